This design comes from an exercise in tuning for a short achievable clock period and few clock cycles per item on the open sky130 flow, not from production work. In this exercise RTL edits were held to simulation tests only and were not proved equivalent to the original. The runs stand in the order in which they began. Some may have run side by side, so a run need not build on the results above it, and the first need not be the original design. Some runs may be left out. An edit can pass the tests and still lose a function that they never use. Power figures rest on the tool's default switching activity, not on a simulated workload.

==> flow/design.v <==
package rv_isa_pkg;
    typedef logic [2:0] funct3_t;   
    typedef logic [4:0] reg_idx_t;  
    typedef enum logic [6:0] {
        opc_op     = 7'b0110011,  
        opc_op_imm = 7'b0010011,  
        opc_load   = 7'b0000011,
        opc_store  = 7'b0100011,
        opc_branch = 7'b1100011,
        opc_jal    = 7'b1101111,
        opc_jalr   = 7'b1100111,
        opc_lui    = 7'b0110111,
        opc_auipc  = 7'b0010111,
        opc_other  = 7'b0000000   
    } opcode_t;
    typedef enum logic [3:0] {
        alu_add,
        alu_sub,
        alu_sll,
        alu_slt,
        alu_sltu,
        alu_xor,
        alu_srl,
        alu_sra,
        alu_or,
        alu_and,
        alu_pass_b  
    } alu_op_t;
    typedef enum logic [1:0] {
        wb_alu,
        wb_load,
        wb_pc_plus4
    } wb_sel_t;
endpackage
package cpu_types_pkg;
    typedef logic [31:0] word_t;      
    typedef logic [3:0]  byte_mask_t;  
    typedef enum logic [2:0] {
        st_fetch_req,   
        st_fetch_wait,  
        st_decode,      
        st_execute,     
        st_mem_wait,    
        st_load_wb,     
        st_next         
    } seq_state_t;
    localparam int CYCLES_PER_INSTR = 7;
endpackage
`timescale 1ns/1ps
module cpu_top #(
    parameter cpu_types_pkg::word_t RESET_PC = '0
) (
    input  logic                      clk,
    input  logic                      rst,
    input  cpu_types_pkg::word_t      instr_out,
    input  cpu_types_pkg::word_t      data_out,
    output logic                      instr_read,
    output logic                      data_read,
    output cpu_types_pkg::word_t      instr_addr,
    output cpu_types_pkg::word_t      data_addr,
    output cpu_types_pkg::word_t      data_in,
    output cpu_types_pkg::byte_mask_t data_write
);
    localparam logic [6:0] OPC_OP     = 7'b0110011;
    localparam logic [6:0] OPC_OP_IMM = 7'b0010011;
    localparam logic [6:0] OPC_LOAD   = 7'b0000011;
    localparam logic [6:0] OPC_STORE  = 7'b0100011;
    localparam logic [6:0] OPC_BRANCH = 7'b1100011;
    localparam logic [6:0] OPC_JAL    = 7'b1101111;
    localparam logic [6:0] OPC_JALR   = 7'b1100111;
    localparam logic [6:0] OPC_LUI    = 7'b0110111;
    localparam logic [6:0] OPC_AUIPC  = 7'b0010111;
    localparam int BI = 4;
    localparam int BN = 1 << BI;
    localparam int TW = 10;
    logic [31:2] pc_f;        
    logic [31:2] i_pc;        
    logic        i_valid;     
    logic        i_hit;       
    logic        i_pt;
    logic [31:2] i_ptgt;
    logic [1:0]  i_cnt;
    logic          bt_v   [BN];
    logic [TW-1:0] bt_tag [BN];
    logic [31:2]   bt_tgt [BN];
    logic [1:0]    bt_cnt [BN];
    logic        d_valid;
    logic [31:0] d_iw;
    logic [31:2] d_pc;
    logic [31:1] d_sel1;      
    logic [31:1] d_sel2;
    logic        d_hit;       
    logic        d_pt;        
    logic [31:2] d_ptgt;
    logic        d_itake;     
    logic [1:0]  d_cnt;
    logic        ex_valid;
    logic [31:2] ex_pc;
    logic [4:0]  ex_rd;
    logic        ex_wen;      
    logic [31:0] ex_a;        
    logic [31:0] ex_b;        
    logic [31:0] ex_rs2;
    logic [31:0] ex_imm;
    logic [2:0]  ex_f3;
    logic        ex_is_load;
    logic        ex_is_store;
    logic        ex_is_branch;
    logic        ex_is_jal;
    logic        ex_is_jalr;
    logic        ex_pt;       
    logic [31:2] ex_ptgt;
    logic [31:2] ex_btgt;     
    logic        ex_tgt_ok;   
    logic        ex_hit;
    logic [1:0]  ex_cnt;
    logic        ex_sel_alu;
    logic        ex_sel_lui;
    logic        ex_sel_auipc;
    logic        ex_sel_link;
    logic        ex_op_add, ex_op_sub, ex_op_sll, ex_op_slt, ex_op_sltu;
    logic        ex_op_xor, ex_op_srl, ex_op_sra, ex_op_or, ex_op_and;
    logic [31:0] m_addr;
    logic [3:0]  m_mask;
    logic [31:0] m_wdata;
    logic        m_read;
    logic        m_ld;        
    logic [4:0]  m_rd;
    logic [2:0]  m_f3;
    logic        w_ld;
    logic [4:0]  w_rd;
    logic [2:0]  w_f3;
    logic [1:0]  w_off;
    logic [31:0] regs [1:31];
    assign instr_addr = {pc_f, 2'b00};
    assign instr_read = 1'b1;
    assign data_addr  = m_addr;
    assign data_write = m_mask;
    assign data_in    = m_wdata;
    assign data_read  = m_read;
    logic [7:0]  ld_byte;
    logic [15:0] ld_half;
    logic [31:0] ld_val;
    always_comb
    begin
        case (w_off)
            2'd0:    ld_byte = data_out[7:0];
            2'd1:    ld_byte = data_out[15:8];
            2'd2:    ld_byte = data_out[23:16];
            default: ld_byte = data_out[31:24];
        endcase
        ld_half = w_off[1] ? data_out[31:16] : data_out[15:0];
        case (w_f3)
            3'b000:  ld_val = {{24{ld_byte[7]}}, ld_byte};
            3'b001:  ld_val = {{16{ld_half[15]}}, ld_half};
            3'b100:  ld_val = {24'b0, ld_byte};
            3'b101:  ld_val = {16'b0, ld_half};
            default: ld_val = data_out;
        endcase
    end
    logic [31:0] add_res;
    logic [31:0] sub_res;
    logic        eq, lt, ltu;
    logic [31:0] alu_res;
    logic [31:0] ex_res;
    logic [31:0] agu;
    logic        taken;
    logic        ex_ctl;
    logic        act_t;
    logic [31:2] act_tgt;
    logic        ex_redirect;
    logic [31:2] ex_target;
    logic [31:2] ex_pc4;
    logic [31:0] ex_aux;
    logic [3:0]  st_mask;
    logic [31:0] st_data;
    logic        ex_wr;       
    assign add_res = ex_a + ex_b;
    assign sub_res = ex_a - ex_b;
    assign eq      = (ex_a == ex_b);
    assign lt      = ($signed(ex_a) < $signed(ex_b));
    assign ltu     = (ex_a < ex_b);
    assign alu_res = ({32{ex_op_add}}  & add_res)
                   | ({32{ex_op_sub}}  & sub_res)
                   | ({32{ex_op_sll}}  & (ex_a << ex_b[4:0]))
                   | ({32{ex_op_slt}}  & {31'b0, lt})
                   | ({32{ex_op_sltu}} & {31'b0, ltu})
                   | ({32{ex_op_xor}}  & (ex_a ^ ex_b))
                   | ({32{ex_op_srl}}  & (ex_a >> ex_b[4:0]))
                   | ({32{ex_op_sra}}  & 32'($signed(ex_a) >>> ex_b[4:0]))
                   | ({32{ex_op_or}}   & (ex_a | ex_b))
                   | ({32{ex_op_and}}  & (ex_a & ex_b));
    assign ex_aux = (ex_sel_auipc ? {ex_pc, 2'b00} : 32'b0) + ex_imm;
    assign ex_pc4 = ex_pc + 30'd1;
    assign ex_res = ({32{ex_sel_alu}} & alu_res)
                  | ({32{ex_sel_lui | ex_sel_auipc}} & ex_aux)
                  | ({32{ex_sel_link}} & {ex_pc4, 2'b00});
    assign agu     = ex_a + ex_imm;
    always_comb
    begin
        case (ex_f3)
            3'b000:  taken = eq;
            3'b001:  taken = !eq;
            3'b100:  taken = lt;
            3'b101:  taken = !lt;
            3'b110:  taken = ltu;
            3'b111:  taken = !ltu;
            default: taken = 1'b0;
        endcase
    end
    assign ex_ctl      = ex_is_jal || ex_is_jalr || ex_is_branch;
    assign act_t       = ex_is_jal || ex_is_jalr || (ex_is_branch && taken);
    assign act_tgt     = ex_is_jalr ? agu[31:2] : ex_btgt;   
    assign ex_redirect = ex_valid && ((act_t != ex_pt) ||
                                      (act_t && (ex_is_jalr ? ex_ptgt != agu[31:2] : !ex_tgt_ok)));
    assign ex_target   = act_t ? act_tgt : ex_pc4;
    assign ex_wr       = ex_valid && ex_wen;
    always_comb
    begin
        st_mask = 4'b0000;
        st_data = ex_rs2;
        case (ex_f3)
            3'b000:
            begin
                st_mask = 4'b0001 << agu[1:0];
                st_data = {4{ex_rs2[7:0]}};
            end
            3'b001:
            begin
                if (!agu[0])
                    st_mask = agu[1] ? 4'b1100 : 4'b0011;
                st_data = {2{ex_rs2[15:0]}};
            end
            3'b010:
                if (agu[1:0] == 2'b00)
                    st_mask = 4'b1111;
            default: st_mask = 4'b0000;
        endcase
    end
    logic [6:0]  opc;
    logic [4:0]  d_rd, d_rs1, d_rs2;
    logic [2:0]  d_f3;
    logic        d_op, d_opi, d_load, d_store, d_branch, d_jal, d_jalr, d_lui, d_auipc;
    logic        use1, use2;
    logic [31:0] imm_i, imm_s, imm_b, imm_u, imm_j;
    logic [31:0] d_imm;
    logic [31:0] rf1, rf2;
    logic [31:0] d_rs1v, d_rs2v;
    logic        fwd_e1, fwd_e2, fwd_w1, fwd_w2;
    logic        hazard;
    logic        stall;
    logic        d_redir_nt;
    logic        d_bres;      
    logic        d_btaken;
    logic        d_btk;       
    logic        d_bfix;
    logic        d_jres;      
    logic [31:2] d_jtgt;
    logic [31:0] d_jsum;
    logic [31:2] d_jbtgt;     
    logic        d_tgt_ok;
    logic [31:2] d_ftgt;
    logic        d_pte;
    logic [31:2] d_ptgte;
    logic        d_redirect;
    logic [31:2] d_next;
    logic        d_ptn;
    logic [31:2] d_ptgtn;
    logic        d_tgt_okn;
    logic        d_eq, d_lt, d_ltu;
    logic        d_sres;      
    logic [31:0] se_c1, se_c2;
    logic        se_eq1, se_eq2;
    logic        d_staken;
    assign opc   = d_iw[6:0];
    assign d_rd  = d_iw[11:7];
    assign d_f3  = d_iw[14:12];
    assign d_rs1 = d_iw[19:15];
    assign d_rs2 = d_iw[24:20];
    assign d_op     = (opc == OPC_OP);
    assign d_opi    = (opc == OPC_OP_IMM);
    assign d_load   = (opc == OPC_LOAD);
    assign d_store  = (opc == OPC_STORE);
    assign d_branch = (opc == OPC_BRANCH);
    assign d_jal    = (opc == OPC_JAL);
    assign d_jalr   = (opc == OPC_JALR);
    assign d_lui    = (opc == OPC_LUI);
    assign d_auipc  = (opc == OPC_AUIPC);
    assign use1 = d_op | d_opi | d_load | d_store | d_branch | d_jalr;
    assign use2 = d_op | d_store | d_branch;
    assign imm_i = {{20{d_iw[31]}}, d_iw[31:20]};
    assign imm_s = {{20{d_iw[31]}}, d_iw[31:25], d_iw[11:7]};
    assign imm_b = {{19{d_iw[31]}}, d_iw[31], d_iw[7], d_iw[30:25], d_iw[11:8], 1'b0};
    assign imm_u = {d_iw[31:12], 12'b0};
    assign imm_j = {{11{d_iw[31]}}, d_iw[31], d_iw[19:12], d_iw[20], d_iw[30:21], 1'b0};
    always_comb
    begin
        if (d_store)
            d_imm = imm_s;
        else if (d_branch)
            d_imm = imm_b;
        else if (d_jal)
            d_imm = imm_j;
        else if (d_lui || d_auipc)
            d_imm = imm_u;
        else
            d_imm = imm_i;
    end
    always_comb
    begin
        rf1 = 32'b0;
        rf2 = 32'b0;
        for (int i = 1; i < 32; i++)
        begin
            rf1 = rf1 | ({32{d_sel1[i]}} & regs[i]);
            rf2 = rf2 | ({32{d_sel2[i]}} & regs[i]);
        end
    end
    assign fwd_e1 = ex_wr && ex_rd == d_rs1;
    assign fwd_e2 = ex_wr && ex_rd == d_rs2;
    assign fwd_w1 = w_ld && w_rd == d_rs1;
    assign fwd_w2 = w_ld && w_rd == d_rs2;
    always_comb
    begin
        if (fwd_e1)
            d_rs1v = ex_res;
        else if (fwd_w1)
            d_rs1v = ld_val;
        else
            d_rs1v = rf1;
        if (fwd_e2)
            d_rs2v = ex_res;
        else if (fwd_w2)
            d_rs2v = ld_val;
        else
            d_rs2v = rf2;
    end
    assign hazard = (ex_valid && ex_is_load && ex_rd != 5'd0 &&
                     ((use1 && ex_rd == d_rs1) || (use2 && ex_rd == d_rs2)))
                 || (m_ld && ((use1 && m_rd == d_rs1) || (use2 && m_rd == d_rs2)));
    assign stall = d_valid && hazard;
    assign d_eq     = (rf1 == rf2);
    assign d_lt     = ($signed(rf1) < $signed(rf2));
    assign d_ltu    = (rf1 < rf2);
    always_comb
    begin
        case (d_f3)
            3'b000:  d_btaken = d_eq;
            3'b001:  d_btaken = !d_eq;
            3'b100:  d_btaken = d_lt;
            3'b101:  d_btaken = !d_lt;
            3'b110:  d_btaken = d_ltu;
            3'b111:  d_btaken = !d_ltu;
            default: d_btaken = 1'b0;
        endcase
    end
    assign d_btk      = d_sres ? d_staken : d_btaken;
    assign d_jbtgt    = d_pc + (d_jal ? imm_j[31:2] : imm_b[31:2]);
    assign d_ftgt     = ex_aux[31:2] + imm_i[31:2];
    assign d_pte      = d_pt || d_itake;
    assign d_ptgte    = !d_itake ? d_ptgt : (d_jalr ? d_ftgt : d_jbtgt);
    assign d_tgt_ok   = d_itake || (d_ptgt == d_jbtgt);
    assign se_c1  = (ex_a & ex_b) | ((ex_a | ex_b) & ~rf1);
    assign se_c2  = (ex_a & ex_b) | ((ex_a | ex_b) & ~rf2);
    assign se_eq1 = ((ex_a ^ ex_b ^ rf1) == {se_c1[30:0], 1'b0});
    assign se_eq2 = ((ex_a ^ ex_b ^ rf2) == {se_c2[30:0], 1'b0});
    assign d_sres = d_branch && d_f3[2:1] == 2'b00 && ex_sel_alu && ex_op_add &&
                    ((fwd_e1 && !fwd_e2 && !fwd_w2) || (fwd_e2 && !fwd_e1 && !fwd_w1));
    assign d_staken = d_f3[0] ^ (fwd_e1 ? se_eq2 : se_eq1);
    assign d_bres     = d_branch && (d_sres || (d_f3[2:1] == 2'b00 && !(fwd_e1 || fwd_w1 || fwd_e2 || fwd_w2)));
    assign d_bfix     = d_bres && ((d_btk != d_pte) || (d_btk && !d_tgt_ok));
    assign d_jres     = 1'b0;
    assign d_jsum     = rf1 + imm_i;
    assign d_jtgt     = d_jsum[31:2];
    assign d_redir_nt = d_pt && !(d_jal || d_branch || d_jalr);
    assign d_redirect = d_valid && !hazard && (d_redir_nt || d_bfix || d_jres);
    always_comb
    begin
        if (d_jres)
            d_next = d_jtgt;
        else if (d_bfix && d_btk)
            d_next = d_jbtgt;
        else
            d_next = d_pc + 30'd1;
    end
    assign d_ptn     = d_bres ? d_btk : (d_jres || (d_pte && !d_redir_nt));
    assign d_ptgtn   = d_bres ? d_jbtgt : (d_jres ? d_jtgt : d_ptgte);
    assign d_tgt_okn = d_bres || d_tgt_ok;
    logic [6:0]  i_opc;
    logic [2:0]  i_f3;
    logic        i_jal, i_br, i_jalr;
    logic        i_fuse;      
    logic [19:0] d_uhi, d_uhi_p, d_uhi_m;
    logic [11:2] d_ulo;
    logic [10:0] i_rlo;       
    logic [31:12] i_rhi;
    logic [31:2] i_rtgt;
    logic        i_same, i_known_t, i_known_nt, i_static_t;
    logic        i_take;
    logic        i_redirect;
    logic [10:0] j_lo;        
    logic [9:0]  j_mid0, j_mid1;
    logic [9:0]  j_mid;       
    logic [31:21] j_hi;
    logic [31:2] i_tj;
    logic [11:0] b_lo;        
    logic [31:13] b_hi;
    logic [31:2] i_tb;
    logic [31:13] pcb_p, pcb_m;
    logic [31:21] pcj_p, pcj_m;
    logic        sel_j, sel_b, sel_r;
    assign i_opc = instr_out[6:0];
    assign i_f3  = instr_out[14:12];
    assign i_jal  = (i_opc == OPC_JAL);
    assign i_br   = (i_opc == OPC_BRANCH);
    assign i_jalr = (i_opc == OPC_JALR);
    assign i_fuse = i_jalr && d_valid && (d_lui || d_auipc) && d_rd != 5'd0 && d_rd == instr_out[19:15];
    assign i_same     = (instr_out[19:15] == instr_out[24:20]);
    assign i_known_t  = i_same && (i_f3 == 3'b000 || i_f3 == 3'b101 || i_f3 == 3'b111);
    assign i_known_nt = (i_same && (i_f3 == 3'b001 || i_f3 == 3'b100 || i_f3 == 3'b110))
                     || i_f3 == 3'b010 || i_f3 == 3'b011;
    assign i_static_t = i_known_t || (!i_known_nt && (instr_out[31] || i_f3 == 3'b001));
    assign i_take     = i_valid && !i_pt && (i_jal || (i_br && !i_hit && i_static_t) || i_fuse);
    assign i_redirect = i_take && !stall && !d_redirect && !ex_redirect;
    assign pcj_p = i_pc[31:21] + 11'd1;
    assign pcj_m = i_pc[31:21] - 11'd1;
    assign pcb_p = i_pc[31:13] + 19'd1;
    assign pcb_m = i_pc[31:13] - 19'd1;
    assign j_lo   = {1'b0, i_pc[11:2]} + {1'b0, instr_out[20], instr_out[30:22]};
    assign j_mid0 = {1'b0, i_pc[20:12]} + {1'b0, instr_out[31], instr_out[19:12]};
    assign j_mid1 = {1'b0, i_pc[20:12]} + {1'b0, instr_out[31], instr_out[19:12]} + 10'd1;
    assign j_mid  = j_lo[10] ? j_mid1 : j_mid0;
    assign j_hi   = instr_out[31] ? (j_mid[9] ? i_pc[31:21] : pcj_m)
                                  : (j_mid[9] ? pcj_p : i_pc[31:21]);
    assign i_tj   = {j_hi, j_mid[8:0], j_lo[9:0]};
    assign b_lo   = {1'b0, i_pc[12:2]} + {1'b0, instr_out[31], instr_out[7], instr_out[30:25], instr_out[11:9]};
    assign b_hi   = instr_out[31] ? (b_lo[11] ? i_pc[31:13] : pcb_m)
                                  : (b_lo[11] ? pcb_p : i_pc[31:13]);
    assign i_tb   = {b_hi, b_lo[10:0]};
    assign d_uhi    = d_auipc ? d_pc[31:12] + d_iw[31:12] : d_iw[31:12];
    assign d_uhi_p  = d_uhi + 20'd1;
    assign d_uhi_m  = d_uhi - 20'd1;
    assign d_ulo    = d_auipc ? d_pc[11:2] : 10'd0;
    assign i_rlo    = {1'b0, d_ulo} + {1'b0, instr_out[31:22]};
    assign i_rhi    = instr_out[31] ? (i_rlo[10] ? d_uhi : d_uhi_m)
                                    : (i_rlo[10] ? d_uhi_p : d_uhi);
    assign i_rtgt   = {i_rhi, i_rlo[9:0]};
    assign sel_j = i_redirect && i_jal;
    assign sel_b = i_redirect && i_br;
    assign sel_r = i_redirect && i_jalr;
    logic [BI-1:0] f_idx;
    logic [TW-1:0] f_tag;
    logic          f_hit, f_pt;
    assign f_idx = pc_f[BI+1:2];
    assign f_tag = {pc_f[31], pc_f[BI+2 +: TW-1]};
    assign f_hit = bt_v[f_idx] && bt_tag[f_idx] == f_tag;
    assign f_pt  = f_hit && bt_cnt[f_idx][1];
    logic [31:2] pc_other;    
    always_comb
    begin
        if (ex_redirect)
            pc_other = ex_target;
        else if (d_redirect)
            pc_other = d_next;
        else if (stall && i_valid)
            pc_other = i_pc;
        else if (f_pt)
            pc_other = bt_tgt[f_idx];
        else
            pc_other = pc_f + 30'd1;
    end
    always_ff @(posedge clk)
    begin
        if (rst)
        begin
            pc_f    <= RESET_PC[31:2];
            i_pc    <= RESET_PC[31:2];
            i_valid <= 1'b0;
            i_pt    <= 1'b0;
            i_hit   <= 1'b0;
            d_valid <= 1'b0;
            d_pt    <= 1'b0;
            d_itake <= 1'b0;
            d_hit   <= 1'b0;
        end
        else
        begin
            pc_f    <= ({30{sel_j}} & i_tj) | ({30{sel_b}} & i_tb) | ({30{sel_r}} & i_rtgt)
                     | ({30{!i_redirect}} & pc_other);
            i_pc    <= pc_f;
            i_valid <= !(ex_redirect || d_redirect || i_redirect) && !(stall && i_valid);
            i_hit   <= f_hit;
            i_pt    <= f_pt;
            if (!stall)
            begin
                d_valid <= i_valid && !ex_redirect && !d_redirect;
                d_pt    <= i_pt;
                d_itake <= i_take;
                d_hit   <= i_hit;
            end
            else if (ex_redirect)
                d_valid <= 1'b0;
        end
    end
    always_ff @(posedge clk)
    begin
        i_ptgt <= bt_tgt[f_idx];
        i_cnt  <= bt_cnt[f_idx];
        if (!stall)
        begin
            d_iw   <= instr_out;
            for (int i = 1; i < 32; i++)
            begin
                d_sel1[i] <= (instr_out[19:15] == 5'(i));
                d_sel2[i] <= (instr_out[24:20] == 5'(i));
            end
            d_pc   <= i_pc;
            d_ptgt <= i_ptgt;
            d_cnt  <= i_cnt;
        end
    end
    logic          u_we;
    logic          u_set;
    logic [BI-1:0] u_idx;
    logic [TW-1:0] u_tag;
    logic [31:2]   u_tgt;
    logic [1:0]    u_cnt;
    always_ff @(posedge clk)
    begin
        if (rst)
            u_we <= 1'b0;
        else
            u_we <= ex_valid && ex_ctl && (act_t || ex_hit);
        u_set <= act_t;
        u_idx <= ex_pc[BI+1:2];
        u_tag <= {ex_pc[31], ex_pc[BI+2 +: TW-1]};
        u_tgt <= act_tgt;
        if (act_t)
        begin
            if (!ex_is_branch)
                u_cnt <= 2'b11;
            else if (!ex_hit)
                u_cnt <= 2'b10;
            else
                u_cnt <= (ex_cnt == 2'b11) ? 2'b11 : ex_cnt + 2'b01;
        end
        else
            u_cnt <= (ex_cnt == 2'b00) ? 2'b00 : ex_cnt - 2'b01;
    end
    always_ff @(posedge clk)
    begin
        for (int i = 0; i < BN; i++)
        begin
            if (rst)
                bt_v[i] <= 1'b0;
            else if (u_we && u_idx == BI'(i))
            begin
                bt_cnt[i] <= u_cnt;
                if (u_set)
                begin
                    bt_v[i]   <= 1'b1;
                    bt_tag[i] <= u_tag;
                    bt_tgt[i] <= u_tgt;
                end
            end
        end
    end
    always_ff @(posedge clk)
    begin
        if (rst)
            ex_valid <= 1'b0;
        else
            ex_valid <= d_valid && !hazard && !ex_redirect;
    end
    always_ff @(posedge clk)
    begin
        ex_pc        <= d_pc;
        ex_rd        <= d_rd;
        ex_wen       <= (d_op || d_opi || d_lui || d_auipc || d_jal || d_jalr) && d_rd != 5'd0;
        ex_a         <= d_rs1v;
        ex_b         <= (d_op || d_branch) ? d_rs2v : d_imm;
        ex_rs2       <= d_rs2v;
        ex_imm       <= d_imm;
        ex_f3        <= d_f3;
        ex_is_load   <= d_load;
        ex_is_store  <= d_store;
        ex_is_branch <= d_branch;
        ex_is_jal    <= d_jal;
        ex_is_jalr   <= d_jalr;
        ex_pt        <= d_ptn;
        ex_ptgt      <= d_ptgtn;
        ex_btgt      <= d_jbtgt;
        ex_tgt_ok    <= d_tgt_okn;
        ex_hit       <= d_hit;
        ex_cnt       <= d_cnt;
        ex_sel_alu   <= d_op || d_opi;
        ex_sel_lui   <= d_lui;
        ex_sel_auipc <= d_auipc;
        ex_sel_link  <= d_jal || d_jalr;
        ex_op_add    <= (d_opi && d_f3 == 3'b000) || (d_op && d_f3 == 3'b000 && !d_iw[30]);
        ex_op_sub    <= d_op && d_f3 == 3'b000 && d_iw[30];
        ex_op_sll    <= d_f3 == 3'b001;
        ex_op_slt    <= d_f3 == 3'b010;
        ex_op_sltu   <= d_f3 == 3'b011;
        ex_op_xor    <= d_f3 == 3'b100;
        ex_op_srl    <= d_f3 == 3'b101 && !d_iw[30];
        ex_op_sra    <= d_f3 == 3'b101 && d_iw[30];
        ex_op_or     <= d_f3 == 3'b110;
        ex_op_and    <= d_f3 == 3'b111;
    end
    always_ff @(posedge clk)
    begin
        if (rst)
        begin
            m_mask <= 4'b0000;
            m_read <= 1'b0;
            m_ld   <= 1'b0;
        end
        else
        begin
            m_mask <= (ex_valid && ex_is_store) ? st_mask : 4'b0000;
            m_read <= ex_valid && ex_is_load;
            m_ld   <= ex_valid && ex_is_load && ex_rd != 5'd0;
        end
    end
    always_ff @(posedge clk)
    begin
        m_addr  <= agu;
        m_wdata <= st_data;
        m_rd    <= ex_rd;
        m_f3    <= ex_f3;
    end
    always_ff @(posedge clk)
    begin
        if (rst)
            w_ld <= 1'b0;
        else
            w_ld <= m_ld && !(ex_wr && ex_rd == m_rd);
    end
    always_ff @(posedge clk)
    begin
        w_rd  <= m_rd;
        w_f3  <= m_f3;
        w_off <= m_addr[1:0];
    end
    always_ff @(posedge clk)
    begin
        for (int i = 1; i < 32; i++)
        begin
            if (rst)
                regs[i] <= '0;
            else if (ex_wr && ex_rd == 5'(i))
                regs[i] <= ex_res;
            else if (w_ld && w_rd == 5'(i))
                regs[i] <= ld_val;
        end
    end
endmodule
==> flow/flow/run.sh <==
#!/bin/bash
# The standard layout (standard.sh, synthesis unchanged) with three resizer settings:
#  - repair_timing keeps a large setup margin, so it works towards a shorter period than the
#    15 ns the SDC names (the SDC itself is the standard flow's, unchanged);
#  - the resizer may change a cell's footprint when sizing;
#  - the port buffers are buf_4 rather than the delay cell buffer_ports picks by default.
# make's output goes to standard_flow.log; each ORFS step keeps its own log under orfs/logs.
set -euo pipefail
bash standard.sh SETUP_SLACK_MARGIN=10.6 MATCH_CELL_FOOTPRINT=0 \
  'BUFFER_PORTS_ARGS=-buffer_cell sky130_fd_sc_hd__buf_4' finish > standard_flow.log 2>&1
==> flow/standard.sh <==
#!/bin/bash
# synth_recipe.tcl (not shown) runs the flow's synth.tcl, then flattens the netlist and writes it again
# the make line also repeats each setting of config.mk as NAME=value (left out here)
make -C /OpenROAD-flow-scripts/flow DESIGN_CONFIG=/design/flow/config.mk WORK_HOME=/design/flow/orfs CLKGATE_MAP_FILE= SYNTH_SCRIPT=/design/flow/synth_recipe.tcl "${@:-finish}"
==> flow/config.mk <==
export PLATFORM = sky130hd
export DESIGN_NAME = cpu_top
export DESIGN_NICKNAME = cpu_top
export VERILOG_FILES = /design/flow/design.v
export SDC_FILE = /design/flow/constraint.sdc
export NUM_CORES = 4
export LEC_CHECK = 0
export ABC_CLOCK_PERIOD_IN_PS = 2500
export CAP_MARGIN = 20
export CELL_PAD_IN_SITES_DETAIL_PLACEMENT = 1
export CELL_PAD_IN_SITES_GLOBAL_PLACEMENT = 2
export CORE_MARGIN = 2
export CORE_UTILIZATION = 25
export PLACE_DENSITY = 0.5
export SLEW_MARGIN = 20
==> flow/constraint.sdc <==
create_clock -name core_clock -period 15.0 [get_ports {clk}]
set_input_delay 3.0000 -clock core_clock [delete_from_list [all_inputs] [get_ports {clk}]]
set_output_delay 3.0000 -clock core_clock [all_outputs]
set_load 0.01 [all_outputs]
==> results.txt, run 1 <==
- Critical path origin: d_sel1[6]$_DFFE_PN_
- CTS Buf Count: between 300 and 400
- Cell variety after synth: approximately 100
- Sequential element share of the synthesized area: 0.4363
- Status: complete, no violations
- PD cells: roughly 100 nW/um^2
- Fmax: about 150 MHz
- Crit path to: pc_f[29]$_SDFF_PP0_
- Pre-CTS setup slack: 6.014 ns
- Initial drt markers: around 18000
- Cells after synthesis: roughly 14000
- Post-synth top flop: dfxtp_1
- Final clock skew: 0.08813 ns
- Starting Density: 0.2507
- FILL cells: approximately 56000
- Post-synth top cells: 2115 x nor2_1, 1496 x dfxtp_1, 1166 x a21oi_1, 1138 x clkbuf_1, 890 x a211oi_1
- Register area: 55120 sq um
- First-pass GRT wire length: approximately 1200000 um
- WS Path Type: register to register
- Pint: approximately 12000 uW
- Post-synth EDFFs: ~830
- Worst hold path type: register to register
- Clk root buf: clkbuf_16
- Sw Ratio: 0.2863
- RR Startpoint: d_sel1[6]$_DFFE_PN_
- Fin Setup TNS: 0 ns
- RePlAce Congestion: about 0.95
- GR Util All Layers: 0.3568
- Final setup vio count: 0
- Minimum clock period: about 6.9 ns
- Clk latency of the worst-skew pair: ~1.0 ns
- R2R setup slack: approximately 8.1 ns
- Cell with the most instances after synthesis: nor2_1
- Critical-path maximum fanout: 17
- Clock power frac: 0.481
- Hold slack: 0.3302 ns
- Layout net count: about 15000
- Grt total ovfl: 0
- Startpoint Class: register
- Post-route clock period utilization: 0.4579
- Flop pwr share: 0.411
- Vias in the first global route: about 130k
- Routed len/inst: between 40 and 50 um
- Final antenna-violating net count: 0
- CTS Buffer Depth: 4
- Initial antenna violation count: 92
- HPWL after DPL: about 630000 um
- Proportion of layout cells with a drive suffix above 1: 0.2393
- IO buf count: 164
- Cell taking the most area after synthesis: dfxtp_1
- CTS tree: built
- Max_cap viols: 0
- Pre-antenna DRT Iters: 9
- DRT Wirelength: roughly 960000 um
- Top area cells in the synthesized netlist: dfxtp_1 24%, edfxtp_1 20%, nor2_1 6.3%
- Critical Path RT: between 15 and 20 ns
- Area Overhead vs Synth: 30.18%
- Die W: slightly above 700 um
- Floorplan die height: just over 700 um
- RR Endpoint: pc_f[29]$_SDFF_PP0_
- Vias: 132300
- Max Slew Vio Count: 0
- DRC: 0
- Combinational power share: 0.108
- Cts hold-fix bufs: 0
- Ys async rst share: 0
- Max-slew headroom: 0.07354
- Syn Std Cell Area: ~130000 sq um
- Fin. Hold Viols: 0
- Clock Pin Slew Worst Setup and Hold Paths: about 0.060 ns
- Max H-tree Level: 5
- Area occupied by multi-input gates: 74200 sq um
- Lkg Pwr: approximately 0.057 uW
- Via-to-Cell Ratio: around 6
- Avg Cell Area, Syn: between 8 and 9 sq um
- Final WS setup: just over 8 ns
- Slew @ Worst Pin: 1.378 ns
- Post-synth top area share: 0.2384
- Max VDD drop: ~0.10 mV
- Unrepaired setup endpoints after global routing: yes
- Seq cells post-synth: approximately 2300
- Num rows: between 200 and 300
- Crit end category: register
- # IOs: roughly 170
- Largest net degree at the start of global routing: ~110
- Clock sink count: 2324
- Synth warn: 6
- Data arrival, critical path: about 7.7 ns
- Worst r2r path cells: 24
- Switching power: between 4000 and 5000 uW
- Core area: about 500000 sq um
- DIE AREA: between 500000 and 600000 sq um
## cells in the final DEF, fill, tap and decap left out, types with 61 or more instances in the layout
master | synthesis | layout
a21oi_2 | 2 | 174
a21o_1 | 124 | 124
nor2_4 | 0 | 93
xnor2_1 | 302 | 263
a21oi_4 | 0 | 64
a22o_1 | 192 | 192
o21ai_1 | 18 | 205
nand2_1 | 834 | 787
mux2_2 | 108 | 90
and2_1 | 151 | 139
a211oi_1 | 890 | 520
buf_6 | 1 | 245
dfxtp_1 | 1496 | 1354
nor2_1 | 2115 | 1994
a211oi_2 | 2 | 361
a222oi_1 | 113 | 113
nor3_1 | 141 | 114
edfxtp_1 | 828 | 828
fa_1 | 71 | 61
dfxtp_2 | 0 | 91
o22ai_2 | 0 | 110
ha_1 | 311 | 253
o211ai_1 | 132 | 132
clkbuf_8 | 0 | 64
buf_12 | 0 | 123
o21ai_2 | 2 | 62
a221oi_1 | 224 | 186
o21ai_0 | 575 | 306
inv_1 | 231 | 193
a22oi_1 | 811 | 796
clkbuf_16 | 0 | 372
buf_4 | 4 | 765
a21oi_1 | 1166 | 930
nor2b_1 | 73 | 70
and3_1 | 81 | 71
o22ai_1 | 204 | 72
xor2_1 | 196 | 175
mux2i_1 | 204 | 193
nand4_1 | 158 | 158
nand3_1 | 342 | 333
## flip-flops by register name, indices dropped and copies added (netlist names), 32 cells and up
register and flops:
bt_tgt 480, ex_a 32, m_addr 32, m_wdata 32, ex_rs2 32, d_iw 32, ex_imm 32, regs 992
ex_b 32, bt_cnt 32, bt_tag 160
## metal layers
| layer | track usage | part of all wire | vias to the layer above |
|---|---|---|---|
| met3 | 0.06925 | 0.085 | 2053 |
| met4 | 0.1839 | 0.070 | 14 |
| li1 | - | - | 53370 |
| met1 | 0.4877 | 0.42 | 69210 |
| met2 | 0.5322 | 0.42 | 7614 |
| met5 | 0.001320 | 0.00020 | - |
## power groups by stage
| stage | Clock, uW | Combinational [uW] | Sequential [uW] |
|---|---|---|---|
| global placement | 0 | 1510 | 6920 |
| finish | 7940 | 1790 | 6780 |
| global route | 8270 | 1820 | 6790 |
| detailed placement | 0 | 1510 | 6920 |
| floorplan | 0 | 792 | 6830 |
| CTS | 8050 | 1670 | 6780 |
## final cells by class
| cell class | count | area share |
|---|---|---|
| multi-input cells | 10310 | 0.4538 |
| flip-flops and latches | 2324 | 0.3371 |
| repair buffers | 1266 | 0.08605 |
| clock buffers | 438 | 0.05501 |
| well taps | 6681 | 0.05112 |
| clock inverters | 119 | 0.009863 |
| inverters | 237 | 0.006420 |
| diodes | 42 | 0.0006427 |
| repair inverters | 1 | 0.00004591 |
## kinds of logic after synthesis
logic type | Yosys count | share of synthesized area
buffers and inverters | 1499 | 0.04523
flip-flops | 2324 | 0.4363
XOR/XNOR | 499 | 0.03490
other | 2 | 0.00005979
adder cells (fa/ha/maj) | 383 | 0.04237
AND/OR/NAND/NOR | 4229 | 0.1494
multiplexers | 328 | 0.02881
AO/OA/AOI/OAI | 4871 | 0.2629
## worst min-delay path by stage
stage	startpoint	endpoint	slack [ns]	cells after the start
after detailed placement	m_f3[0]$_DFF_P_	w_f3[0]$_DFF_P_	0.31	0
after CTS	m_f3[0]$_DFF_P_	w_f3[0]$_DFF_P_	0.33	0
after floorplan	m_f3[0]$_DFF_P_	w_f3[0]$_DFF_P_	0.31	0
after global placement	m_f3[1]$_DFF_P_	w_f3[1]$_DFF_P_	0.31	0
after global routing	m_f3[1]$_DFF_P_	w_f3[1]$_DFF_P_	0.33	0
final	m_f3[0]$_DFF_P_	w_f3[0]$_DFF_P_	0.33	0
## worst max-delay path, stage by stage, from the launching register on
cell	delay, ns
edfxtp_1	0.38
buf_6	0.26
buf_8	0.28
a222oi_1	0.42
nand3_1	0.13
or4_4	0.69
fa_1	0.50
xnor2_1	0.17
nor4_2	0.32
nand4_1	0.15
or4_4	0.49
a2111oi_4	0.22
a32oi_2	0.14
xor2_4	0.44
nand2_4	0.13
and4_4	0.21
o41ai_4	0.05
buf_6	0.17
clkbuf_16	0.14
a21oi_4	0.08
buf_6	0.16
or3_4	0.42
a2bb2oi_1	0.17
or3_1	0.36
a41oi_2	0.20
## per-stage QoR
| step | total power (uW) | std cells | util | instance area, sq um |
|---|---|---|---|---|
| 2_1_floorplan | 7627 | 14140 | - | 129100 |
| 3_3_place_gp | 8423 | 20250 | 0.2758 | 138200 |
| 3_5_place_dp | 8432 | 20260 | 0.2760 | 138300 |
| 4_1_cts | 16500 | 21190 | 0.3145 | 157600 |
| 5_1_grt | 16880 | 21400 | 0.3263 | 163500 |
| 6_report | 16510 | 21420 | 0.3264 | 163500 |
## timing repair
item,in CTS,in global routing
gates resized for setup,1208,785
pin swaps,210,389
gates cloned,51,35
setup endpoints to repair,1674,1039
setup buffers,329,152
Testbench counts, summed over its fixed seeds: cycles 11,590, instructions 10,229.
==> inputs of run 2 (changes only) <==
--- a/flow/design.v
+++ b/flow/design.v
@@ -48,4 +48,77 @@
 endpackage
 `timescale 1ns/1ps
+module ks_add #(
+    parameter int W = 32,
+    parameter int L = 5       
+) (
+    input  logic [W-1:0] a,
+    input  logic [W-1:0] b,
+    input  logic         cin,
+    output logic [W-1:0] s,
+    output logic         cout
+);
+    logic [W-1:0]       p0;
+    logic [L:0][W-1:0]  g;
+    logic [L:0][W-1:0]  p;
+    assign p0   = a ^ b;
+    assign g[0] = (a & b) | {{(W-1){1'b0}}, p0[0] & cin};
+    assign p[0] = p0;
+    genvar l, i;
+    generate
+        for (l = 1; l <= L; l++)
+        begin : lvl
+            for (i = 0; i < W; i++)
+            begin : bit_
+                if (i >= (1 << (l - 1)))
+                begin : comb
+                    assign g[l][i] = g[l-1][i] | (p[l-1][i] & g[l-1][i - (1 << (l - 1))]);
+                    assign p[l][i] = p[l-1][i] & p[l-1][i - (1 << (l - 1))];
+                end
+                else
+                begin : pass
+                    assign g[l][i] = g[l-1][i];
+                    assign p[l][i] = p[l-1][i];
+                end
+            end
+        end
+    endgenerate
+    assign s    = p0 ^ {g[L][W-2:0], cin};
+    assign cout = g[L][W-1];
+endmodule
+`timescale 1ns/1ps
+module ks_ltu #(
+    parameter int W = 32,
+    parameter int L = 5       
+) (
+    input  logic [W-1:0] a,
+    input  logic [W-1:0] b,
+    output logic         lt
+);
+    logic [L:0][W-1:0] l;     
+    logic [L:0][W-1:0] e;     
+    assign l[0] = ~a & b;
+    assign e[0] = ~(a ^ b);
+    genvar k, i;
+    generate
+        for (k = 1; k <= L; k++)
+        begin : lvl
+            for (i = 0; i < W; i++)
+            begin : bit_
+                if (i >= (1 << (k - 1)))
+                begin : comb
+                    assign l[k][i] = l[k-1][i] | (e[k-1][i] & l[k-1][i - (1 << (k - 1))]);
+                    assign e[k][i] = e[k-1][i] & e[k-1][i - (1 << (k - 1))];
+                end
+                else
+                begin : pass
+                    assign l[k][i] = l[k-1][i];
+                    assign e[k][i] = e[k-1][i];
+                end
+            end
+        end
+    endgenerate
+    assign lt = l[L][W-1];
+endmodule
+`timescale 1ns/1ps
 module cpu_top #(
     parameter cpu_types_pkg::word_t RESET_PC = '0
@@ -93,5 +166,4 @@
     logic        d_pt;        
     logic [31:2] d_ptgt;
-    logic        d_itake;     
     logic [1:0]  d_cnt;
     logic        ex_valid;
@@ -112,5 +184,5 @@
     logic [31:2] ex_ptgt;
     logic [31:2] ex_btgt;     
-    logic        ex_tgt_ok;   
+    logic        ex_r_t;      
     logic        ex_hit;
     logic [1:0]  ex_cnt;
@@ -130,6 +202,5 @@
     logic        w_ld;
     logic [4:0]  w_rd;
-    logic [2:0]  w_f3;
-    logic [1:0]  w_off;
+    logic        w_b0, w_b1, w_b2, w_b3, w_h0, w_h1, w_w, w_sb, w_sh;
     logic [31:0] regs [1:31];
     assign instr_addr = {pc_f, 2'b00};
@@ -139,28 +210,23 @@
     assign data_in    = m_wdata;
     assign data_read  = m_read;
-    logic [7:0]  ld_byte;
-    logic [15:0] ld_half;
     logic [31:0] ld_val;
-    always_comb
-    begin
-        case (w_off)
-            2'd0:    ld_byte = data_out[7:0];
-            2'd1:    ld_byte = data_out[15:8];
-            2'd2:    ld_byte = data_out[23:16];
-            default: ld_byte = data_out[31:24];
-        endcase
-        ld_half = w_off[1] ? data_out[31:16] : data_out[15:0];
-        case (w_f3)
-            3'b000:  ld_val = {{24{ld_byte[7]}}, ld_byte};
-            3'b001:  ld_val = {{16{ld_half[15]}}, ld_half};
-            3'b100:  ld_val = {24'b0, ld_byte};
-            3'b101:  ld_val = {16'b0, ld_half};
-            default: ld_val = data_out;
-        endcase
-    end
+    logic        ld_sgn;
+    assign ld_sgn = (w_sb && ((w_b0 && data_out[7]) || (w_b1 && data_out[15]) ||
+                              (w_b2 && data_out[23]) || (w_b3 && data_out[31])))
+                 || (w_sh && ((w_h0 && data_out[15]) || (w_h1 && data_out[31])));
+    assign ld_val[7:0]   = ({8{w_w || w_h0 || w_b0}} & data_out[7:0])
+                         | ({8{w_b1}} & data_out[15:8])
+                         | ({8{w_h1 || w_b2}} & data_out[23:16])
+                         | ({8{w_b3}} & data_out[31:24]);
+    assign ld_val[15:8]  = ({8{w_w || w_h0}} & data_out[15:8])
+                         | ({8{w_h1}} & data_out[31:24])
+                         | {8{ld_sgn && (w_b0 || w_b1 || w_b2 || w_b3)}};
+    assign ld_val[31:16] = ({16{w_w}} & data_out[31:16])
+                         | {16{ld_sgn}};
     logic [31:0] add_res;
     logic [31:0] sub_res;
     logic        eq, lt, ltu;
     logic [31:0] alu_res;
+    logic [31:0] ex_other;
     logic [31:0] ex_res;
     logic [31:0] agu;
@@ -172,18 +238,15 @@
     logic [31:2] ex_target;
     logic [31:2] ex_pc4;
-    logic [31:0] ex_aux;
+    logic [31:0] ex_aux;      
+    logic [31:2] ex_pc4r;
     logic [3:0]  st_mask;
     logic [31:0] st_data;
     logic        ex_wr;       
-    assign add_res = ex_a + ex_b;
-    assign sub_res = ex_a - ex_b;
+    ks_add #(.W(32)) u_add (.a(ex_a), .b(ex_b),  .cin(1'b0), .s(add_res), .cout());
+    ks_add #(.W(32)) u_sub (.a(ex_a), .b(~ex_b), .cin(1'b1), .s(sub_res), .cout());
+    ks_ltu #(.W(32)) u_ltu (.a(ex_a), .b(ex_b), .lt(ltu));
+    ks_ltu #(.W(32)) u_lt  (.a({~ex_a[31], ex_a[30:0]}), .b({~ex_b[31], ex_b[30:0]}), .lt(lt));
     assign eq      = (ex_a == ex_b);
-    assign lt      = ($signed(ex_a) < $signed(ex_b));
-    assign ltu     = (ex_a < ex_b);
-    assign alu_res = ({32{ex_op_add}}  & add_res)
-                   | ({32{ex_op_sub}}  & sub_res)
-                   | ({32{ex_op_sll}}  & (ex_a << ex_b[4:0]))
-                   | ({32{ex_op_slt}}  & {31'b0, lt})
-                   | ({32{ex_op_sltu}} & {31'b0, ltu})
+    assign alu_res = ({32{ex_op_sll}}  & (ex_a << ex_b[4:0]))
                    | ({32{ex_op_xor}}  & (ex_a ^ ex_b))
                    | ({32{ex_op_srl}}  & (ex_a >> ex_b[4:0]))
@@ -191,10 +254,22 @@
                    | ({32{ex_op_or}}   & (ex_a | ex_b))
                    | ({32{ex_op_and}}  & (ex_a & ex_b));
-    assign ex_aux = (ex_sel_auipc ? {ex_pc, 2'b00} : 32'b0) + ex_imm;
-    assign ex_pc4 = ex_pc + 30'd1;
-    assign ex_res = ({32{ex_sel_alu}} & alu_res)
-                  | ({32{ex_sel_lui | ex_sel_auipc}} & ex_aux)
-                  | ({32{ex_sel_link}} & {ex_pc4, 2'b00});
-    assign agu     = ex_a + ex_imm;
+    assign ex_pc4 = ex_pc4r;
+    assign ex_other = alu_res
+                    | ({32{ex_sel_lui | ex_sel_auipc}} & ex_aux)
+                    | ({32{ex_sel_link}} & {ex_pc4, 2'b00});
+    always_comb
+    begin
+        if (ex_op_add)
+            ex_res = add_res;
+        else if (ex_op_sub)
+            ex_res = sub_res;
+        else if (ex_op_slt)
+            ex_res = {31'b0, lt};
+        else if (ex_op_sltu)
+            ex_res = {31'b0, ltu};
+        else
+            ex_res = ex_other;
+    end
+    ks_add #(.W(32)) u_agu (.a(ex_a), .b(ex_imm), .cin(1'b0), .s(agu), .cout());
     always_comb
     begin
@@ -212,6 +287,13 @@
     assign act_t       = ex_is_jal || ex_is_jalr || (ex_is_branch && taken);
     assign act_tgt     = ex_is_jalr ? agu[31:2] : ex_btgt;   
-    assign ex_redirect = ex_valid && ((act_t != ex_pt) ||
-                                      (act_t && (ex_is_jalr ? ex_ptgt != agu[31:2] : !ex_tgt_ok)));
+    always_comb
+    begin
+        if (ex_is_branch)
+            ex_redirect = ex_valid && (taken ? ex_r_t : ex_pt);
+        else if (ex_is_jalr)
+            ex_redirect = ex_valid && (!ex_pt || ex_ptgt != agu[31:2]);
+        else
+            ex_redirect = ex_valid && (ex_is_jal ? ex_r_t : ex_pt);
+    end
     assign ex_target   = act_t ? act_tgt : ex_pc4;
     assign ex_wr       = ex_valid && ex_wen;
@@ -247,30 +329,20 @@
     logic [31:0] rf1, rf2;
     logic [31:0] d_rs1v, d_rs2v;
+    logic [31:0] d_b;
+    logic        d_use_rs2;
     logic        fwd_e1, fwd_e2, fwd_w1, fwd_w2;
     logic        hazard;
     logic        stall;
     logic        d_redir_nt;
-    logic        d_bres;      
-    logic        d_btaken;
-    logic        d_btk;       
-    logic        d_bfix;
-    logic        d_jres;      
-    logic [31:2] d_jtgt;
-    logic [31:0] d_jsum;
     logic [31:2] d_jbtgt;     
-    logic        d_tgt_ok;
     logic [31:2] d_ftgt;
-    logic        d_pte;
-    logic [31:2] d_ptgte;
+    logic        d_same, known_t, known_nt, static_t;
+    logic        d_fuse;
+    logic        d_take;
+    logic [31:2] d_ttgt;
     logic        d_redirect;
-    logic [31:2] d_next;
+    logic [31:2] d_pc1;
     logic        d_ptn;
     logic [31:2] d_ptgtn;
-    logic        d_tgt_okn;
-    logic        d_eq, d_lt, d_ltu;
-    logic        d_sres;      
-    logic [31:0] se_c1, se_c2;
-    logic        se_eq1, se_eq2;
-    logic        d_staken;
     assign opc   = d_iw[6:0];
     assign d_rd  = d_iw[11:7];
@@ -321,132 +393,35 @@
     assign fwd_w1 = w_ld && w_rd == d_rs1;
     assign fwd_w2 = w_ld && w_rd == d_rs2;
-    always_comb
-    begin
-        if (fwd_e1)
-            d_rs1v = ex_res;
-        else if (fwd_w1)
-            d_rs1v = ld_val;
-        else
-            d_rs1v = rf1;
-        if (fwd_e2)
-            d_rs2v = ex_res;
-        else if (fwd_w2)
-            d_rs2v = ld_val;
-        else
-            d_rs2v = rf2;
-    end
+    assign d_rs1v = ({32{fwd_e1}} & ex_res) | ({32{fwd_w1 && !fwd_e1}} & ld_val)
+                  | ({32{!fwd_e1 && !fwd_w1}} & rf1);
+    assign d_rs2v = ({32{fwd_e2}} & ex_res) | ({32{fwd_w2 && !fwd_e2}} & ld_val)
+                  | ({32{!fwd_e2 && !fwd_w2}} & rf2);
+    assign d_b    = d_use_rs2 ? d_rs2v : d_imm;
+    assign d_use_rs2 = d_op || d_branch;
     assign hazard = (ex_valid && ex_is_load && ex_rd != 5'd0 &&
                      ((use1 && ex_rd == d_rs1) || (use2 && ex_rd == d_rs2)))
                  || (m_ld && ((use1 && m_rd == d_rs1) || (use2 && m_rd == d_rs2)));
     assign stall = d_valid && hazard;
-    assign d_eq     = (rf1 == rf2);
-    assign d_lt     = ($signed(rf1) < $signed(rf2));
-    assign d_ltu    = (rf1 < rf2);
-    always_comb
-    begin
-        case (d_f3)
-            3'b000:  d_btaken = d_eq;
-            3'b001:  d_btaken = !d_eq;
-            3'b100:  d_btaken = d_lt;
-            3'b101:  d_btaken = !d_lt;
-            3'b110:  d_btaken = d_ltu;
-            3'b111:  d_btaken = !d_ltu;
-            default: d_btaken = 1'b0;
-        endcase
-    end
-    assign d_btk      = d_sres ? d_staken : d_btaken;
-    assign d_jbtgt    = d_pc + (d_jal ? imm_j[31:2] : imm_b[31:2]);
-    assign d_ftgt     = ex_aux[31:2] + imm_i[31:2];
-    assign d_pte      = d_pt || d_itake;
-    assign d_ptgte    = !d_itake ? d_ptgt : (d_jalr ? d_ftgt : d_jbtgt);
-    assign d_tgt_ok   = d_itake || (d_ptgt == d_jbtgt);
-    assign se_c1  = (ex_a & ex_b) | ((ex_a | ex_b) & ~rf1);
-    assign se_c2  = (ex_a & ex_b) | ((ex_a | ex_b) & ~rf2);
-    assign se_eq1 = ((ex_a ^ ex_b ^ rf1) == {se_c1[30:0], 1'b0});
-    assign se_eq2 = ((ex_a ^ ex_b ^ rf2) == {se_c2[30:0], 1'b0});
-    assign d_sres = d_branch && d_f3[2:1] == 2'b00 && ex_sel_alu && ex_op_add &&
-                    ((fwd_e1 && !fwd_e2 && !fwd_w2) || (fwd_e2 && !fwd_e1 && !fwd_w1));
-    assign d_staken = d_f3[0] ^ (fwd_e1 ? se_eq2 : se_eq1);
-    assign d_bres     = d_branch && (d_sres || (d_f3[2:1] == 2'b00 && !(fwd_e1 || fwd_w1 || fwd_e2 || fwd_w2)));
-    assign d_bfix     = d_bres && ((d_btk != d_pte) || (d_btk && !d_tgt_ok));
-    assign d_jres     = 1'b0;
-    assign d_jsum     = rf1 + imm_i;
-    assign d_jtgt     = d_jsum[31:2];
+    logic [31:2] d_tj, d_tb;
+    ks_add #(.W(30)) u_dtj (.a(d_pc), .b(imm_j[31:2]), .cin(1'b0), .s(d_tj), .cout());
+    ks_add #(.W(30)) u_dtb (.a(d_pc), .b(imm_b[31:2]), .cin(1'b0), .s(d_tb), .cout());
+    assign d_jbtgt    = d_jal ? d_tj : d_tb;
+    logic [31:12] d_uhi;
+    ks_add #(.W(20), .L(5)) u_dup (.a(d_auipc ? d_pc[31:12] : 20'd0), .b(d_iw[31:12]), .cin(1'b0),
+                                  .s(d_uhi), .cout());
+    ks_add #(.W(30)) u_dft (.a(ex_aux[31:2]), .b(imm_i[31:2]), .cin(1'b0), .s(d_ftgt), .cout());
+    assign d_same     = (d_rs1 == d_rs2);
+    assign known_t    = d_same && (d_f3 == 3'b000 || d_f3 == 3'b101 || d_f3 == 3'b111);
+    assign known_nt   = (d_same && (d_f3 == 3'b001 || d_f3 == 3'b100 || d_f3 == 3'b110))
+                     || d_f3 == 3'b010 || d_f3 == 3'b011;
+    assign static_t   = known_t || (!known_nt && (d_iw[31] || d_f3 == 3'b001));
+    assign d_fuse     = d_jalr && ex_wr && (ex_sel_lui || ex_sel_auipc) && ex_rd == d_rs1;
+    assign d_take     = !d_pt && (d_jal || (d_branch && !d_hit && static_t) || d_fuse);
+    assign d_ttgt     = d_jalr ? d_ftgt : d_jbtgt;
     assign d_redir_nt = d_pt && !(d_jal || d_branch || d_jalr);
-    assign d_redirect = d_valid && !hazard && (d_redir_nt || d_bfix || d_jres);
-    always_comb
-    begin
-        if (d_jres)
-            d_next = d_jtgt;
-        else if (d_bfix && d_btk)
-            d_next = d_jbtgt;
-        else
-            d_next = d_pc + 30'd1;
-    end
-    assign d_ptn     = d_bres ? d_btk : (d_jres || (d_pte && !d_redir_nt));
-    assign d_ptgtn   = d_bres ? d_jbtgt : (d_jres ? d_jtgt : d_ptgte);
-    assign d_tgt_okn = d_bres || d_tgt_ok;
-    logic [6:0]  i_opc;
-    logic [2:0]  i_f3;
-    logic        i_jal, i_br, i_jalr;
-    logic        i_fuse;      
-    logic [19:0] d_uhi, d_uhi_p, d_uhi_m;
-    logic [11:2] d_ulo;
-    logic [10:0] i_rlo;       
-    logic [31:12] i_rhi;
-    logic [31:2] i_rtgt;
-    logic        i_same, i_known_t, i_known_nt, i_static_t;
-    logic        i_take;
-    logic        i_redirect;
-    logic [10:0] j_lo;        
-    logic [9:0]  j_mid0, j_mid1;
-    logic [9:0]  j_mid;       
-    logic [31:21] j_hi;
-    logic [31:2] i_tj;
-    logic [11:0] b_lo;        
-    logic [31:13] b_hi;
-    logic [31:2] i_tb;
-    logic [31:13] pcb_p, pcb_m;
-    logic [31:21] pcj_p, pcj_m;
-    logic        sel_j, sel_b, sel_r;
-    assign i_opc = instr_out[6:0];
-    assign i_f3  = instr_out[14:12];
-    assign i_jal  = (i_opc == OPC_JAL);
-    assign i_br   = (i_opc == OPC_BRANCH);
-    assign i_jalr = (i_opc == OPC_JALR);
-    assign i_fuse = i_jalr && d_valid && (d_lui || d_auipc) && d_rd != 5'd0 && d_rd == instr_out[19:15];
-    assign i_same     = (instr_out[19:15] == instr_out[24:20]);
-    assign i_known_t  = i_same && (i_f3 == 3'b000 || i_f3 == 3'b101 || i_f3 == 3'b111);
-    assign i_known_nt = (i_same && (i_f3 == 3'b001 || i_f3 == 3'b100 || i_f3 == 3'b110))
-                     || i_f3 == 3'b010 || i_f3 == 3'b011;
-    assign i_static_t = i_known_t || (!i_known_nt && (instr_out[31] || i_f3 == 3'b001));
-    assign i_take     = i_valid && !i_pt && (i_jal || (i_br && !i_hit && i_static_t) || i_fuse);
-    assign i_redirect = i_take && !stall && !d_redirect && !ex_redirect;
-    assign pcj_p = i_pc[31:21] + 11'd1;
-    assign pcj_m = i_pc[31:21] - 11'd1;
-    assign pcb_p = i_pc[31:13] + 19'd1;
-    assign pcb_m = i_pc[31:13] - 19'd1;
-    assign j_lo   = {1'b0, i_pc[11:2]} + {1'b0, instr_out[20], instr_out[30:22]};
-    assign j_mid0 = {1'b0, i_pc[20:12]} + {1'b0, instr_out[31], instr_out[19:12]};
-    assign j_mid1 = {1'b0, i_pc[20:12]} + {1'b0, instr_out[31], instr_out[19:12]} + 10'd1;
-    assign j_mid  = j_lo[10] ? j_mid1 : j_mid0;
-    assign j_hi   = instr_out[31] ? (j_mid[9] ? i_pc[31:21] : pcj_m)
-                                  : (j_mid[9] ? pcj_p : i_pc[31:21]);
-    assign i_tj   = {j_hi, j_mid[8:0], j_lo[9:0]};
-    assign b_lo   = {1'b0, i_pc[12:2]} + {1'b0, instr_out[31], instr_out[7], instr_out[30:25], instr_out[11:9]};
-    assign b_hi   = instr_out[31] ? (b_lo[11] ? i_pc[31:13] : pcb_m)
-                                  : (b_lo[11] ? pcb_p : i_pc[31:13]);
-    assign i_tb   = {b_hi, b_lo[10:0]};
-    assign d_uhi    = d_auipc ? d_pc[31:12] + d_iw[31:12] : d_iw[31:12];
-    assign d_uhi_p  = d_uhi + 20'd1;
-    assign d_uhi_m  = d_uhi - 20'd1;
-    assign d_ulo    = d_auipc ? d_pc[11:2] : 10'd0;
-    assign i_rlo    = {1'b0, d_ulo} + {1'b0, instr_out[31:22]};
-    assign i_rhi    = instr_out[31] ? (i_rlo[10] ? d_uhi : d_uhi_m)
-                                    : (i_rlo[10] ? d_uhi_p : d_uhi);
-    assign i_rtgt   = {i_rhi, i_rlo[9:0]};
-    assign sel_j = i_redirect && i_jal;
-    assign sel_b = i_redirect && i_br;
-    assign sel_r = i_redirect && i_jalr;
+    assign d_redirect = d_valid && !hazard && (d_redir_nt || d_take);
+    assign d_pc1      = d_pc + 30'd1;
+    assign d_ptn      = d_take || (d_pt && !d_redir_nt);
+    assign d_ptgtn    = d_take ? d_ttgt : d_ptgt;
     logic [BI-1:0] f_idx;
     logic [TW-1:0] f_tag;
@@ -456,18 +431,20 @@
     assign f_hit = bt_v[f_idx] && bt_tag[f_idx] == f_tag;
     assign f_pt  = f_hit && bt_cnt[f_idx][1];
-    logic [31:2] pc_other;    
-    always_comb
-    begin
-        if (ex_redirect)
-            pc_other = ex_target;
-        else if (d_redirect)
-            pc_other = d_next;
-        else if (stall && i_valid)
-            pc_other = i_pc;
-        else if (f_pt)
-            pc_other = bt_tgt[f_idx];
-        else
-            pc_other = pc_f + 30'd1;
-    end
+    logic        rewind;
+    logic        s_ex, s_dt, s_dn, s_rw, s_f;
+    logic [31:2] f_next;
+    logic [31:2] pc_next;
+    assign rewind = stall && i_valid;
+    assign f_next = f_pt ? bt_tgt[f_idx] : pc_f + 30'd1;
+    assign s_ex   = ex_redirect;
+    assign s_dt   = !ex_redirect && d_redirect && d_take;
+    assign s_dn   = !ex_redirect && d_redirect && !d_take;
+    assign s_rw   = !ex_redirect && !d_redirect && rewind;
+    assign s_f    = !ex_redirect && !d_redirect && !rewind;
+    assign pc_next = ({30{s_ex}} & ex_target)
+                   | ({30{s_dt}} & d_ttgt)
+                   | ({30{s_dn}} & d_pc1)
+                   | ({30{s_rw}} & i_pc)
+                   | ({30{s_f}}  & f_next);
     always_ff @(posedge clk)
     begin
@@ -481,13 +458,11 @@
             d_valid <= 1'b0;
             d_pt    <= 1'b0;
-            d_itake <= 1'b0;
             d_hit   <= 1'b0;
         end
         else
         begin
-            pc_f    <= ({30{sel_j}} & i_tj) | ({30{sel_b}} & i_tb) | ({30{sel_r}} & i_rtgt)
-                     | ({30{!i_redirect}} & pc_other);
+            pc_f    <= pc_next;
             i_pc    <= pc_f;
-            i_valid <= !(ex_redirect || d_redirect || i_redirect) && !(stall && i_valid);
+            i_valid <= !(ex_redirect || d_redirect) && !(stall && i_valid);
             i_hit   <= f_hit;
             i_pt    <= f_pt;
@@ -496,5 +471,4 @@
                 d_valid <= i_valid && !ex_redirect && !d_redirect;
                 d_pt    <= i_pt;
-                d_itake <= i_take;
                 d_hit   <= i_hit;
             end
@@ -579,5 +553,5 @@
         ex_wen       <= (d_op || d_opi || d_lui || d_auipc || d_jal || d_jalr) && d_rd != 5'd0;
         ex_a         <= d_rs1v;
-        ex_b         <= (d_op || d_branch) ? d_rs2v : d_imm;
+        ex_b         <= d_b;
         ex_rs2       <= d_rs2v;
         ex_imm       <= d_imm;
@@ -591,21 +565,23 @@
         ex_ptgt      <= d_ptgtn;
         ex_btgt      <= d_jbtgt;
-        ex_tgt_ok    <= d_tgt_okn;
+        ex_r_t       <= !d_ptn || (!d_take && d_ptgt != d_jbtgt);
         ex_hit       <= d_hit;
         ex_cnt       <= d_cnt;
         ex_sel_alu   <= d_op || d_opi;
         ex_sel_lui   <= d_lui;
+        ex_aux       <= {d_uhi, d_auipc ? {d_pc[11:2], 2'b00} : 12'd0};
+        ex_pc4r      <= d_pc1;
         ex_sel_auipc <= d_auipc;
         ex_sel_link  <= d_jal || d_jalr;
         ex_op_add    <= (d_opi && d_f3 == 3'b000) || (d_op && d_f3 == 3'b000 && !d_iw[30]);
         ex_op_sub    <= d_op && d_f3 == 3'b000 && d_iw[30];
-        ex_op_sll    <= d_f3 == 3'b001;
-        ex_op_slt    <= d_f3 == 3'b010;
-        ex_op_sltu   <= d_f3 == 3'b011;
-        ex_op_xor    <= d_f3 == 3'b100;
-        ex_op_srl    <= d_f3 == 3'b101 && !d_iw[30];
-        ex_op_sra    <= d_f3 == 3'b101 && d_iw[30];
-        ex_op_or     <= d_f3 == 3'b110;
-        ex_op_and    <= d_f3 == 3'b111;
+        ex_op_sll    <= (d_op || d_opi) && d_f3 == 3'b001;
+        ex_op_slt    <= (d_op || d_opi) && d_f3 == 3'b010;
+        ex_op_sltu   <= (d_op || d_opi) && d_f3 == 3'b011;
+        ex_op_xor    <= (d_op || d_opi) && d_f3 == 3'b100;
+        ex_op_srl    <= (d_op || d_opi) && d_f3 == 3'b101 && !d_iw[30];
+        ex_op_sra    <= (d_op || d_opi) && d_f3 == 3'b101 && d_iw[30];
+        ex_op_or     <= (d_op || d_opi) && d_f3 == 3'b110;
+        ex_op_and    <= (d_op || d_opi) && d_f3 == 3'b111;
     end
     always_ff @(posedge clk)
@@ -641,6 +617,13 @@
     begin
         w_rd  <= m_rd;
-        w_f3  <= m_f3;
-        w_off <= m_addr[1:0];
+        w_b0  <= m_f3[1:0] == 2'b00 && m_addr[1:0] == 2'd0;
+        w_b1  <= m_f3[1:0] == 2'b00 && m_addr[1:0] == 2'd1;
+        w_b2  <= m_f3[1:0] == 2'b00 && m_addr[1:0] == 2'd2;
+        w_b3  <= m_f3[1:0] == 2'b00 && m_addr[1:0] == 2'd3;
+        w_h0  <= m_f3[1:0] == 2'b01 && !m_addr[1];
+        w_h1  <= m_f3[1:0] == 2'b01 && m_addr[1];
+        w_w   <= m_f3[1] || (m_f3[2] && m_f3[1:0] == 2'b11);
+        w_sb  <= m_f3 == 3'b000;
+        w_sh  <= m_f3 == 3'b001;
     end
     always_ff @(posedge clk)
--- a/flow/flow/run.sh
+++ b/flow/flow/run.sh
@@ -7,4 +7,4 @@
 # make's output goes to standard_flow.log; each ORFS step keeps its own log under orfs/logs.
 set -euo pipefail
-bash standard.sh SETUP_SLACK_MARGIN=10.6 MATCH_CELL_FOOTPRINT=0 \
+bash standard.sh SETUP_SLACK_MARGIN=10.5 MATCH_CELL_FOOTPRINT=0 \
   'BUFFER_PORTS_ARGS=-buffer_cell sky130_fd_sc_hd__buf_4' finish > standard_flow.log 2>&1
--- a/flow/config.mk
+++ b/flow/config.mk
@@ -14,2 +14,3 @@
 export PLACE_DENSITY = 0.5
 export SLEW_MARGIN = 20
+export TNS_END_PERCENT = 20
==> run 2 against run 1 <==
Net effect: synthesized area decreased by 4.5%; still clean; power is 1.1% lower; clock skew is 0.0091 ns higher; non-clock buffer count decreased by 379; flip-flop and latch count up 46; core utilization fell by 2.0 points.
==> results.txt, run 2 <==
- Status: complete, no violations (unchanged)
- CTS tree: built (unchanged)
- Minimum clock period: 4.693 ns (was 6.868 ns)
- DRT Wirelength: 834500 um (was 963600 um)
- Top area cells in the synthesized netlist: dfxtp_1 26%, edfxtp_1 21%, nor2_1 5.9% (was dfxtp_1 24%, edfxtp_1 20%, nor2_1 6.3%)
- Top reg by flops: regs (unchanged)
- Synth warn: 6 (unchanged)
- Crit end category: primary output (was register)
- DIE AREA: 485600 sq um (was 508200 sq um)
- Via-to-Cell Ratio: 6.134 (was 6.174)
- Worst hold path type: register to register (unchanged)
- Fin cells: 19840 (was 21420)
- Largest net degree at the start of global routing: 118 (was 108)
- Ys async rst share: 0 (unchanged)
- CTS Buffer Depth: 4 (unchanged)
- HPWL after DPL: 530000 um (was 633900 um)
- Final antenna-violating net count: 0 (unchanged)
- PD cells: 111.5 nW/um^2 (was 101.0 nW/um^2)
- Fin Setup TNS: 0 ns (unchanged)
- Worst path slowest cell: dfxtp_2 (was or4_4)
- Layout net count: 13440 (was 14900)
- Pre-antenna DRT Iters: 10 (was 9)
- Post-synth EDFFs: 828 (unchanged)
- Cts hold-fix bufs: 0 (unchanged)
- Clk latency of the worst-skew pair: 1.03 ns (was 1.04 ns)
- Critical-path maximum fanout: 1 (was 17)
- Vias in the first global route: 116900 (was 126200)
- Biggest regs: regs x992, bt_tgt x480, bt_tag x160 (unchanged)
- Startpoint Class: register (unchanged)
- Cell taking the most area after synthesis: dfxtp_1 (unchanged)
- GR Util All Layers: 0.3274 (was 0.3568)
- Core area: 478300 sq um (was 501000 sq um)
- Sequential element share of the synthesized area: 0.4644 (was 0.4363)
- Max-slew headroom: 0.1643 (was 0.07354)
- CTS Buf Count: 305 (was 307)
- Initial antenna violation count: 109 (was 92)
- Syn Std Cell Area: 120000 sq um (was 125600 sq um)
- Proportion of layout cells with a drive suffix above 1: 0.1602 (was 0.2393)
- Vias: 121700 (was 132300)
- Area Overhead vs Synth: 22.02% (was 30.18%)
- Floorplan die height: 696.8 um (was 712.9 um)
- Max H-tree Level: 5 (unchanged)
- Fmax: 213.1 MHz (was 145.6 MHz)
- Fin. Hold Viols: 0 (unchanged)
- Hold slack: 0.3254 ns (was 0.3302 ns)
- WP buf/inv: 1 (was 5)
- FILL cells: 53570 (was 55870)
- Clock Pin Slew Worst Setup and Hold Paths: 0.06 ns (about the same)
- Slew @ Worst Pin: 1.247 ns (was 1.378 ns)
- Leading cell type in the layout, fill and taps excluded: nor2_1 (unchanged)
- Max Slew Vio Count: 0 (unchanged)
- Post-synth top area share: 0.2572 (was 0.2384)
- Lkg Pwr: 0.05014 uW (was 0.05672 uW)
- Grt total ovfl: 0 (unchanged)
- Cells after synthesis: 13120 (was 14140)
- Max VDD drop: 0.1072 mV (was 0.1016 mV)
- Max reg flops: 992 (unchanged)
- Post-synth top cells: 1895 x nor2_1, 1542 x dfxtp_1, 1035 x clkbuf_1, 993 x a21oi_1, 933 x nand2_1 (was 2115 x nor2_1, 1496 x dfxtp_1, 1166 x a21oi_1, 1138 x clkbuf_1, 890 x a211oi_1)
- Die W: 696.8 um (was 712.9 um)
- Placed cells: 18970 (was 20260)
- First-pass GRT wire length: 1089000 um (was 1233000 um)
- Unrepaired setup endpoints after global routing: yes (unchanged)
- CP max stage delay: 0.51 ns (was 0.69 ns)
- Post-DP Area: 130200 sq um (was 138300 sq um)
- Final setup vio count: 0 (unchanged)
- # IOs: 168 (unchanged)
- Initial drt markers: 16820 (was 17560)
- Max_cap viols: 0 (unchanged)
- Post-route clock period utilization: 0.3129 (was 0.4579)
- Data arrival, critical path: 1.69 ns (was 7.74 ns)
- Post-synth top flop: dfxtp_1 (unchanged)
- Cell with the most instances after synthesis: nor2_1 (unchanged)
- Delay-heaviest family, CP: flip-flops (was simple AND/OR/NAND/NOR gates)
- RePlAce Congestion: 0.9360 (was 0.9529)
- Num rows: 254 (was 260)
- Final clock skew: 0.09722 ns (was 0.08813 ns)
- Seq cells post-synth: 2370 (was 2324)
- DRC: 0 (unchanged)
- IO buf count: 164 (unchanged)
- Starting Density: 0.2509 (was 0.2507)
- WS Path Type: register to primary output (was register to register)
- Critical Path RT: 12.00 ns (was 15.87 ns)
- Avg Cell Area, Syn: 9.147 sq um (was 8.887 sq um)
- Routed len/inst: 42.07 um (was 44.98 um)
- Clk root buf: clkbuf_16 (unchanged)
- Design area: 146400 sq um (was 163500 sq um)
- Critical path, cell by cell: buf_4 (was buf_6 -> buf_8 -> a222oi_1 -> nand3_1 -> or4_4 -> fa_1 -> xnor2_1 -> nor4_2 -> nand4_1 -> or4_4 -> a2111oi_4 -> a32oi_2 -> xor2_4 -> nand2_4 -> and4_4 -> o41ai_4 -> buf_6 -> clkbuf_16 -> a21oi_4 -> buf_6 -> or3_4 -> a2bb2oi_1 -> or3_1 -> a41oi_2)
- Most frequent cells in the layout: 1793 x nor2_1, 1485 x dfxtp_1, 949 x a21oi_1 (was 1994 x nor2_1, 1354 x dfxtp_1, 930 x a21oi_1)
- Cell variety after synth: 110 (was 104)
- Clock sink count: 2370 (was 2324)
==> run 2: kinds of logic (layout without fill, tap and decap cells) <==
logic type      count (synthesis)  after routing  share of synthesized area
simple gates                 3952           3953                     0.1442
compound gates               4532           4538                     0.2618
xor+xnor                      254            254                    0.01983
flops                        2370           2370                     0.4644
fa+ha+maj                     261            261                    0.02765
buf+inv                      1389           1628                    0.04485
mux                           359            359                    0.03713
other cells                     2             72                 0.00006258
==> run 2: layout make-up <==
cell class / count / area, sq um / share of cell area
clock inverter: 113 / 1559 / 0.01065
inverter: 184 / 733.2 / 0.005007
timing repair buffer: 887 / 8563 / 0.05848
sequential: 2370 / 55900 / 0.3818
clock buffer: 444 / 8831 / 0.06031
tap: 6400 / 8008 / 0.05469
antenna: 69 / 172.7 / 0.001179
multi-input combinational: 9368 / 62660 / 0.4279
==> run 2: metrics by stage <==
stage	total power [uW]	util	setup slack, ns
final	16330	0.3061	10.31
after global routing	16700	0.3058	10.22
after CTS	16310	0.3008	10.28
after detailed placement	8371	0.2723	7.817
after global placement	8356	0.2719	7.876
after floorplan	7616	-	9.761
==> run 2: worst paths after layout <==
kind         slack [ns]  cells after the start                        to          startpoint
max               10.31                      1                 data_read   m_read$_SDFF_PP0_
min                0.33                      0         ex_cnt[1]$_DFF_P_  d_cnt[1]$_DFFE_PN_
max reg2reg       10.37                     18  regs[2][25]$_SDFFE_PP0P_    ex_a[10]$_DFF_P_
min reg2reg        0.33                      0         ex_cnt[1]$_DFF_P_  d_cnt[1]$_DFFE_PN_
==> run 2: metal layers <==
metal  track usage  share of wire  up-vias
li1              -              -    49190
met2        0.4750           0.41     7101
met1        0.4562           0.44    63480
met3       0.06900          0.086     1860
met4        0.1649          0.060       34
met5             0        0.00026        -
==> run 2: what timing repair did <==
item,4_1_cts,5_1_grt
pin swaps,59,69
cloned,24,13
setup buffers,100,98
resized for setup,484,238
setup endpoints to repair,1583,1057
==> run 2: report_power, final <==
group | internal [uW] | switching (uW)
registers | 6760 | 170
logic | 446 | 1100
clock network | 4560 | 3280
Testbench counts for the RTL of run 2, summed over its fixed seeds: cycles 12,192, instructions 10,229.
==> inputs of run 3 (changes only) <==
--- a/flow/design.v
+++ b/flow/design.v
@@ -202,4 +202,7 @@
     logic        w_ld;
     logic [4:0]  w_rd;
+    logic        v_ld;        
+    logic [4:0]  v_rd;
+    logic [31:0] v_val;
     logic        w_b0, w_b1, w_b2, w_b3, w_h0, w_h1, w_w, w_sb, w_sh;
     logic [31:0] regs [1:31];
@@ -248,4 +251,12 @@
     ks_ltu #(.W(32)) u_lt  (.a({~ex_a[31], ex_a[30:0]}), .b({~ex_b[31], ex_b[30:0]}), .lt(lt));
     assign eq      = (ex_a == ex_b);
+    logic [31:2] jt_k;
+    logic [31:2] jt_c;        
+    logic        jt_c2;       
+    logic        jt_eq;
+    assign jt_k  = ex_ptgt;
+    assign jt_c2 = (ex_a[1] & ex_imm[1]) | ((ex_a[1] | ex_imm[1]) & ex_a[0] & ex_imm[0]);
+    assign jt_c  = (ex_a[31:2] & ex_imm[31:2]) | ((ex_a[31:2] | ex_imm[31:2]) & ~jt_k);
+    assign jt_eq = ((ex_a[31:2] ^ ex_imm[31:2] ^ jt_k) == {jt_c[30:2], jt_c2});
     assign alu_res = ({32{ex_op_sll}}  & (ex_a << ex_b[4:0]))
                    | ({32{ex_op_xor}}  & (ex_a ^ ex_b))
@@ -292,5 +303,5 @@
             ex_redirect = ex_valid && (taken ? ex_r_t : ex_pt);
         else if (ex_is_jalr)
-            ex_redirect = ex_valid && (!ex_pt || ex_ptgt != agu[31:2]);
+            ex_redirect = ex_valid && (!ex_pt || !jt_eq);
         else
             ex_redirect = ex_valid && (ex_is_jal ? ex_r_t : ex_pt);
@@ -331,5 +342,6 @@
     logic [31:0] d_b;
     logic        d_use_rs2;
-    logic        fwd_e1, fwd_e2, fwd_w1, fwd_w2;
+    logic        fwd_e1, fwd_e2, fwd_w1, fwd_w2, fwd_v1, fwd_v2;
+    logic [31:0] rf1v, rf2v;
     logic        hazard;
     logic        stall;
@@ -393,8 +405,12 @@
     assign fwd_w1 = w_ld && w_rd == d_rs1;
     assign fwd_w2 = w_ld && w_rd == d_rs2;
+    assign fwd_v1 = v_ld && v_rd == d_rs1;
+    assign fwd_v2 = v_ld && v_rd == d_rs2;
+    assign rf1v   = fwd_v1 ? v_val : rf1;
+    assign rf2v   = fwd_v2 ? v_val : rf2;
     assign d_rs1v = ({32{fwd_e1}} & ex_res) | ({32{fwd_w1 && !fwd_e1}} & ld_val)
-                  | ({32{!fwd_e1 && !fwd_w1}} & rf1);
+                  | ({32{!fwd_e1 && !fwd_w1}} & rf1v);
     assign d_rs2v = ({32{fwd_e2}} & ex_res) | ({32{fwd_w2 && !fwd_e2}} & ld_val)
-                  | ({32{!fwd_e2 && !fwd_w2}} & rf2);
+                  | ({32{!fwd_e2 && !fwd_w2}} & rf2v);
     assign d_b    = d_use_rs2 ? d_rs2v : d_imm;
     assign d_use_rs2 = d_op || d_branch;
@@ -613,8 +629,14 @@
         else
             w_ld <= m_ld && !(ex_wr && ex_rd == m_rd);
+        if (rst)
+            v_ld <= 1'b0;
+        else
+            v_ld <= w_ld && !(ex_wr && ex_rd == w_rd);
     end
     always_ff @(posedge clk)
     begin
         w_rd  <= m_rd;
+        v_rd  <= w_rd;
+        v_val <= ld_val;
         w_b0  <= m_f3[1:0] == 2'b00 && m_addr[1:0] == 2'd0;
         w_b1  <= m_f3[1:0] == 2'b00 && m_addr[1:0] == 2'd1;
@@ -635,6 +657,6 @@
             else if (ex_wr && ex_rd == 5'(i))
                 regs[i] <= ex_res;
-            else if (w_ld && w_rd == 5'(i))
-                regs[i] <= ld_val;
+            else if (v_ld && v_rd == 5'(i))
+                regs[i] <= v_val;
         end
     end
--- a/flow/config.mk
+++ b/flow/config.mk
@@ -14,3 +14,2 @@
 export PLACE_DENSITY = 0.5
 export SLEW_MARGIN = 20
-export TNS_END_PERCENT = 20
==> run 3 against run 2 <==
Net effect: power rose by 1.2%; sequential power rose by 1%; via count rose by 7.4%; sequential share of layout area rose by 0.30 points; clock skew rose by 0.0055 ns; register-to-register slack improved by 0.05 ns; worst setup slack improved by 0.12 ns; global-route usage rose by 3.8 points; critical path type is now register to register; critical endpoint is now ex_b[20]$_DFF_P_; highest routed layer unchanged.
==> results.txt, run 3 <==
- Vias: 130600 (was 121700)
- Clock Pin Slew Worst Setup and Hold Paths: 0.06 ns (about the same)
- WP buf/inv: 2 (was 1)
- Max reg flops: 992 (unchanged)
- Max H-tree Level: 5 (unchanged)
- Clock sink count: 2408 (was 2370)
- Status: complete, no violations (unchanged)
- Cells after synthesis: 13350 (was 13120)
- Core area: 485600 sq um (was 478300 sq um)
- Clk latency of the worst-skew pair: 1.04 ns (was 1.03 ns)
- Seq cells post-synth: 2408 (was 2370)
- # IOs: 168 (unchanged)
- Cts hold-fix bufs: 0 (unchanged)
- Worst hold path depth: 0 (unchanged)
- Critical Path RT: 15.88 ns (was 12.00 ns)
- Starting Density: 0.2506 (was 0.2509)
- Worst path slowest cell: o22ai_2 (was dfxtp_2)
- Vias in the first global route: 122100 (was 116900)
- RePlAce Congestion: 0.9445 (was 0.9360)
- Max_cap viols: 0 (unchanged)
- Post-synth top area share: 0.2599 (was 0.2572)
- R2R setup slack: 10.42 ns (was 10.37 ns)
- Ys async rst share: 0 (unchanged)
- Sequential element share of the synthesized area: 0.4642 (was 0.4644)
- Fin Setup TNS: 0 ns (unchanged)
- Combinational power share: 0.092 (was 0.095)
- GR Util All Layers: 0.3650 (was 0.3274)
- Synth warn: 6 (unchanged)
- Fmax: 218.4 MHz (was 213.1 MHz)
- Avg Cell Area, Syn: 9.115 sq um (was 9.147 sq um)
- HPWL after DPL: 576000 um (was 530000 um)
- Pre-CTS setup slack: 7.914 ns (was 7.817 ns)
- Biggest regs: regs x992, bt_tgt x480, bt_tag x160 (unchanged)
- Pint: 11850 uW (was 11770 uW)
- Pre-antenna DRT Iters: 10 (unchanged)
- Routed len/inst: 46.56 um (was 42.07 um)
- Max Slew Vio Count: 0 (unchanged)
- Top reg by flops: regs (unchanged)
- CTS Buffer Depth: 4 (unchanged)
- Switching power: 4673 uW (was 4556 uW)
- Num rows: 256 (was 254)
- Die W: 701.7 um (was 696.8 um)
- Flop pwr share: 0.425 (about the same)
- Post-synth top cells: 2366 x nand2_1, 1580 x dfxtp_1, 1187 x nor2_1, 1098 x clkbuf_1, 828 x edfxtp_1 (was 1895 x nor2_1, 1542 x dfxtp_1, 1035 x clkbuf_1, 993 x a21oi_1, 933 x nand2_1)
- Hold slack: 0.3355 ns (was 0.3254 ns)
- Final setup vio count: 0 (unchanged)
- Critical-path maximum fanout: 23 (was 1)
- Leading cell type in the layout, fill and taps excluded: nand2_1 (was nor2_1)
- Final WS setup: 10.42 ns (was 10.31 ns)
- Cell taking the most area after synthesis: dfxtp_1 (unchanged)
- Post-synth EDFFs: 828 (unchanged)
- Crit end category: register (was primary output)
- Delay-heaviest family, CP: compound AO/OA/AOI/OAI gates (was flip-flops)
- Syn Std Cell Area: 121700 sq um (was 120000 sq um)
- DRC: 0 (unchanged)
- WP depth: 9 (was 1)
- Proportion of layout cells with a drive suffix above 1: 0.1586 (was 0.1602)
- Post-DP Area: 132000 sq um (was 130200 sq um)
- Cell variety after synth: 95 (was 110)
- Lkg Pwr: 0.05134 uW (was 0.05014 uW)
- IO buf count: 164 (unchanged)
- Largest net degree at the start of global routing: 89 (was 118)
- Final antenna-violating net count: 0 (unchanged)
- Slew @ Worst Pin: 1.357 ns (was 1.247 ns)
- Design area: 147500 sq um (was 146400 sq um)
- DIE AREA: 492400 sq um (was 485600 sq um)
- Critical path, cell by cell: buf_4 -> xor2_1 -> nor4_1 -> nand3_4 -> buf_4 -> o22ai_2 -> o21ai_1 -> mux2_4 -> mux2_4 (was buf_4)
- Grt total ovfl: 0 (unchanged)
- Sw Ratio: 0.2829 (was 0.2790)
- PD cells: 112.0 nW/um^2 (was 111.5 nW/um^2)
- Unrepaired setup endpoints after global routing: yes (unchanged)
- Final clock skew: 0.1028 ns (was 0.09722 ns)
- Via-to-Cell Ratio: 6.494 (was 6.134)
- Clock power frac: 0.483 (was 0.481)
- WS Path Type: register to register (was register to primary output)
- DRT Wirelength: 936600 um (was 834500 um)
- Clk root buf: clkbuf_16 (unchanged)
- Floorplan die height: 701.7 um (was 696.8 um)
- CTS tree: built (unchanged)
- FILL cells: 54830 (was 53570)
- Layout net count: 13650 (was 13440)
- Cell with the most instances after synthesis: nand2_1 (was nor2_1)
- CP max stage delay: 0.98 ns (was 0.51 ns)
- Fin. Hold Viols: 0 (unchanged)
- CTS Buf Count: 313 (was 305)
- Top area cells in the synthesized netlist: dfxtp_1 26%, edfxtp_1 20%, nand2_1 7.3% (was dfxtp_1 26%, edfxtp_1 21%, nor2_1 5.9%)
- Post-synth top flop: dfxtp_1 (unchanged)
- Worst r2r path cells: 9 (was 18)
- Worst hold path type: register to register (unchanged)
- Max-slew headroom: 0.09511 (was 0.1643)
- Most frequent cells in the layout: 2314 x nand2_1, 1490 x dfxtp_1, 1108 x nor2_1 (was 1793 x nor2_1, 1485 x dfxtp_1, 949 x a21oi_1)
- First-pass GRT wire length: 1211000 um (was 1089000 um)
- Data arrival, critical path: 5.45 ns (was 1.69 ns)
- Area Overhead vs Synth: 21.23% (was 22.02%)
- Post-route clock period utilization: 0.3052 (was 0.3129)
- Startpoint Class: register (unchanged)
- Initial antenna violation count: 175 (was 109)
- Minimum clock period: 4.578 ns (was 4.693 ns)
- Initial drt markers: 21060 (was 16820)
- Max VDD drop: 0.08966 mV (was 0.1072 mV)
## run 3: cell count changes in the layout (fill, tap and decap cells not counted), moves of 83 or more
cell      before   now
nor2_1      1793  1108
nand2_1      914  2314
o22ai_1      180    21
mux2i_1      177    70
a311oi_1       6   500
o21a_1       123    40
and2_1       240    44
and3_1        44   304
o21ai_0      554   217
o211ai_1     329    76
a21oi_1      949   537
## run 3: power by group through the flow
stage	sequential (uW)	clock [uW]	combinational (uW)
floorplan	7080	0	657
global placement	7170	0	1310
detailed placement	7180	0	1320
CTS	7020	8050	1440
global route	7030	8290	1540
finish	7020	7970	1520
## run 3: layer usage
metal | GRT usage | routed length (um) | vias up
li1 | - | - | 49680
met1 | 0.4814 | 386800 | 67650
met2 | 0.5170 | 382500 | 10380
met3 | 0.1136 | 101200 | 2921
met4 | 0.2225 | 65840 | 20
met5 | 0.002549 | 348 | -
## run 3: path summary, 6_finish.rpt
path,from,end
min,ex_pc[13]$_DFF_P_,u_tag[7]$_DFF_P_
max,v_rd[2]$_DFF_P_,ex_b[20]$_DFF_P_
min reg2reg,ex_pc[13]$_DFF_P_,u_tag[7]$_DFF_P_
max reg2reg,v_rd[2]$_DFF_P_,ex_b[20]$_DFF_P_
## run 3: area by class of cell
| class | instances | area, sq um | area share |
|---|---|---|---|
| tap | 6450 | 8070 | 0.05471 |
| multi-input combinational | 9431 | 62830 | 0.4259 |
| sequential | 2408 | 56770 | 0.3848 |
| antenna | 149 | 372.9 | 0.002527 |
| timing repair buffer | 869 | 8041 | 0.05451 |
| clock inverter | 126 | 1403 | 0.009508 |
| clock buffer | 445 | 9102 | 0.06170 |
| inverter | 241 | 939.7 | 0.006370 |
## run 3: cell families after synthesis
| group | Yosys count | share of synthesized area |
|---|---|---|
| xor+xnor | 288 | 0.02073 |
| mux | 240 | 0.02757 |
| flops | 2408 | 0.4642 |
| simple gates | 4787 | 0.1695 |
| compound gates | 3787 | 0.2346 |
| other cells | 2 | 0.00006171 |
| fa+ha+maj | 320 | 0.03512 |
| buf+inv | 1518 | 0.04815 |
## run 3: what timing repair did
item / in CTS / in global routing
pin swaps: 43 / 45
endpoints found under the hold margin: 0 / 0
setup buffers: 123 / 56
endpoints found under the setup margin: 1520 / 791
gates cloned: 19 / 2
resized for setup: 507 / 165
## run 3: stage by stage
step | instances | power [uW] | utilization
2_1_floorplan | 13350 | 7733 | -
3_3_place_gp | 19190 | 8480 | 0.2712
3_5_place_dp | 19200 | 8491 | 0.2717
4_1_cts | 19910 | 16510 | 0.3004
5_1_grt | 19970 | 16860 | 0.3030
6_report | 20120 | 16520 | 0.3038
Testbench counts for the RTL of run 3, summed over its fixed seeds: cycles 12,192, instructions 10,229.
==> inputs of run 4 (changes only) <==
--- a/flow/config.mk
+++ b/flow/config.mk
@@ -7,5 +7,5 @@
 export LEC_CHECK = 0
 export ABC_CLOCK_PERIOD_IN_PS = 2500
-export CAP_MARGIN = 20
+export CAP_MARGIN = 40
 export CELL_PAD_IN_SITES_DETAIL_PLACEMENT = 1
 export CELL_PAD_IN_SITES_GLOBAL_PLACEMENT = 2
@@ -13,3 +13,3 @@
 export CORE_UTILIZATION = 25
 export PLACE_DENSITY = 0.5
-export SLEW_MARGIN = 20
+export SLEW_MARGIN = 30
==> run 4 against run 3 <==
Net effect: still clean on timing, DRC and antenna; flip-flop and latch count stayed put; die area stayed put; wire length is 0.23% lower; global-route usage is 0.13 points lower; core utilization is 0.37 points higher.
==> results.txt, run 4 <==
- Status: complete, no violations (unchanged)
- Max Slew Vio Count: 0 (unchanged)
- Post-route clock period utilization: 0.3067 (was 0.3052)
- Cell variety after synth: 95 (unchanged)
- Worst hold path depth: 0 (unchanged)
- Top area cells in the synthesized netlist: dfxtp_1 26%, edfxtp_1 20%, nand2_1 7.3% (unchanged)
- Unrepaired setup endpoints after global routing: yes (unchanged)
- Startpoint Class: register (unchanged)
- Crit end category: primary output (was register)
- Post-synth top flop: dfxtp_1 (unchanged)
- HPWL after DPL: 592900 um (was 576000 um)
- First-pass GRT wire length: 1208000 um (was 1211000 um)
- WS Path Type: register to primary output (was register to register)
- Slew @ Worst Pin: 1.040 ns (was 1.357 ns)
- Proportion of layout cells with a drive suffix above 1: 0.1647 (was 0.1586)
- Clock sink count: 2408 (unchanged)
- Final antenna-violating net count: 0 (unchanged)
- GR Util All Layers: 0.3637 (was 0.3650)
- Top reg by flops: regs (unchanged)
- Synth warn: 6 (unchanged)
- Final clock skew: 0.08396 ns (was 0.1028 ns)
- RR Startpoint: d_iw[22]$_DFFE_PN_ (was v_rd[2]$_DFF_P_)
- Routed len/inst: 46.23 um (was 46.56 um)
- Lkg Pwr: 0.05223 uW (was 0.05134 uW)
- Fmax: 217.4 MHz (was 218.4 MHz)
- Avg Cell Area, Syn: 9.115 sq um (unchanged)
- WP buf/inv: 2 (unchanged)
- Max-slew headroom: 0.3064 (was 0.09511)
- Grt total ovfl: 0 (unchanged)
- PD cells: 111.2 nW/um^2 (was 112.0 nW/um^2)
- Core area: 485600 sq um (unchanged)
- Leading cell type in the layout, fill and taps excluded: nand2_1 (unchanged)
- Hold endpoint: u_tag[1]$_DFF_P_ (was u_tag[7]$_DFF_P_)
- Syn Std Cell Area: 121700 sq um (unchanged)
- Max_cap viols: 0 (unchanged)
- Layout net count: 13760 (was 13650)
- Num rows: 256 (unchanged)
- DIE AREA: 492400 sq um (unchanged)
- Via-to-Cell Ratio: 6.479 (was 6.494)
- Worst hold path type: register to register (unchanged)
- Max VDD drop: 0.09753 mV (was 0.08966 mV)
- Ys async rst share: 0 (unchanged)
- Seq cells post-synth: 2408 (unchanged)
- Hold slack: 0.3229 ns (was 0.3355 ns)
- Die W: 701.7 um (unchanged)
- Largest net degree at the start of global routing: 89 (unchanged)
- DRT Wirelength: 934500 um (was 936600 um)
- Design area: 149300 sq um (was 147500 sq um)
- Biggest regs: regs x992, bt_tgt x480, bt_tag x160 (unchanged)
- CTS Buffer Depth: 4 (unchanged)
- Pre-antenna DRT Iters: 10 (unchanged)
- Sequential element share of the synthesized area: 0.4642 (unchanged)
- Register area: 56770 sq um (about the same)
- CTS Buf Count: 315 (was 313)
- Clk root buf: clkbuf_16 (unchanged)
- CTS tree: built (unchanged)
- Floorplan die height: 701.7 um (unchanged)
- FILL cells: 54660 (was 54830)
- Post-synth EDFFs: 828 (unchanged)
- Critical Path RT: 12.00 ns (was 15.88 ns)
- Worst r2r path cells: 11 (was 9)
- Initial antenna violation count: 153 (was 175)
- IO buf count: 164 (unchanged)
- Worst hold start: ex_pc[7]$_DFF_P_ (was ex_pc[13]$_DFF_P_)
- Cell taking the most area after synthesis: dfxtp_1 (unchanged)
- Final WS setup: 10.40 ns (was 10.42 ns)
- Most frequent cells in the layout: 2314 x nand2_1, 1485 x dfxtp_1, 1109 x nor2_1 (was 2314 x nand2_1, 1490 x dfxtp_1, 1108 x nor2_1)
- Starting Density: 0.2506 (unchanged)
- R2R setup slack: 10.42 ns (about the same)
- DRC: 0 (unchanged)
- Area Overhead vs Synth: 22.70% (was 21.23%)
- CP max stage delay: 0.36 ns (was 0.98 ns)
- Worst path slowest cell: dfxtp_4 (was o22ai_2)
- Cells after synthesis: 13350 (unchanged)
- Minimum clock period: 4.601 ns (was 4.578 ns)
- Critical-path maximum fanout: 2 (was 23)
- Critical path, cell by cell: buf_12 -> buf_8 (was buf_4 -> xor2_1 -> nor4_1 -> nand3_4 -> buf_4 -> o22ai_2 -> o21ai_1 -> mux2_4 -> mux2_4)
- Final setup vio count: 0 (unchanged)
- Max reg flops: 992 (unchanged)
- Post-synth top cells: 2366 x nand2_1, 1580 x dfxtp_1, 1187 x nor2_1, 1098 x clkbuf_1, 828 x edfxtp_1 (unchanged)
- Fin Setup TNS: 0 ns (unchanged)
- Pre-CTS setup slack: 8.110 ns (was 7.914 ns)
- Final core occ: 0.3075 (was 0.3038)
- Delay-heaviest family, CP: flip-flops (was compound AO/OA/AOI/OAI gates)
- Post-synth top area share: 0.2599 (unchanged)
- Data arrival, critical path: 1.60 ns (was 5.45 ns)
- Initial drt markers: 20440 (was 21060)
- Vias in the first global route: 122500 (was 122100)
- Max H-tree Level: 5 (unchanged)
- Cell with the most instances after synthesis: nand2_1 (unchanged)
- # IOs: 168 (unchanged)
- Clk latency of the worst-skew pair: 1.04 ns (about the same)
- Area occupied by multi-input gates: 62770 sq um (was 62830 sq um)
- Fin. Hold Viols: 0 (unchanged)
- Vias: 131000 (was 130600)
- RePlAce Congestion: 0.9445 (unchanged)
- RR Endpoint: ex_b[21]$_DFF_P_ (was ex_b[20]$_DFF_P_)
- Clock Pin Slew Worst Setup and Hold Paths: 0.06 ns (about the same)
- Post-DP Area: 133800 sq um (was 132000 sq um)
## run 4: cell counts after synthesis
No cell type changed its count.
## run 4: power breakdown
group          switching, uW  leakage, uW  internal [uW]
clock network           3400      0.00516           4660
logic                   1120       0.0264            415
registers                155       0.0207           6860
total                   4670       0.0522          11900
## run 4: metrics by stage
stage          total power, uW  instances
2_1_floorplan             7733      13350
3_3_place_gp              8480      19190
3_5_place_dp              8513      19290
4_1_cts                  16580      19990
5_1_grt                  16960      20090
6_report                 16610      20220
## run 4: layout make-up
type                       count  share of cell area
clock inverter               114            0.009276
sequential                  2408              0.3802
tap                         6450             0.05405
antenna                      135            0.002262
inverter                     241            0.006318
timing repair buffer         983             0.06584
multi-input combinational   9426              0.4204
clock buffer                 459             0.06166
## run 4: worst reg2reg max path: cells and delay by family, from the launching register on
family	cells	cell delay [ns]
compound gates	3	1.28
xor+xnor	1	0.18
buf+inv	4	1.31
flops	1	0.43
mux	1	0.21
simple gates	2	1.11
## run 4: timing repair
item | CTS | global route
setup endpoints to repair | 1292 | 590
gates cloned | 11 | 5
hold buffers | 0 | 0
pin swaps | 33 | 58
setup buffers | 114 | 73
resized for setup | 465 | 173
## run 4: metal layers
| metal | part of all wire | GRT usage | up-vias |
|---|---|---|---|
| met2 | 0.41 | 0.5177 | 10210 |
| li1 | - | - | 49840 |
| met3 | 0.11 | 0.1144 | 3037 |
| met4 | 0.070 | 0.2177 | 17 |
| met5 | 0.00018 | 0 | - |
| met1 | 0.41 | 0.4786 | 67880 |
## run 4: worst max-delay path by stage
stage | startpoint | endpoint | slack [ns] | cells after the start
after floorplan | rst | bt_tag[0][0]$_DFFE_PP_ | 9.98 | 6
after global placement | rst | regs[10][0]$_SDFFE_PP0P_ | 7.95 | 6
after detailed placement | rst | regs[7][0]$_SDFFE_PP0P_ | 8.11 | 7
after CTS | pc_f[4]$_SDFF_PP0_ | instr_addr[4] | 10.35 | 2
after global routing | pc_f[4]$_SDFF_PP0_ | instr_addr[4] | 10.37 | 2
final | pc_f[4]$_SDFF_PP0_ | instr_addr[4] | 10.40 | 2
## run 4: kinds of logic (layout without fill, tap and decap cells)
group / Yosys count / in the layout / synth area share
AOI/OAI and AO/OA: 3787 / 3787 / 0.2346
other: 2 / 138 / 0.00006171
xor gates and xnor gates: 288 / 288 / 0.02073
muxes: 240 / 240 / 0.02757
adders and majority gates: 320 / 320 / 0.03512
and+or+nand+nor: 4787 / 4788 / 0.1695
buffers and inverters: 1518 / 1797 / 0.04815
DFF: 2408 / 2408 / 0.4642

## separate check: timing with driven ports
The results above use ideal ports. As a check the final layouts listed here were re-extracted and re-timed, cells and wires unchanged.
Step 1, drivers: a clkbuf_16 drives clk and a buf_2 each remaining input, both assumed.
Step 2 moves the port delays by t, midway between the first and last clock arrival at a register: inputs arrive t later, outputs are due t later. That takes back most of the time a late clock gives input paths.
Slacks: ideal / step 1 / step 2; pairs: ideal / step 1.
run	shift t [ns]	setup WS [ns]	hold WS [ns]
run 1	1.112	8.132 / 8.132 / 7.427	0.330 / 0.330 / 0.330
run 2	1.098	10.307 / 10.196 / 9.240	0.325 / 0.325 / 0.325
run 3	1.107	10.422 / 10.308 / 9.430	0.336 / 0.336 / 0.336
run 4	1.115	10.399 / 10.280 / 9.392	0.323 / 0.323 / 0.323
After both steps every run listed still meets setup and hold. For run 2, which loses most, drivers alone change the setup slack by -0.111 ns; drivers and shift together by -1.067 ns.
